From an optimization exercise on the open Yosys and OpenROAD flow, aimed at small area; shortcuts taken in it are not production practice.
Function was checked by simulation only, so behaviour that the tests miss may differ from the original.
Runs are listed by start time; runs that overlapped did not see each other's results, and the first one shown may already differ from the original design.
Not every run is shown, and edits may drop behaviour that the tests do not exercise.
Power is estimated from default activity; no workload was simulated.

==> flow/design.v <==
package branch_pkg;
  localparam int unsigned XLEN        = 32;
  localparam int unsigned BTB_ENTRIES = 16;
  localparam int unsigned IDX_W       = $clog2(BTB_ENTRIES);
  localparam int unsigned TAG_W       = XLEN - IDX_W - 2;
  localparam logic [1:0] BRANCH = 2'd0;
  localparam logic [1:0] JUMP   = 2'd1;
  localparam logic [1:0] CALL   = 2'd2;
  localparam logic [1:0] RET    = 2'd3;
endpackage
module return_address_stack #(
  parameter int unsigned DEPTH = 4,
  parameter int unsigned W     = 32
) (
  input  logic         clk_i,
  input  logic         rst_ni,
  input  logic         push_i,
  input  logic         pop_i,
  input  logic [W-1:0] data_i,
  output logic [W-1:0] top_o,
  output logic         empty_o
);
  localparam int unsigned PTR_W = $clog2(DEPTH);
  localparam int unsigned CNT_W = PTR_W + 1;
  logic [W-1:0]     stack_q [DEPTH];
  logic [PTR_W-1:0] ptr_q;
  logic [PTR_W-1:0] top_idx;
  logic [CNT_W-1:0] count_q;
  assign top_idx = ptr_q - PTR_W'(1);
  assign top_o   = stack_q[top_idx];
  assign empty_o = (count_q == '0);
  always_ff @(posedge clk_i or negedge rst_ni) begin
    if (!rst_ni) begin
      for (int i = 0; i < int'(DEPTH); i++) stack_q[i] <= '0;
      ptr_q   <= '0;
      count_q <= '0;
    end else if (push_i) begin
      stack_q[ptr_q] <= data_i;
      ptr_q          <= ptr_q + PTR_W'(1);
      if (count_q != CNT_W'(DEPTH)) count_q <= count_q + CNT_W'(1);
    end else if (pop_i && !empty_o) begin
      ptr_q   <= top_idx;
      count_q <= count_q - CNT_W'(1);
    end
  end
endmodule
module branch_predictor
#(
  parameter int unsigned CNT_BITS  = 2,
  parameter int unsigned RAS_DEPTH = 4,
  parameter int unsigned PERF_W    = 16
) (
  input  logic              clk_i,
  input  logic              rst_ni,
  input  logic [31:0]       fetch_pc_i,
  output logic              pred_taken_o,
  output logic [31:0]       pred_target_o,
  input  logic              res_valid_i,
  input  logic [31:0]       res_pc_i,
  input  logic [1:0]        res_kind_i,
  input  logic              res_taken_i,
  input  logic [31:0]       res_target_i,
  input  logic              res_pred_taken_i,
  input  logic [31:0]       res_pred_target_i,
  output logic              redirect_o,
  output logic [31:0]       redirect_pc_o,
  output logic [PERF_W-1:0] mispredict_cnt_o
);
  localparam int unsigned XLEN        = branch_pkg::XLEN;
  localparam int unsigned BTB_ENTRIES = branch_pkg::BTB_ENTRIES;
  localparam int unsigned IDX_W       = branch_pkg::IDX_W;
  localparam int unsigned TAG_W       = branch_pkg::TAG_W;
  localparam logic [1:0]  BRANCH      = branch_pkg::BRANCH;
  localparam logic [1:0]  JUMP        = branch_pkg::JUMP;
  localparam logic [1:0]  CALL        = branch_pkg::CALL;
  localparam logic [1:0]  RET         = branch_pkg::RET;
  localparam logic [CNT_BITS-1:0] CNT_WT  = CNT_BITS'(1 << (CNT_BITS - 1));
  localparam logic [CNT_BITS-1:0] CNT_WNT = CNT_BITS'((1 << (CNT_BITS - 1)) - 1);
  logic                btb_v_q   [BTB_ENTRIES];
  logic [TAG_W-1:0]    btb_tag_q [BTB_ENTRIES];
  logic [1:0]          btb_kind_q[BTB_ENTRIES];
  logic [XLEN-1:0]     btb_tgt_q [BTB_ENTRIES];
  logic [CNT_BITS-1:0] cnt_q     [BTB_ENTRIES];
  logic [PERF_W-1:0]   mis_cnt_q;
  logic [IDX_W-1:0]    f_idx, r_idx;
  logic [TAG_W-1:0]    f_tag, r_tag;
  logic                f_hit, r_hit;
  logic [1:0]          r_kind;
  logic [CNT_BITS-1:0] cnt_r;
  logic [CNT_BITS-1:0] cnt_d;
  logic [XLEN-1:0]     ras_top;
  logic                ras_empty;
  assign f_idx  = fetch_pc_i[IDX_W+1:2];
  assign f_tag  = fetch_pc_i[XLEN-1:IDX_W+2];
  assign f_hit  = btb_v_q[f_idx] && (btb_tag_q[f_idx] == f_tag);
  assign r_idx  = res_pc_i[IDX_W+1:2];
  assign r_tag  = res_pc_i[XLEN-1:IDX_W+2];
  assign r_hit  = btb_v_q[r_idx] && (btb_tag_q[r_idx] == r_tag);
  assign r_kind = res_kind_i;
  assign cnt_r  = cnt_q[r_idx];
  assign mispredict_cnt_o = mis_cnt_q;
  always_comb begin
    pred_taken_o  = 1'b0;
    pred_target_o = fetch_pc_i + XLEN'(4);
    if (f_hit) begin
      case (btb_kind_q[f_idx])
        RET: begin
          pred_taken_o  = 1'b1;
          pred_target_o = ras_empty ? btb_tgt_q[f_idx] : ras_top;
        end
        JUMP, CALL: begin
          pred_taken_o  = 1'b1;
          pred_target_o = btb_tgt_q[f_idx];
        end
        default: begin
          if (cnt_q[f_idx][CNT_BITS-1]) begin
            pred_taken_o  = 1'b1;
            pred_target_o = btb_tgt_q[f_idx];
          end
        end
      endcase
    end
  end
  always_comb begin
    redirect_o    = res_valid_i &&
                    ((res_taken_i != res_pred_taken_i) ||
                     (res_taken_i && (res_target_i != res_pred_target_i)));
    redirect_pc_o = res_taken_i ? res_target_i : res_pc_i + XLEN'(4);
  end
  always_comb begin
    if (res_taken_i) begin
      if (!r_hit)            cnt_d = CNT_WT;
      else if (cnt_r == '1)  cnt_d = cnt_r;
      else                   cnt_d = cnt_r + 1'b1;
    end else begin
      cnt_d = (cnt_r == '0) ? cnt_r : cnt_r - 1'b1;
    end
  end
  always_ff @(posedge clk_i or negedge rst_ni) begin
    if (!rst_ni) begin
      for (int i = 0; i < int'(BTB_ENTRIES); i++) begin
        btb_v_q[i]    <= 1'b0;
        btb_tag_q[i]  <= '0;
        btb_kind_q[i] <= BRANCH;
        btb_tgt_q[i]  <= '0;
        cnt_q[i]      <= CNT_WNT;
      end
      mis_cnt_q <= '0;
    end else begin
      if (redirect_o && (mis_cnt_q != '1)) mis_cnt_q <= mis_cnt_q + PERF_W'(1);
      if (res_valid_i) begin
        if (r_kind == BRANCH) cnt_q[r_idx] <= cnt_d;
        if (res_taken_i) begin
          btb_v_q[r_idx]    <= 1'b1;
          btb_tag_q[r_idx]  <= r_tag;
          btb_kind_q[r_idx] <= r_kind;
          btb_tgt_q[r_idx]  <= res_target_i;
        end
      end
    end
  end
  return_address_stack #(
    .DEPTH (RAS_DEPTH),
    .W     (XLEN)
  ) u_ras (
    .clk_i   (clk_i),
    .rst_ni  (rst_ni),
    .push_i  (res_valid_i && (r_kind == CALL)),
    .pop_i   (res_valid_i && (r_kind == RET)),
    .data_i  (res_pc_i + XLEN'(4)),
    .top_o   (ras_top),
    .empty_o (ras_empty)
  );
endmodule
==> flow/run.sh <==
#!/bin/bash
# synth_recipe.tcl (not shown) runs the flow's synth.tcl, then flattens the netlist and writes it again
# the make line also repeats each setting of config.mk as NAME=value (left out here)
make -C /OpenROAD-flow-scripts/flow DESIGN_CONFIG=/design/flow/config.mk WORK_HOME=/design/flow/orfs CLKGATE_MAP_FILE= SYNTH_SCRIPT=/design/flow/synth_recipe.tcl finish
==> flow/config.mk <==
export PLATFORM = sky130hd
export DESIGN_NAME = branch_predictor
export DESIGN_NICKNAME = branch_predictor
export VERILOG_FILES = /design/flow/design.v
export SDC_FILE = /design/flow/constraint.sdc
export NUM_CORES = 4
export LEC_CHECK = 0
export CAP_MARGIN = 20
export CORE_MARGIN = 2
export CORE_UTILIZATION = 30
export SLEW_MARGIN = 20
==> flow/constraint.sdc <==
create_clock -name core_clock -period 10.0 [get_ports {clk_i}]
set_input_delay 2.0000 -clock core_clock [delete_from_list [all_inputs] [get_ports {clk_i}]]
set_output_delay 2.0000 -clock core_clock [all_outputs]
set_load 0.01 [all_outputs]
==> flow_summary.yaml, run 1 <==
routing:
  drt_iter0_drc: 6869
  vias: 48159
  routed_via_density: 6.093
  wl_per_cell_um: 32.97
  ant_nets: 0
  firstDrtPassIters: 10
  route.detailed.drc: 0
  wl_mm: 260.6
synthesis:
  syn_inst: 5195
  synthesis.nets: 5348
  synthFlopType: "dfrtp_1"
  yosysUniqueCellTypes: 82
  synth.most_common_cell: "dfrtp_1"
  yosysWarnings: 8
  yosysSeqAreaShare: 0.4971
  synth_seq_cells: 1157
  yosys.area.top_type_share: 0.4899
  synth_common_cells: "dfrtp_1 (1141), mux2_2 (919), nand2_1 (390)"
  syn_area_mm2: 0.05829
  synth_edf_count: 0
  synthTopCellsByArea: "dfrtp_1 (49%), mux2_2 (18%), a22oi_1 (3.0%), o21ai_0 (2.7%), nand2_1 (2.5%)"
  synth_top_area_cell: "dfrtp_1"
  async_flop_share: 1.000
  syn_avg_cell_area_um2: 11.22
clock_tree:
  clock_latency_ns: 0.81
  cts-root-buf: "clkbuf_16"
  cts_buffers: 132
  clk_path_buf_depth: 3
  cts_tree: "built"
  postCtsSetupBuffers: 0
  htreeDepth: 4
  clkTransAtPathRegs_ns: 0.06
  cts.sinks: 1157
  cts_resized: 0
  hold_buffers: 0
setup_path:
  critPathRequiredTime_ns: 8.00
  cpMaxStageDelayCell: "nor2_2"
  arrival_ns: 7.42
  slowest_delay_ns: 0.68
  cp-end-kind: "primary output"
  cp-start-kind: "primary input"
  path_cells: "clkdlybuf4s50_1 > inv_1 > ha_4 > or3_1 > nor2_2 > a21oi_1 > nand3_1 > o22a_1 > ha_1 > or2_2 > nand2b_1 > o2bb2ai_1 > nor4_1 > nand4_1 > o21ai_0 > a22oi_2 > clkdlybuf4s50_1"
  worst-setup-path-type: "in -> out"
  critPathMostFrequentCell: "clkdlybuf4s50_1"
  crit_fanout: 25
grt:
  grt_overflow_total: 0
  grt_use_met1: 0.3183
  use_met2: 0.3836
  grt_pass1_vias: 46744
  grt_pass1_wl_mm: 366.1
  grt_start_max_net_pins: 180
  track_usage: 0.2580
  grt.busiest_layer: "met2"
  use_met3: 0.07210
  antenna_found_initial: 25
place:
  gp_congestion: 1.028
  dpl.cell_count: 7658
  portBuffers: 216
  hpwl_mm: 171.7
  pre_cts_slack_ns: 0.6759
layout:
  finalNetCount: 5420
  drive_gt1_frac: 0.2740
  instances_no_fill: 7904
  fillCellCount: 18909
  syn_to_final_growth_pct: 16.71
  multi_input_comb_area_mm2: 0.02713
  seq_area_mm2: 0.02897
  utilization: 0.3529
sta:
  hold_violations: 0
  slew_violations: 0
  whs_ns: 0.4802
  setup_viol: 0
  rsz0062_at_grt: "no"
  tightest_slew_ns: 1.300
  worst_slack_ns: 0.5823
  fin_crit_sh: 0.9418
  relSlewSlack: 0.1241
  timing.fmax_mhz: 106.2
  final.min_clock_period_ns: 9.418
  finalClockSkew_ns: 0.03262
  final.setup.tns_ns: 0
floorplan:
  die_w_um: 444.8
  die_h_um: 444.8
  io-pin-count: 217
  rows: 161
  start_util: 0.3023
  coreArea_mm2: 0.1928
  dieArea_mm2: 0.1978
power:
  cellPowerDensity_mw_per_mm2: 213.9
  p_int_w: 0.009944
  p_comb_frac: 0.213
  irDropWorstVdd_mv: 0.2091
  power.share.clock: 0.340
  switching_share: 0.3166
  switchingPower_w: 0.004608
  power_leakage_nw: 28.54
  pwr-share-seq: 0.447
run_status:
  status: "no timing/DRC/antenna violations"
job:
  cap_violations: 0
worst_hold_path:
  hold_path.class: "reg -> reg"
-- cells in the final DEF, fill, tap and decap left out, drive strengths merged, types with 22 or more instances in the layout --
cell              n
a221oi          121
nor2b            24
mux2            919
or2              28
a31oi            51
clkdlybuf4s50   210
and3             39
clkinv           22
nor2            179
dfrtp          1141
xnor2            55
o22ai            41
o21ai           351
a21oi           126
xor2             65
clkbuf          194
a222oi           94
a32oi            28
nor3             45
mux2i           115
nand2           391
o31ai            30
inv              84
a22oi           236
nand4            45
a22o             90
nand3            92
buf             233
-- routing by layer --
layer	wire, µm	vias to the layer above	part of all wire
met5	155	-	0.00059
met4	22890	24	0.088
met3	27030	871	0.10
met2	112700	3043	0.43
met1	97860	24682	0.38
li1	-	19539	-
-- critical path: cells and delay by family --
kind / cells / cell delay, ns
AO/OA/AOI/OAI: 5 / 1.06
adder cells (fa/ha/maj): 2 / 0.61
buffers and inverters: 3 / 1.41
AND/OR/NAND/NOR: 7 / 2.30
-- through the flow --
| step | instance area (µm²) | total power, W |
|---|---|---|
| CTS | 67950 | 0.01451 |
| global route | 68020 | 0.01512 |
| floorplan | 58290 | 0.008202 |
| finish | 68030 | 0.01455 |
| global placement | 63580 | 0.009477 |
| detailed placement | 63590 | 0.009583 |
-- worst paths after layout --
kind / from / end / slack (ns) / cells after the start
setup / recovery: fetch_pc_i[3] / pred_target_o[8] / 0.58 / 17
hold / removal: u_ras.stack_q[0][13] / u_ras.stack_q[0][13] / 0.48 / 2
setup reg to reg: btb_tag_q[0][24] / cnt_q[12][1] / 6.22 / 10
hold reg to reg: u_ras.stack_q[0][13] / u_ras.stack_q[0][13] / 0.48 / 2
max in group asynchronous: rst_ni / u_ras.stack_q[2][11] / 6.64 / 3
min in group asynchronous: rst_ni / btb_tag_q[10][3] / 1.15 / 1
-- registers in the layout, summed over array words and instances, names as in the netlist --
signal and count:
u_ras.count_q 3, btb_v_q 16, btb_tgt_q 512, u_ras.stack_q 128, btb_tag_q 416, u_ras.ptr_q 2, cnt_q 32, btb_kind_q 32
mis_cnt_q 16
-- power groups by stage --
stage / registers [W] / clock network (W) / logic, W
2_1_floorplan: 0.00630 / 0 / 0.00190
3_3_place_gp: 0.00652 / 0 / 0.00296
3_5_place_dp: 0.00656 / 0 / 0.00303
4_1_cts: 0.00648 / 0.00499 / 0.00304
5_1_grt: 0.00663 / 0.00518 / 0.00331
6_report: 0.00651 / 0.00495 / 0.00310
-- layout make-up --
| class | count | area share |
|---|---|---|
| flip-flops and latches | 1157 | 0.4259 |
| multi-input cells | 3455 | 0.3987 |
| repair buffers | 443 | 0.06016 |
| clock buffers | 194 | 0.05738 |
| well taps | 2526 | 0.04646 |
| clock inverters | 41 | 0.006676 |
| inverters | 78 | 0.004304 |
| diodes | 10 | 0.0003679 |
-- logic make-up (layout without fill, tap and decap cells) --
family / Yosys count / in the layout / synth area share
mux: 1036 / 1036 / 0.1981
other cells: 0 / 10 / 0
compound gates: 1351 / 1351 / 0.1650
simple gates: 930 / 930 / 0.07432
flops: 1157 / 1157 / 0.4971
buf+inv: 583 / 756 / 0.04353
fa+ha+maj: 18 / 18 / 0.003993
xor+xnor: 120 / 120 / 0.01803
==> run 2, diff against run 1 <==
--- a/flow/design.v
+++ b/flow/design.v
@@ -33,3 +33,2 @@
     if (!rst_ni) begin
-      for (int i = 0; i < int'(DEPTH); i++) stack_q[i] <= '0;
       ptr_q   <= '0;
@@ -37,3 +36,2 @@
     end else if (push_i) begin
-      stack_q[ptr_q] <= data_i;
       ptr_q          <= ptr_q + PTR_W'(1);
@@ -44,2 +42,5 @@
     end
+  end
+  always_ff @(posedge clk_i) begin
+    if (push_i) stack_q[ptr_q] <= data_i;
   end
@@ -94,8 +95,30 @@
   assign f_tag  = fetch_pc_i[XLEN-1:IDX_W+2];
-  assign f_hit  = btb_v_q[f_idx] && (btb_tag_q[f_idx] == f_tag);
   assign r_idx  = res_pc_i[IDX_W+1:2];
   assign r_tag  = res_pc_i[XLEN-1:IDX_W+2];
-  assign r_hit  = btb_v_q[r_idx] && (btb_tag_q[r_idx] == r_tag);
   assign r_kind = res_kind_i;
-  assign cnt_r  = cnt_q[r_idx];
+  logic             f_v, r_v;
+  logic [TAG_W-1:0] f_tag_rd, r_tag_rd;
+  logic [1:0]       f_kind_rd;
+  logic [XLEN-1:0]  f_tgt_rd;
+  logic             f_cnt_msb;
+  always_comb begin
+    f_v = 1'b0; r_v = 1'b0; f_tag_rd = '0; r_tag_rd = '0; f_kind_rd = '0;
+    f_tgt_rd = '0; f_cnt_msb = 1'b0; cnt_r = '0;
+    for (int i = 0; i < int'(BTB_ENTRIES); i++) begin
+      if (f_idx == IDX_W'(i)) begin
+        f_v       = f_v       | btb_v_q[i];
+        f_tag_rd  = f_tag_rd  | btb_tag_q[i];
+        f_kind_rd = f_kind_rd | btb_kind_q[i];
+        f_tgt_rd  = f_tgt_rd  | btb_tgt_q[i];
+        f_cnt_msb = f_cnt_msb | cnt_q[i][CNT_BITS-1];
+      end
+      if (r_idx == IDX_W'(i)) begin
+        r_v      = r_v      | btb_v_q[i];
+        r_tag_rd = r_tag_rd | btb_tag_q[i];
+        cnt_r    = cnt_r    | cnt_q[i];
+      end
+    end
+  end
+  assign f_hit  = f_v && (f_tag_rd == f_tag);
+  assign r_hit  = r_v && (r_tag_rd == r_tag);
   assign mispredict_cnt_o = mis_cnt_q;
@@ -105,6 +128,6 @@
     if (f_hit) begin
-      case (btb_kind_q[f_idx])
+      case (f_kind_rd)
         RET: begin
           pred_taken_o  = 1'b1;
-          pred_target_o = ras_empty ? btb_tgt_q[f_idx] : ras_top;
+          pred_target_o = ras_empty ? f_tgt_rd : ras_top;
         end
@@ -112,8 +135,8 @@
           pred_taken_o  = 1'b1;
-          pred_target_o = btb_tgt_q[f_idx];
+          pred_target_o = f_tgt_rd;
         end
         default: begin
-          if (cnt_q[f_idx][CNT_BITS-1]) begin
+          if (f_cnt_msb) begin
             pred_taken_o  = 1'b1;
-            pred_target_o = btb_tgt_q[f_idx];
+            pred_target_o = f_tgt_rd;
           end
@@ -142,5 +165,2 @@
         btb_v_q[i]    <= 1'b0;
-        btb_tag_q[i]  <= '0;
-        btb_kind_q[i] <= BRANCH;
-        btb_tgt_q[i]  <= '0;
         cnt_q[i]      <= CNT_WNT;
@@ -152,9 +172,11 @@
         if (r_kind == BRANCH) cnt_q[r_idx] <= cnt_d;
-        if (res_taken_i) begin
-          btb_v_q[r_idx]    <= 1'b1;
-          btb_tag_q[r_idx]  <= r_tag;
-          btb_kind_q[r_idx] <= r_kind;
-          btb_tgt_q[r_idx]  <= res_target_i;
-        end
+        if (res_taken_i) btb_v_q[r_idx] <= 1'b1;
       end
+    end
+  end
+  always_ff @(posedge clk_i) begin
+    if (res_valid_i && res_taken_i) begin
+      btb_tag_q[r_idx]  <= r_tag;
+      btb_kind_q[r_idx] <= r_kind;
+      btb_tgt_q[r_idx]  <= res_target_i;
     end
==> run 2 against run 1 <==
Effect of this change:
- utilization increased by 0.64 points
- cell count is 25% lower
- still clean
- hold slack improved by 0.015 ns
- sequential cell count unchanged
- critical path depth fell by 2
==> flow_summary.yaml, run 2 <==
synthesis:
  yosysWarnings: 4
  synthesis.nets: 3555
  synth_seq_cells: 1157
  syn_area_mm2: 0.04976
  yosysSeqAreaShare: 0.6916
  synth_top_area_cell: "edfxtp_1"
  yosys.area.top_type_share: 0.6565
  syn_inst: 3404
  synthTopCellsByArea: "edfxtp_1 (66%), a22oi_1 (4.4%), dfrtp_1 (2.7%), a22o_1 (1.7%), mux4_2 (1.7%)"
  yosysUniqueCellTypes: 76
  synth_common_cells: "edfxtp_1 (1088), a22oi_1 (291), nand2_1 (205)"
  async_flop_share: 0.05964
  synth.most_common_cell: "edfxtp_1"
  synth_edf_count: 1088
  syn_avg_cell_area_um2: 14.62
  synthFlopType: "edfxtp_1"
sta:
  worst_slack_ns: 0.5731
  fin_crit_sh: 0.9427
  setup_viol: 0
  final.setup.tns_ns: 0
  tightest_slew_ns: 1.291
  relSlewSlack: 0.1329
  finalClockSkew_ns: 0.08302
  final.min_clock_period_ns: 9.427
  hold_violations: 0
  timing.fmax_mhz: 106.1
  rsz0062_at_grt: "no"
  slew_violations: 0
grt:
  grt_pass1_wl_mm: 273.2
  grt_overflow_total: 0
  antenna_found_initial: 14
  grt_pass1_vias: 33486
  track_usage: 0.2299
  grt_start_max_net_pins: 62
layout:
  finalNetCount: 3812
  syn_to_final_growth_pct: 18.99
  largest_reg_flops: 512
  top_regs: "btb_tgt_q x512, btb_tag_q x416, u_ras.stack_q x128"
  layout_common_cells: "edfxtp_1 (1088), a22oi_1 (290), clkdlybuf4s50_1 (210)"
  layout_commonest_cell: "edfxtp_1"
  drive_gt1_frac: 0.1428
  regMostFlops: "btb_tgt_q"
  final_area_mm2: 0.05921
setup_path:
  cp-end-kind: "primary output"
  slowest_delay_ns: 0.66
  path_cells: "clkdlybuf4s50_1 > buf_4 > inv_1 > ha_4 > buf_4 > a222oi_1 > a221oi_1 > or4_1 > a211oi_1 > nand4_1 > or2_1 > nor4b_4 > buf_4 > o21ai_1 > clkdlybuf4s50_1"
  r2r_cells: 10
  critPathMostFrequentCell: "buf_4"
  r2r_start: "btb_tag_q[3][4]"
  cp-start-kind: "primary input"
  rrSetupSlack_ns: 6.05
  cpMaxStageDelayCell: "nor4b_4"
  crit_fanout: 31
  r2r_end: "cnt_q[3][0]"
  worst-setup-path-type: "in -> out"
  critPathRequiredTime_ns: 8.00
  arrival_ns: 7.43
clock_tree:
  htreeDepth: 3
  cts.sinks: 1157
  cts_tree: "built"
  clock_latency_ns: 0.78
  cts-root-buf: "clkbuf_16"
  postCtsSetupBuffers: 0
  cts_resized: 0
  cts_buffers: 121
  clk_path_buf_depth: 3
  hold_buffers: 0
  clkTransAtPathRegs_ns: 0.06
routing:
  firstDrtPassIters: 9
  drt_iter0_drc: 6453
  wl_mm: 200.4
  vias: 35548
  ant_nets: 0
  wl_per_cell_um: 33.61
  route.detailed.drc: 0
  routed_via_density: 5.963
run_status:
  status: "no timing/DRC/antenna violations"
power:
  cellPowerDensity_mw_per_mm2: 194.7
  pwr-share-seq: 0.478
  p_int_w: 0.008540
  power.share.clock: 0.393
  switching_share: 0.2592
  switchingPower_w: 0.002988
  power_leakage_nw: 18.99
  irDropWorstVdd_mv: 0.1679
  p_comb_frac: 0.129
place:
  pre_cts_slack_ns: 0.7090
  hpwl_mm: 128.9
  portBuffers: 216
  gp_congestion: 0.9967
  placed_cell_area_mm2: 0.05520
floorplan:
  die_w_um: 411.3
  start_util: 0.3020
  io-pin-count: 217
  rows: 149
  coreArea_mm2: 0.1648
  die_h_um: 411.3
  dieArea_mm2: 0.1692
worst_hold_path:
  min_to: "mis_cnt_q[10]"
  whs_path_depth: 1
  hold_path.class: "reg -> reg"
  worstHoldStart: "mis_cnt_q[10]"
job:
  cap_violations: 0
run 2: final cells by class:
| cell class | count | area [µm²] |
|---|---|---|
| Sequential cell | 1157 | 34420 |
| Fill cell | 15674 | 105600 |
| Timing Repair Buffer | 381 | 3482 |
| Clock inverter | 80 | 864.6 |
| Multi-Input combinational cell | 1963 | 14420 |
| Tap cell | 2189 | 2739 |
| Inverter | 37 | 138.9 |
| Clock buffer | 143 | 3120 |
| Antenna cell | 11 | 27.53 |
run 2: cells by family (layout without fill, tap and decap cells):
kind of cell / Yosys count / in the layout / synth area share
and+or+nand+nor: 716 / 716 / 0.07264
other: 0 / 11 / 0
AOI/OAI and AO/OA: 938 / 938 / 0.1414
DFF: 1157 / 1157 / 0.6916
xor gates and xnor gates: 124 / 124 / 0.02182
muxes: 169 / 169 / 0.04480
adders and majority gates: 16 / 16 / 0.004174
buffers and inverters: 284 / 641 / 0.02351
run 2: metrics by stage:
step	utilization	instances	power (W)	hold slack [ns]
2_1_floorplan	-	3404	0.006335	0.4617
3_3_place_gp	0.3348	5726	0.007056	0.4779
3_5_place_dp	0.3349	5727	0.007064	0.4871
4_1_cts	0.3591	5950	0.01154	0.5016
5_1_grt	0.3592	5955	0.01182	0.5046
6_report	0.3593	5961	0.01153	0.4956
run 2: how the worst max path moves through the flow:
stage / cells after the start / end / startpoint
global route: 15 / pred_target_o[10] / fetch_pc_i[2]
CTS: 15 / pred_target_o[9] / fetch_pc_i[2]
global placement: 15 / pred_target_o[5] / fetch_pc_i[2]
floorplan: 21 / pred_target_o[0] / fetch_pc_i[3]
detailed placement: 15 / pred_target_o[9] / fetch_pc_i[2]
finish: 15 / pred_target_o[9] / fetch_pc_i[2]
run 2: critical path: cells and delay by family:
family	cells	cell delay, ns
adders and majority gates	1	0.34
buffers and inverters	6	2.10
and+or+nand+nor	4	1.81
AOI/OAI and AO/OA	4	1.15
run 2: power by group through the flow:
stage                     clock [W]  combinational, W  sequential, W
after detailed placement          0           0.00146        0.00561
after floorplan                   0          0.000749        0.00559
after global routing        0.00475           0.00155        0.00552
after CTS                   0.00457           0.00146        0.00551
final                       0.00454           0.00148        0.00551
after global placement            0           0.00145        0.00560
run 2: metal layers:
layer,GRT usage,part of all wire,vias up
met5,0,0.0018,-
met4,0.08583,0.040,12
met3,0.07401,0.14,414
met2,0.3355,0.43,2756
met1,0.3175,0.39,17976
li1,-,-,14390
==> run 3, diff against run 2 <==
==> flow/design.v (replaced) <==
package branch_pkg;
  localparam int unsigned XLEN        = 32;
  localparam int unsigned BTB_ENTRIES = 16;
  localparam int unsigned IDX_W       = $clog2(BTB_ENTRIES);
  localparam int unsigned TAG_W       = XLEN - IDX_W - 2;
  localparam logic [1:0] BRANCH = 2'd0;
  localparam logic [1:0] JUMP   = 2'd1;
  localparam logic [1:0] CALL   = 2'd2;
  localparam logic [1:0] RET    = 2'd3;
endpackage
module return_address_stack #(
  parameter int unsigned DEPTH = 4,
  parameter int unsigned W     = 32
) (
  input  logic         clk_i,
  input  logic         rst_ni,
  input  logic         push_i,
  input  logic         pop_i,
  input  logic [W-1:0] data_i,
  output logic [W-1:0] top_o,
  output logic         empty_o
);
  localparam int unsigned PTR_W = $clog2(DEPTH);
  localparam int unsigned CNT_W = PTR_W + 1;
  logic [W-1:0]     stack_q [DEPTH];
  logic [PTR_W-1:0] ptr_q;
  logic [PTR_W-1:0] top_idx;
  logic [CNT_W-1:0] count_q;
  assign top_idx = ptr_q - PTR_W'(1);
  assign top_o   = stack_q[top_idx];
  assign empty_o = (count_q == '0);
  always_ff @(posedge clk_i or negedge rst_ni) begin
    if (!rst_ni) begin
      ptr_q   <= '0;
      count_q <= '0;
    end else if (push_i) begin
      ptr_q <= ptr_q + PTR_W'(1);
      if (count_q != CNT_W'(DEPTH)) count_q <= count_q + CNT_W'(1);
    end else if (pop_i && !empty_o) begin
      ptr_q   <= top_idx;
      count_q <= count_q - CNT_W'(1);
    end
  end
  always_ff @(posedge clk_i) begin
    if (push_i) stack_q[ptr_q] <= data_i;
  end
endmodule
module branch_predictor
#(
  parameter int unsigned CNT_BITS  = 2,
  parameter int unsigned RAS_DEPTH = 4,
  parameter int unsigned PERF_W    = 16
) (
  input  logic              clk_i,
  input  logic              rst_ni,
  input  logic [31:0]       fetch_pc_i,
  output logic              pred_taken_o,
  output logic [31:0]       pred_target_o,
  input  logic              res_valid_i,
  input  logic [31:0]       res_pc_i,
  input  logic [1:0]        res_kind_i,
  input  logic              res_taken_i,
  input  logic [31:0]       res_target_i,
  input  logic              res_pred_taken_i,
  input  logic [31:0]       res_pred_target_i,
  output logic              redirect_o,
  output logic [31:0]       redirect_pc_o,
  output logic [PERF_W-1:0] mispredict_cnt_o
);
  localparam int unsigned XLEN  = branch_pkg::XLEN;
  localparam int unsigned N     = branch_pkg::BTB_ENTRIES;
  localparam int unsigned IDX_W = branch_pkg::IDX_W;
  localparam int unsigned TAG_W = branch_pkg::TAG_W;
  localparam logic [1:0]  BRANCH = branch_pkg::BRANCH;
  localparam logic [1:0]  JUMP   = branch_pkg::JUMP;
  localparam logic [1:0]  CALL   = branch_pkg::CALL;
  localparam logic [1:0]  RET    = branch_pkg::RET;
  localparam logic [1:0] CNT_ENC = 2'b01;
  logic [N-1:0]     btb_v_q;
  logic [TAG_W-1:0] btb_tag_q [N];
  logic [1:0]       btb_kind_q[N];
  logic [XLEN-1:0]  btb_tgt_q [N];
  logic [1:0]       cnt_q     [N];    
  logic [PERF_W-1:0] mis_cnt_q;
  logic [N-1:0] f_sel, r_sel;
  always_comb begin
    for (int i = 0; i < int'(N); i++) begin
      f_sel[i] = (fetch_pc_i[IDX_W+1:2] == IDX_W'(i));
      r_sel[i] = (res_pc_i[IDX_W+1:2] == IDX_W'(i));
    end
  end
  logic             f_v, r_v, f_c1;
  logic [TAG_W-1:0] f_tag_rd, r_tag_rd;
  logic [1:0]       f_kind, r_cnt_e;
  logic [XLEN-1:0]  f_tgt;
  always_comb begin
    f_v = 1'b0; r_v = 1'b0; f_c1 = 1'b0; f_tag_rd = '0; r_tag_rd = '0;
    f_kind = '0; r_cnt_e = '0; f_tgt = '0;
    for (int i = 0; i < int'(N); i++) begin
      f_v      = f_v      | (f_sel[i] & btb_v_q[i]);
      f_tag_rd = f_tag_rd | ({TAG_W{f_sel[i]}} & btb_tag_q[i]);
      f_kind   = f_kind   | ({2{f_sel[i]}} & btb_kind_q[i]);
      f_tgt    = f_tgt    | ({XLEN{f_sel[i]}} & btb_tgt_q[i]);
      f_c1     = f_c1     | (f_sel[i] & cnt_q[i][1]);
      r_v      = r_v      | (r_sel[i] & btb_v_q[i]);
      r_tag_rd = r_tag_rd | ({TAG_W{r_sel[i]}} & btb_tag_q[i]);
      r_cnt_e  = r_cnt_e  | ({2{r_sel[i]}} & cnt_q[i]);
    end
  end
  logic f_hit, r_hit;
  assign f_hit = f_v & (f_tag_rd == fetch_pc_i[XLEN-1:IDX_W+2]);
  assign r_hit = r_v & (r_tag_rd == res_pc_i[XLEN-1:IDX_W+2]);
  logic [XLEN-1:0] ras_top;
  logic            ras_empty;
  logic            use_ras;
  assign pred_taken_o  = f_hit & ((f_kind != BRANCH) | f_c1);
  assign use_ras       = (f_kind == RET) & ~ras_empty;
  assign pred_target_o = !pred_taken_o ? fetch_pc_i + XLEN'(4) :
                         use_ras       ? ras_top : f_tgt;
  assign redirect_o    = res_valid_i &&
                         ((res_taken_i != res_pred_taken_i) ||
                          (res_taken_i && (res_target_i != res_pred_target_i)));
  logic [XLEN-1:0] res_pc_p4;
  assign res_pc_p4     = res_pc_i + XLEN'(4);
  assign redirect_pc_o = res_taken_i ? res_target_i : res_pc_p4;
  assign mispredict_cnt_o = mis_cnt_q;
  logic [1:0] cnt_r, cnt_d;
  assign cnt_r = r_cnt_e ^ CNT_ENC;
  always_comb begin
    if (res_taken_i) begin
      if (!r_hit)             cnt_d = 2'd2;
      else if (cnt_r == 2'd3) cnt_d = cnt_r;
      else                    cnt_d = cnt_r + 2'd1;
    end else begin
      cnt_d = (cnt_r == 2'd0) ? cnt_r : cnt_r - 2'd1;
    end
  end
  logic wr_cnt, wr_ent;
  assign wr_cnt = res_valid_i & (res_kind_i == BRANCH);
  assign wr_ent = res_valid_i & res_taken_i;
  always_ff @(posedge clk_i or negedge rst_ni) begin
    if (!rst_ni) begin
      btb_v_q   <= '0;
      for (int i = 0; i < int'(N); i++) cnt_q[i] <= '0;
      mis_cnt_q <= '0;
    end else begin
      if (redirect_o && (mis_cnt_q != '1)) mis_cnt_q <= mis_cnt_q + PERF_W'(1);
      for (int i = 0; i < int'(N); i++) begin
        if (wr_cnt && r_sel[i]) cnt_q[i] <= cnt_d ^ CNT_ENC;
        if (wr_ent && r_sel[i]) btb_v_q[i] <= 1'b1;
      end
    end
  end
  always_ff @(posedge clk_i) begin
    for (int i = 0; i < int'(N); i++) begin
      if (wr_ent && r_sel[i]) begin
        btb_tag_q[i]  <= res_pc_i[XLEN-1:IDX_W+2];
        btb_kind_q[i] <= res_kind_i;
        btb_tgt_q[i]  <= res_target_i;
      end
    end
  end
  return_address_stack #(
    .DEPTH (RAS_DEPTH),
    .W     (XLEN)
  ) u_ras (
    .clk_i   (clk_i),
    .rst_ni  (rst_ni),
    .push_i  (res_valid_i && (res_kind_i == CALL)),
    .pop_i   (res_valid_i && (res_kind_i == RET)),
    .data_i  (res_pc_p4),
    .top_o   (ras_top),
    .empty_o (ras_empty)
  );
endmodule
--- a/flow/config.mk
+++ b/flow/config.mk
@@ -9,3 +9,6 @@
 export CORE_MARGIN = 2
-export CORE_UTILIZATION = 30
+export CORE_UTILIZATION = 55
+export CTS_BUF_LIST = sky130_fd_sc_hd__clkbuf_16
+export CTS_CLUSTER_DIAMETER = 90
+export CTS_CLUSTER_SIZE = 24
 export SLEW_MARGIN = 20
==> run 3 against run 2 <==
Effect of this change:
- still clean on timing, DRC and antenna
- synthesized cell count decreased by 0.26%
- combinational power about the same
- clock skew decreased by 0.049 ns
- cell count decreased by 20%
- utilization increased by 25 points
- maximum frequency increased by 0.58%
- hold slack about the same
- sequential cell count unchanged
- sequential share of layout area increased by 3.4 points
- final area decreased by 5.6%
- critical path type unchanged
==> flow_summary.yaml, run 3 <==
run_status:
  status: "no timing/DRC/antenna violations"
power:
  cellPowerDensity_mw_per_mm2: 172.0
  power_leakage_nw: 17.81
  irDropWorstVdd_mv: 0.2127
setup_path:
  critical-path-top-delay-family: "simple AND/OR/NAND/NOR gates"
  cp-end-kind: "primary output"
  r2r_start: "btb_tag_q[1][4]"
  worst-setup-path-type: "in -> out"
  critPathMostFrequentCell: "clkdlybuf4s50_1"
  critPathRequiredTime_ns: 8.00
  cpMaxStageDelayCell: "nor4_1"
  cp-start-kind: "primary input"
  arrival_ns: 7.37
  crit_path_start: "fetch_pc_i[2]"
  slowest_delay_ns: 0.84
  path_buf_inv: 4
  crit_fanout: 21
  path_cells: "clkdlybuf4s50_1 > inv_1 > ha_2 > buf_4 > nor3b_2 > a22oi_1 > a31oi_1 > o211ai_1 > or4bb_1 > nor4_1 > clkdlybuf4s50_1"
layout:
  layout_common_cells: "edfxtp_1 (1088), a22oi_1 (255), clkdlybuf4s50_1 (210)"
  layout_commonest_cell: "edfxtp_1"
  syn_to_final_growth_pct: 10.88
  largest_reg_flops: 512
  regMostFlops: "btb_tgt_q"
  multi_input_comb_area_mm2: 0.01491
  utilization: 0.6128
  instances_no_fill: 4784
  seq_area_mm2: 0.03440
  drive_gt1_frac: 0.1169
  top_regs: "btb_tgt_q x512, btb_tag_q x416, u_ras.stack_q x128"
  fillCellCount: 6841
  finalNetCount: 3722
clock_tree:
  clock_latency_ns: 0.72
  cts_buffers: 56
  clkTransAtPathRegs_ns: 0.09
  clk_path_buf_depth: 3
  cts_resized: 0
  cts.sinks: 1157
  cts_tree: "built"
  cts-root-buf: "clkbuf_16"
  htreeDepth: 2
  postCtsSetupBuffers: 0
  hold_buffers: 0
sta:
  final.min_clock_period_ns: 9.373
  finalClockSkew_ns: 0.03361
  relSlewSlack: 0.1995
  final.setup.tns_ns: 0
  hold_violations: 0
  rsz0062_at_grt: "no"
  setup_viol: 0
  fin_crit_sh: 0.9373
  slew_violations: 0
  tightest_slew_ns: 1.201
  timing.fmax_mhz: 106.7
  whs_ns: 0.4960
grt:
  grt_pass1_wl_mm: 271.5
  track_usage: 0.4158
  use_met3: 0.1270
  grt.busiest_layer: "met2"
  use_met2: 0.6213
  grt_use_met1: 0.5546
  grt_overflow_total: 0
  grt_pass1_vias: 34494
  antenna_found_initial: 7
  grt_start_max_net_pins: 87
routing:
  firstDrtPassIters: 9
  ant_nets: 0
  route.detailed.drc: 0
  routed_via_density: 7.556
  vias: 36150
  wl_per_cell_um: 41.37
  drt_iter0_drc: 6411
  wl_mm: 197.9
synthesis:
  synth_common_cells: "edfxtp_1 (1088), a22oi_1 (255), nand2_1 (207)"
  synthFlopType: "edfxtp_1"
  yosysWarnings: 6
  synthesis.nets: 3544
  syn_inst: 3395
  synth.most_common_cell: "edfxtp_1"
  yosys.area.top_type_share: 0.6479
  syn_avg_cell_area_um2: 14.85
  synth_edf_count: 1088
  yosysUniqueCellTypes: 88
  yosysSeqAreaShare: 0.6822
  synth_top_area_cell: "edfxtp_1"
  synth_seq_cells: 1157
  syn_area_mm2: 0.05042
  synthTopCellsByArea: "edfxtp_1 (65%), a22oi_1 (3.8%), dfrtp_1 (3.4%), mux2i_1 (2.1%), mux4_2 (1.9%)"
  async_flop_share: 0.05964
job:
  cap_violations: 0
floorplan:
  start_util: 0.5526
  dieArea_mm2: 0.09412
  coreArea_mm2: 0.09125
  die_h_um: 306.8
  die_w_um: 306.8
  io-pin-count: 217
  rows: 111
place:
  hpwl_mm: 126.0
  dpl.cell_count: 4700
  portBuffers: 216
  gp_congestion: 1.025
worst_hold_path:
  hold_path.class: "reg -> reg"
  worstHoldStart: "mis_cnt_q[5]"
-- run 3: cell types whose count changed after synthesis, moves of 28 or more --
cell | before | now
nand3_1 | 151 | 106
nor2_1 | 108 | 71
a22oi_1 | 291 | 255
nand4_1 | 44 | 77
mux2i_1 | 72 | 104
clkbuf_1 | 134 | 106
-- run 3: where the power goes --
part | internal (W) | switching (W) | leakage (nW) | total (W)
clock | 0.00106 | 0.00154 | 0.816 | 0.00260
combinational | 0.000547 | 0.000957 | 6.31 | 0.00150
sequential | 0.00543 | 0.0000826 | 10.7 | 0.00551
-- run 3: layer usage --
layer	vias up	wire length [µm]
met5	-	51
li1	14168	-
met4	8	12430
met3	634	28230
met1	18138	70730
met2	3202	86470
-- run 3: worst paths after layout --
kind	slack, ns	depth (start not counted)	end
max	0.63	11	pred_taken_o
min	0.50	1	mis_cnt_q[5]
max reg2reg	6.06	8	cnt_q[0][1]
min reg2reg	0.50	1	mis_cnt_q[5]
max in group asynchronous	7.91	1	btb_v_q[7]
min in group asynchronous	1.42	1	u_ras.count_q[2]
-- run 3: logic make-up (layout without fill, tap and decap cells) --
| group | Yosys count | count (layout) | share of synthesized area |
|---|---|---|---|
| other | 0 | 5 | 0 |
| buffers and inverters | 285 | 483 | 0.02695 |
| DFF | 1157 | 1157 | 0.6822 |
| AOI/OAI and AO/OA | 903 | 903 | 0.1366 |
| adders and majority gates | 14 | 14 | 0.003623 |
| muxes | 202 | 202 | 0.05228 |
| and+or+nand+nor | 708 | 708 | 0.07645 |
| xor gates and xnor gates | 126 | 126 | 0.02189 |
-- run 3: through the flow --
stage	area [µm²]	setup WS [ns]	total power, W
2_1_floorplan	50420	2.144	0.006361
3_3_place_gp	54280	0.8020	0.007063
3_5_place_dp	54280	0.7499	0.007078
4_1_cts	55870	0.7536	0.009558
5_1_grt	55900	0.4858	0.009806
6_report	55910	0.6274	0.009615
-- run 3: cell type report --
type                       count  share of cell area
tap                         1186             0.02654
timing repair buffer         371             0.06058
sequential                  1157              0.6152
inverter                      34            0.002283
multi-input combinational   1953              0.2667
antenna                        5           0.0002238
clock buffer                  56             0.02506
clock inverter                22            0.003402
==> run 4, diff against run 3 <==
--- a/flow/design.v
+++ b/flow/design.v
@@ -77,3 +77,2 @@
   localparam logic [1:0]  RET    = branch_pkg::RET;
-  localparam logic [1:0] CNT_ENC = 2'b01;
   logic [N-1:0]     btb_v_q;
@@ -82,3 +81,4 @@
   logic [XLEN-1:0]  btb_tgt_q [N];
-  logic [1:0]       cnt_q     [N];    
+  logic [N-1:0]     cnt_hi_q;         
+  logic [N-1:0]     cnt_lo_n_q;       
   logic [PERF_W-1:0] mis_cnt_q;
@@ -103,6 +103,6 @@
       f_tgt    = f_tgt    | ({XLEN{f_sel[i]}} & btb_tgt_q[i]);
-      f_c1     = f_c1     | (f_sel[i] & cnt_q[i][1]);
+      f_c1     = f_c1     | (f_sel[i] & cnt_hi_q[i]);
       r_v      = r_v      | (r_sel[i] & btb_v_q[i]);
       r_tag_rd = r_tag_rd | ({TAG_W{r_sel[i]}} & btb_tag_q[i]);
-      r_cnt_e  = r_cnt_e  | ({2{r_sel[i]}} & cnt_q[i]);
+      r_cnt_e  = r_cnt_e  | ({2{r_sel[i]}} & {cnt_hi_q[i], cnt_lo_n_q[i]});
     end
@@ -127,3 +127,3 @@
   logic [1:0] cnt_r, cnt_d;
-  assign cnt_r = r_cnt_e ^ CNT_ENC;
+  assign cnt_r = {r_cnt_e[1] & r_v, ~r_cnt_e[0]};
   always_comb begin
@@ -143,3 +143,3 @@
       btb_v_q   <= '0;
-      for (int i = 0; i < int'(N); i++) cnt_q[i] <= '0;
+      cnt_lo_n_q <= '0;
       mis_cnt_q <= '0;
@@ -148,3 +148,3 @@
       for (int i = 0; i < int'(N); i++) begin
-        if (wr_cnt && r_sel[i]) cnt_q[i] <= cnt_d ^ CNT_ENC;
+        if (wr_cnt && r_sel[i]) cnt_lo_n_q[i] <= ~cnt_d[0];
         if (wr_ent && r_sel[i]) btb_v_q[i] <= 1'b1;
@@ -155,2 +155,3 @@
     for (int i = 0; i < int'(N); i++) begin
+      if ((wr_cnt || wr_ent) && r_sel[i]) cnt_hi_q[i] <= wr_cnt ? cnt_d[1] : cnt_r[1];
       if (wr_ent && r_sel[i]) begin
==> flow/flow/run.sh (new file) <==
#!/bin/bash
# Layout flow: the standard flow (standard.sh), with
#  - synthesis mapped by ABC with an area-oriented script (flow/synth.tcl),
#  - clock tree synthesis without dummy loads, with large sink clusters,
#  - port buffers of the smallest buffer cell.
set -uo pipefail
HERE=$PWD
export FLOW_ABC_SCRIPT=$HERE/flow/abc_area.script

# 1. synthesis (same steps as standard.sh synth, other ABC script)
make -C "$FLOW_HOME" DESIGN_CONFIG=$HERE/config.mk WORK_HOME=$HERE/orfs CLKGATE_MAP_FILE= \
  SYNTH_SCRIPT=$HERE/flow/synth.tcl synth > $HERE/synth.log 2>&1 || { tail -50 $HERE/synth.log; exit 1; }

# 2. the rest of the standard flow
export CTS_ARGS="-sink_clustering_enable -repair_clock_nets -dont_use_dummy_load -sink_clustering_size 24 -sink_clustering_max_diameter 90 -buf_list sky130_fd_sc_hd__clkbuf_16"
export BUFFER_PORTS_ARGS="-buffer_cell sky130_fd_sc_hd__buf_1"
bash standard.sh finish > $HERE/layout.log 2>&1 || { tail -50 $HERE/layout.log; exit 1; }
==> flow/flow/abc_area.script (new file) <==
&get -n
&st
&dch -f
&nf -R 1000
&put
&get -n
&st
&dch -f
&nf -R 1000
&put
&get -n
&st
&dch -f
&nf -R 1000
&put
topo
stime -c
dnsize -c
==> flow/flow/synth.tcl (new file) <==
# The standard synthesis (synth_recipe.tcl), with one change: ABC maps the
# logic with the area-oriented script abc_area.script beside this file.
proc synth {args} { yosys synth -nofsm -noshare {*}$args }
proc abc {args} {
  set i [lsearch -exact $args -script]
  if { $i >= 0 } {
    set args [lreplace $args [expr { $i + 1 }] [expr { $i + 1 }] $::env(FLOW_ABC_SCRIPT)]
  }
  yosys abc {*}$args
}
source $::env(SCRIPTS_DIR)/synth.tcl
# left out here: clear keep_hierarchy, flatten, clean up, hide names made inside functions, write 1_2_yosys.v
==> flow/standard.sh (new file) <==
#!/bin/bash
# synth_recipe.tcl (not shown) runs the flow's synth.tcl, then flattens the netlist and writes it again
# the make line also repeats each setting of config.mk as NAME=value (left out here)
make -C /OpenROAD-flow-scripts/flow DESIGN_CONFIG=/design/flow/config.mk WORK_HOME=/design/flow/orfs CLKGATE_MAP_FILE= SYNTH_SCRIPT=/design/flow/synth_recipe.tcl "${@:-finish}"
--- a/flow/config.mk
+++ b/flow/config.mk
@@ -9,6 +9,3 @@
 export CORE_MARGIN = 2
-export CORE_UTILIZATION = 55
-export CTS_BUF_LIST = sky130_fd_sc_hd__clkbuf_16
-export CTS_CLUSTER_DIAMETER = 90
-export CTS_CLUSTER_SIZE = 24
+export CORE_UTILIZATION = 45
 export SLEW_MARGIN = 20
removed: flow/run.sh
==> run 4 against run 3 <==
Effect of this change:
- total power is 5.3% lower
- routed wire length down 14%
- critical path depth up 6
- combinational power down 23%
==> flow_summary.yaml, run 4 <==
run_status:
  status: "no timing/DRC/antenna violations"
place:
  gp_congestion: 0.9751
  hpwl_mm: 100.8
  pre_cts_slack_ns: 1.113
  portBuffers: 216
  dpl.cell_count: 4386
  placed_cell_area_mm2: 0.04945
grt:
  antenna_found_initial: 8
  grt_pass1_wl_mm: 234.7
  grt_overflow_total: 0
  use_met3: 0.1015
  grt_use_met1: 0.4376
  use_met2: 0.4810
  track_usage: 0.3211
  grt_start_max_net_pins: 56
  grt.busiest_layer: "met2"
  grt_pass1_vias: 30887
synthesis:
  yosysWarnings: 5
  yosysUniqueCellTypes: 43
  synthFlopType: "edfxtp_1"
  synthesis.nets: 2835
  syn_area_mm2: 0.04577
  syn_avg_cell_area_um2: 17.04
  synth.most_common_cell: "edfxtp_1"
  synth_common_cells: "edfxtp_1 (1104), a222oi_1 (257), a22oi_1 (211)"
  synth_edf_count: 1104
  yosysSeqAreaShare: 0.7534
  synthTopCellsByArea: "edfxtp_1 (72%), a222oi_1 (5.6%), a22oi_1 (3.5%), dfrtp_1 (2.9%), mux4_2 (1.6%)"
  synth_seq_cells: 1157
  syn_inst: 2686
  async_flop_share: 0.04581
  synth_top_area_cell: "edfxtp_1"
  yosys.area.top_type_share: 0.7244
layout:
  largest_reg_flops: 512
  multi_input_comb_area_mm2: 0.01140
  fillCellCount: 8405
  utilization: 0.5072
  final_area_mm2: 0.05094
  drive_gt1_frac: 0.08484
  top_regs: "btb_tgt_q x512, btb_tag_q x416, u_ras.stack_q x128"
  layout_common_cells: "edfxtp_1 (1104), a222oi_1 (257), buf_1 (214)"
  instances_no_fill: 4448
  syn_to_final_growth_pct: 11.31
  seq_area_mm2: 0.03448
  finalNetCount: 3239
  regMostFlops: "btb_tgt_q"
  layout_commonest_cell: "edfxtp_1"
routing:
  wl_per_cell_um: 38.26
  firstDrtPassIters: 13
  drt_iter0_drc: 7001
  ant_nets: 0
  vias: 31830
  route.detailed.drc: 0
  routed_via_density: 7.156
  wl_mm: 170.2
setup_path:
  arrival_ns: 7.10
  cpMaxStageDelayCell: "buf_4"
  rrSetupSlack_ns: 4.80
  critPathMostFrequentCell: "buf_1"
  critPathRequiredTime_ns: 8.00
  slowest_delay_ns: 0.81
  cp-end-kind: "primary output"
  path_cells: "buf_1 > ha_1 > and2_4 > buf_4 > a222oi_1 > nand4_1 > a221oi_1 > nand3_1 > o22ai_1 > a311oi_1 > nand4b_1 > or4_1 > nor4_4 > buf_12 > o221ai_1 > o21ai_0 > buf_1"
  crit_fanout: 52
  cp-start-kind: "primary input"
  crit_path_start: "fetch_pc_i[2]"
  path_buf_inv: 4
  r2r_start: "btb_tag_q[0][7]"
  worst-setup-path-type: "in -> out"
  critical-path-top-delay-family: "simple AND/OR/NAND/NOR gates"
clock_tree:
  hold_buffers: 0
  clock_latency_ns: 0.72
  clk_path_buf_depth: 3
  cts-root-buf: "clkbuf_16"
  htreeDepth: 2
  cts_buffers: 56
  cts_resized: 0
  cts.sinks: 1157
  cts_tree: "built"
  postCtsSetupBuffers: 0
  clkTransAtPathRegs_ns: 0.05
sta:
  tightest_slew_ns: 1.144
  hold_violations: 0
  setup_viol: 0
  relSlewSlack: 0.2321
  slew_violations: 0
  fin_crit_sh: 0.9100
  final.min_clock_period_ns: 9.100
  rsz0062_at_grt: "no"
  timing.fmax_mhz: 109.9
  final.setup.tns_ns: 0
  finalClockSkew_ns: 0.05155
  worst_slack_ns: 0.9004
floorplan:
  coreArea_mm2: 0.1004
  rows: 116
  die_w_um: 322.9
  die_h_um: 322.9
  start_util: 0.4557
  dieArea_mm2: 0.1043
  io-pin-count: 217
power:
  cellPowerDensity_mw_per_mm2: 178.7
  power_leakage_nw: 15.60
  irDropWorstVdd_mv: 0.3594
worst_hold_path:
  worstHoldStart: "mis_cnt_q[14]"
  hold_path.class: "reg -> reg"
job:
  cap_violations: 0
[run 4: worst register-to-register path: cells and delay by family, from the launching register on]
family          cells  cell delay [ns]
buf+inv             1             0.24
flops               1             0.41
simple gates        4             0.68
compound gates     10             3.60
[run 4: cells by family after synthesis]
group,count (synthesis),share of synthesized area
flip-flops,1157,0.7534
AO/OA/AOI/OAI,711,0.1283
AND/OR/NAND/NOR,580,0.06247
XOR/XNOR,120,0.02297
multiplexers,78,0.02674
buffers and inverters,26,0.002132
adder cells (fa/ha/maj),14,0.003992
[run 4: stage by stage]
| stage | hold slack, ns | power, W |
|---|---|---|
| floorplan | 0.4595 | 0.006188 |
| global placement | 0.4742 | 0.006703 |
| detailed placement | 0.4935 | 0.006729 |
| CTS | 0.5088 | 0.009081 |
| global route | 0.5397 | 0.009328 |
| finish | 0.5049 | 0.009104 |
[run 4: area by class of cell]
type / count / share of cell area
multi-input combinational: 1503 / 0.2238
antenna: 3 / 0.0001474
sequential: 1157 / 0.6769
timing repair buffer: 346 / 0.03638
tap: 1357 / 0.03333
clock buffer: 56 / 0.02751
inverter: 26 / 0.001916
[run 4: routing by layer]
| layer | wire [µm] | part of all wire | up-vias |
|---|---|---|---|
| met3 | 25690 | 0.15 | 526 |
| met1 | 61690 | 0.36 | 15976 |
| met5 | 181 | 0.0011 | - |
| met4 | 8307 | 0.049 | 8 |
| met2 | 74330 | 0.44 | 2843 |
| li1 | - | - | 12477 |
[run 4: power by group]
group	internal, W	leakage, nW	switching [W]
sequential	0.00543	10.6	0.0000686
clock	0.000996	0.690	0.00145
combinational	0.000390	4.30	0.000770
[run 4: path summary, 6_finish.rpt]
kind                            cells past startpoint                end
worst min register to register                      1      mis_cnt_q[14]
min in group asynchronous                           2     u_ras.ptr_q[1]
worst max register to register                     15       cnt_hi_q[13]
worst max-delay path                               17  pred_target_o[11]
worst min-delay path                                1      mis_cnt_q[14]
max in group asynchronous                           2      mis_cnt_q[10]
==> run 5, diff against run 4 <==
--- a/flow/design.v
+++ b/flow/design.v
@@ -20,3 +20,5 @@
   output logic [W-1:0] top_o,
-  output logic         empty_o
+  output logic         empty_o,
+  output logic [DEPTH-1:0][W-1:0] slot_o,
+  output logic [DEPTH-1:0] top_sel_o
 );
@@ -30,2 +32,5 @@
   assign top_o   = stack_q[top_idx];
+  always_comb for (int i = 0; i < int'(DEPTH); i++) slot_o[i] = stack_q[i];
+  always_comb
+    for (int i = 0; i < int'(DEPTH); i++) top_sel_o[i] = (top_idx == PTR_W'(i));
   assign empty_o = (count_q == '0);
@@ -117,4 +122,13 @@
   assign use_ras       = (f_kind == RET) & ~ras_empty;
-  assign pred_target_o = !pred_taken_o ? fetch_pc_i + XLEN'(4) :
-                         use_ras       ? ras_top : f_tgt;
+  logic [RAS_DEPTH-1:0][XLEN-1:0] ras_slot;
+  logic [RAS_DEPTH-1:0] ras_top_sel;
+  logic                 sel_tgt, sel_ras;
+  assign sel_tgt = pred_taken_o & ~use_ras;
+  assign sel_ras = pred_taken_o & use_ras;
+  always_comb begin
+    pred_target_o = ({XLEN{~pred_taken_o}} & (fetch_pc_i + XLEN'(4))) |
+                    ({XLEN{sel_tgt}} & f_tgt);
+    for (int k = 0; k < int'(RAS_DEPTH); k++)
+      pred_target_o = pred_target_o | ({XLEN{sel_ras & ras_top_sel[k]}} & ras_slot[k]);
+  end
   assign redirect_o    = res_valid_i &&
@@ -172,4 +186,6 @@
     .data_i  (res_pc_p4),
-    .top_o   (ras_top),
-    .empty_o (ras_empty)
+    .top_o     (ras_top),
+    .empty_o   (ras_empty),
+    .slot_o    (ras_slot),
+    .top_sel_o (ras_top_sel)
   );
--- a/flow/flow/run.sh
+++ b/flow/flow/run.sh
@@ -14,3 +14,4 @@
 # 2. the rest of the standard flow
-export CTS_ARGS="-sink_clustering_enable -repair_clock_nets -dont_use_dummy_load -sink_clustering_size 24 -sink_clustering_max_diameter 90 -buf_list sky130_fd_sc_hd__clkbuf_16"
+export CTS_ARGS="-sink_clustering_enable -repair_clock_nets -dont_use_dummy_load -sink_clustering_size 16 -sink_clustering_max_diameter 70 -buf_list {sky130_fd_sc_hd__clkbuf_8}"
+# Every input and output port gets a buffer, of the smallest buffer cell.
 export BUFFER_PORTS_ARGS="-buffer_cell sky130_fd_sc_hd__buf_1"
==> run 5 against run 4 <==
Effect of this change:
- total power fell by 6.2%
- register-to-register slack improved by 1.1 ns
- final area fell by 0.49%
- worst setup slack got worse by 0.44 ns
- sequential share of layout area rose by 0.33 points
- critical path depth rose by 4
==> flow_summary.yaml, run 5 <==
setup_path:
  r2r_end: "cnt_hi_q[5]"
  worst-setup-path-type: "in -> out"
  path_cells: "buf_1 > clkinv_1 > ha_1 > and2_4 > a222oi_1 > nand3_1 > a221oi_1 > nand3_1 > a221oi_1 > nor2_1 > a211oi_1 > nand3_1 > a221oi_1 > nand4_1 > nor4_2 > buf_4 > and2_2 > nand2_1 > and3_1 > o21ai_0 > buf_1"
  slowest_delay_ns: 0.58
  arrival_ns: 7.54
  cpMaxStageDelayCell: "a221oi_1"
  crit_fanout: 20
  path_buf_inv: 4
  r2r_cells: 11
  cp-end-kind: "primary output"
  rrSetupSlack_ns: 5.87
  critPathRequiredTime_ns: 8.00
  r2r_start: "btb_tag_q[0][25]"
  cp-start-kind: "primary input"
  critical-path-top-delay-family: "simple AND/OR/NAND/NOR gates"
layout:
  instances_no_fill: 4539
  top_regs: "btb_tgt_q x512, btb_tag_q x416, u_ras.stack_q x128"
  layout_commonest_cell: "edfxtp_1"
  finalNetCount: 3327
  regMostFlops: "btb_tgt_q"
  layout_common_cells: "edfxtp_1 (1104), a222oi_1 (312), buf_1 (214)"
  syn_to_final_growth_pct: 11.21
  drive_gt1_frac: 0.08911
  largest_reg_flops: 512
job:
  cap_violations: 0
grt:
  grt_pass1_wl_mm: 237.9
  track_usage: 0.3256
  use_met3: 0.08351
  grt_start_max_net_pins: 54
  grt_pass1_vias: 31425
  grt_use_met1: 0.4432
  grt.busiest_layer: "met2"
  use_met2: 0.5049
  grt_overflow_total: 0
  antenna_found_initial: 10
synthesis:
  yosysWarnings: 5
  synthFlopType: "edfxtp_1"
  yosys.area.top_type_share: 0.7273
  synthXorXnorAreaFrac: 0.02229
  synthAdderAreaFrac: 0.004008
  synthesis.nets: 2873
  synth_seq_cells: 1157
  yosys.area_share.simple: 0.07003
  muxShareOfSynthArea: 0.008153
  synth-compound-area-share: 0.1372
  synth_common_cells: "edfxtp_1 (1104), a222oi_1 (312), a22oi_1 (209)"
  synth_edf_count: 1104
  yosysUniqueCellTypes: 43
  synth_comb_area_leader: "compound AO/OA/AOI/OAI gates"
  syn_avg_cell_area_um2: 16.73
  async_flop_share: 0.04581
  synth.most_common_cell: "edfxtp_1"
  syn_inst: 2724
  yosysSeqAreaShare: 0.7564
  synthTopCellsByArea: "edfxtp_1 (73%), a222oi_1 (6.9%), a22oi_1 (3.4%), dfrtp_1 (2.9%), nand3_1 (1.6%)"
  syn_area_mm2: 0.04558
  synth_top_area_cell: "edfxtp_1"
sta:
  fin_crit_sh: 0.9538
  rsz0062_at_grt: "no"
  slew_violations: 0
  worst_slack_ns: 0.4625
  relSlewSlack: 0.2012
  hold_violations: 0
  final.setup.tns_ns: 0
  tightest_slew_ns: 1.198
  finalClockSkew_ns: 0.08959
  timing.fmax_mhz: 104.8
  setup_viol: 0
  final.min_clock_period_ns: 9.538
worst_hold_path:
  hold_path.class: "reg -> reg"
  min_to: "mis_cnt_q[9]"
  whs_path_depth: 1
  worstHoldStart: "mis_cnt_q[9]"
floorplan:
  dieArea_mm2: 0.1039
  rows: 116
  coreArea_mm2: 0.1003
  die_h_um: 322.3
  io-pin-count: 217
  start_util: 0.4545
  die_w_um: 322.3
clock_tree:
  clock_latency_ns: 0.80
  cts_resized: 0
  clk_path_buf_depth: 3
  cts_buffers: 86
  htreeDepth: 3
  hold_buffers: 0
  cts-root-buf: "clkbuf_8"
  clkTransAtPathRegs_ns: 0.10
  postCtsSetupBuffers: 0
  cts.sinks: 1157
  cts_tree: "built"
place:
  hpwl_mm: 105.1
  portBuffers: 216
  dpl.cell_count: 4446
  pre_cts_slack_ns: 0.6773
  gp_congestion: 0.9979
routing:
  wl_per_cell_um: 37.90
  route.detailed.drc: 0
  vias: 32520
  drt_iter0_drc: 6923
  firstDrtPassIters: 10
  ant_nets: 0
  wl_mm: 172.0
  routed_via_density: 7.165
power:
  p_comb_frac: 0.092
  cellPowerDensity_mw_per_mm2: 168.5
  pwr-share-seq: 0.644
  power_leakage_nw: 15.70
  switching_share: 0.2468
  p_total_w: 0.008542
  switchingPower_w: 0.002108
  irDropWorstVdd_mv: 0.1107
  power.share.clock: 0.263
  p_int_w: 0.006434
run_status:
  status: "no timing/DRC/antenna violations"
[run 5: through the flow]
stage | hold slack [ns] | util | instance area (µm²)
2_1_floorplan | 0.4520 | - | 45580
3_5_place_dp | 0.4867 | 0.4931 | 49460
5_1_grt | 0.5362 | 0.5053 | 50680
6_report | 0.5019 | 0.5054 | 50690
3_3_place_gp | 0.4678 | 0.4927 | 49420
4_1_cts | 0.5019 | 0.5049 | 50640
[run 5: routing by layer]
layer	routed length, µm	vias to the layer above	share of wire
li1	-	12773	-
met2	77380	2838	0.45
met4	7869	8	0.046
met5	48	-	0.00028
met3	23690	502	0.14
met1	63020	16399	0.37
[run 5: worst max path at each step]
stage | startpoint | to | cells after the start
after CTS | fetch_pc_i[2] | pred_target_o[7] | 21
after global placement | fetch_pc_i[2] | pred_target_o[31] | 21
after global routing | fetch_pc_i[2] | pred_target_o[31] | 21
after floorplan | fetch_pc_i[2] | pred_target_o[31] | 17
final | fetch_pc_i[2] | pred_target_o[31] | 21
after detailed placement | fetch_pc_i[2] | pred_target_o[31] | 21
[run 5: cells by family (layout without fill, tap and decap cells)]
kind of cell	after synthesis	count (layout)
buffers and inverters	23	475
xor gates and xnor gates	116	116
other	0	6
and+or+nand+nor	644	644
AOI/OAI and AO/OA	737	737
adders and majority gates	14	14
DFF	1157	1157
muxes	33	33
[run 5: worst register-to-register path, stage by stage (launching register included)]
cell	delay, ns
edfxtp_1	0.40
a222oi_1	0.33
nand3_1	0.15
a221oi_1	0.24
nand3_1	0.11
a221oi_1	0.74
o221ai_1	0.27
or4_1	0.44
nor4_1	0.27
nand3_1	0.28
o21ai_0	0.27
o22ai_2	0.27
[run 5: cell type report]
class	instances	area (µm²)
fillers	8426	49600
flip-flops and latches	1157	34480
multi-input cells	1544	11220
repair buffers	366	2009
well taps	1357	1698
clock buffers	86	1184
inverters	23	86.33
diodes	6	15.01
[run 5: power by group through the flow]
stage                     Combinational [W]  Sequential (W)  Clock, W
after floorplan                    0.000353         0.00560         0
after global placement             0.000754         0.00560         0
after detailed placement           0.000765         0.00561         0
after CTS                          0.000769         0.00550   0.00226
after global routing               0.000827         0.00552   0.00241
final                              0.000788         0.00550   0.00225
==> run 6, diff against run 5 <==
--- a/flow/design.v
+++ b/flow/design.v
@@ -20,5 +20,3 @@
   output logic [W-1:0] top_o,
-  output logic         empty_o,
-  output logic [DEPTH-1:0][W-1:0] slot_o,
-  output logic [DEPTH-1:0] top_sel_o
+  output logic         empty_o
 );
@@ -32,5 +30,2 @@
   assign top_o   = stack_q[top_idx];
-  always_comb for (int i = 0; i < int'(DEPTH); i++) slot_o[i] = stack_q[i];
-  always_comb
-    for (int i = 0; i < int'(DEPTH); i++) top_sel_o[i] = (top_idx == PTR_W'(i));
   assign empty_o = (count_q == '0);
@@ -122,13 +117,4 @@
   assign use_ras       = (f_kind == RET) & ~ras_empty;
-  logic [RAS_DEPTH-1:0][XLEN-1:0] ras_slot;
-  logic [RAS_DEPTH-1:0] ras_top_sel;
-  logic                 sel_tgt, sel_ras;
-  assign sel_tgt = pred_taken_o & ~use_ras;
-  assign sel_ras = pred_taken_o & use_ras;
-  always_comb begin
-    pred_target_o = ({XLEN{~pred_taken_o}} & (fetch_pc_i + XLEN'(4))) |
-                    ({XLEN{sel_tgt}} & f_tgt);
-    for (int k = 0; k < int'(RAS_DEPTH); k++)
-      pred_target_o = pred_target_o | ({XLEN{sel_ras & ras_top_sel[k]}} & ras_slot[k]);
-  end
+  assign pred_target_o = !pred_taken_o ? fetch_pc_i + XLEN'(4) :
+                         use_ras       ? ras_top : f_tgt;
   assign redirect_o    = res_valid_i &&
@@ -186,6 +172,4 @@
     .data_i  (res_pc_p4),
-    .top_o     (ras_top),
-    .empty_o   (ras_empty),
-    .slot_o    (ras_slot),
-    .top_sel_o (ras_top_sel)
+    .top_o   (ras_top),
+    .empty_o (ras_empty)
   );
==> run 6 against run 5 <==
Effect of this change:
- final area is essentially flat
- routed wire length shrank 0.82%
- largest power group unchanged
- maximum frequency grew 4.4%
- critical endpoint is now pred_target_o[11]
- largest cell class unchanged
- global-route usage shrank 0.32 points
- still clean
- highest routed layer unchanged
- die area grew 0.40%
==> flow_summary.yaml, run 6 <==
run_status:
  status: "no timing/DRC/antenna violations"
synthesis:
  synth_seq_cells: 1157
  yosysSeqAreaShare: 0.7534
  synthTopCellsByArea: "edfxtp_1 (72%), a222oi_1 (5.6%), a22oi_1 (3.5%), dfrtp_1 (2.9%), mux4_2 (1.6%)"
  synthFlopType: "edfxtp_1"
  syn_inst: 2686
  synth.most_common_cell: "edfxtp_1"
  yosysWarnings: 5
  syn_area_mm2: 0.04577
  synth_common_cells: "edfxtp_1 (1104), a222oi_1 (257), a22oi_1 (211)"
  syn_avg_cell_area_um2: 17.04
  yosysUniqueCellTypes: 43
  yosys.area.top_type_share: 0.7244
  synth_edf_count: 1104
  synth_top_area_cell: "edfxtp_1"
  async_flop_share: 0.04581
  synthesis.nets: 2835
place:
  dpl.cell_count: 4386
  portBuffers: 216
  gp_congestion: 0.9751
  hpwl_mm: 100.8
  placed_cell_area_mm2: 0.04945
floorplan:
  dieArea_mm2: 0.1043
  rows: 116
  io-pin-count: 217
  start_util: 0.4557
  die_h_um: 322.9
  die_w_um: 322.9
  coreArea_mm2: 0.1004
setup_path:
  worst-setup-path-type: "in -> out"
  r2r_end: "cnt_hi_q[9]"
  rrSetupSlack_ns: 4.87
  arrival_ns: 7.14
  critical-path-top-delay-family: "simple AND/OR/NAND/NOR gates"
  cp-start-kind: "primary input"
  path_cells: "buf_1 > ha_1 > and2_4 > buf_4 > a222oi_1 > nand4_1 > a221oi_1 > nand3_1 > o22ai_1 > a311oi_1 > nand4b_1 > or4_1 > nor4_4 > buf_12 > o221ai_1 > o21ai_0 > buf_1"
  critPathRequiredTime_ns: 8.00
  crit_path_start: "fetch_pc_i[2]"
  r2r_start: "btb_tag_q[0][7]"
  r2r_cells: 15
  cpMaxStageDelayCell: "buf_4"
  crit_fanout: 52
  cp-end-kind: "primary output"
  path_buf_inv: 4
  slowest_delay_ns: 0.79
  critPathMostFrequentCell: "buf_1"
power:
  cellPowerDensity_mw_per_mm2: 175.4
  power_leakage_nw: 15.52
  irDropWorstVdd_mv: 0.3485
  p_total_w: 0.008898
grt:
  grt_pass1_vias: 31186
  grt_pass1_wl_mm: 235.3
  grt_start_max_net_pins: 56
  antenna_found_initial: 11
  track_usage: 0.3223
  grt_overflow_total: 0
worst_hold_path:
  worstHoldStart: "mis_cnt_q[14]"
  min_to: "mis_cnt_q[14]"
  whs_path_depth: 1
  hold_path.class: "reg -> reg"
job:
  cap_violations: 0
clock_tree:
  cts_resized: 0
  cts.sinks: 1157
  clkTransAtPathRegs_ns: 0.06
  cts-root-buf: "clkbuf_8"
  postCtsSetupBuffers: 0
  clock_latency_ns: 0.79
  htreeDepth: 3
  cts_buffers: 88
  cts_tree: "built"
  hold_buffers: 0
  clk_path_buf_depth: 3
sta:
  slew_violations: 0
  setup_viol: 0
  final.min_clock_period_ns: 9.135
  fin_crit_sh: 0.9135
  rsz0062_at_grt: "no"
  finalClockSkew_ns: 0.1053
  hold_violations: 0
  relSlewSlack: 0.09284
  tightest_slew_ns: 1.351
  whs_ns: 0.5055
  timing.fmax_mhz: 109.5
  final.setup.tns_ns: 0
layout:
  finalNetCount: 3270
  drive_gt1_frac: 0.09362
  instances_no_fill: 4481
  largest_reg_flops: 512
  syn_to_final_growth_pct: 10.85
  layout_common_cells: "edfxtp_1 (1104), a222oi_1 (257), buf_1 (213)"
  layout_commonest_cell: "edfxtp_1"
  regMostFlops: "btb_tgt_q"
  top_regs: "btb_tgt_q x512, btb_tag_q x416, u_ras.stack_q x128"
  final_area_mm2: 0.05073
routing:
  vias: 31972
  wl_mm: 170.6
  wl_per_cell_um: 38.07
  drt_iter0_drc: 7193
  firstDrtPassIters: 11
  routed_via_density: 7.135
  ant_nets: 0
  route.detailed.drc: 0
run 6: cell types whose count changed after synthesis, moves of 16 or more:
cell / previous run / this run
nand4_1: 67 / 90
xor2_1: 73 / 47
a222oi_1: 312 / 257
xnor2_1: 43 / 73
nand3_1: 148 / 118
mux4_2: 0 / 32
o21ai_0: 14 / 42
a22o_1: 8 / 24
run 6: logic make-up after synthesis:
kind of cell / synth area share
xor gates and xnor gates: 0.02297
DFF: 0.7534
and+or+nand+nor: 0.06247
muxes: 0.02674
buffers and inverters: 0.002132
AOI/OAI and AO/OA: 0.1283
adders and majority gates: 0.003992
run 6: how the worst max path moves through the flow:
stage / cells after the start / endpoint
after floorplan: 14 / pred_target_o[11]
after global placement: 17 / pred_target_o[0]
after detailed placement: 17 / pred_target_o[11]
after CTS: 16 / pred_target_o[0]
after global routing: 18 / pred_target_o[11]
final: 17 / pred_target_o[11]
run 6: routing by layer:
metal | vias to the layer above | routed length, µm | track usage
li1 | 12503 | - | -
met1 | 16049 | 62260 | 0.4396
met2 | 2887 | 74310 | 0.4803
met3 | 525 | 25440 | 0.1016
met4 | 8 | 8532 | 0.1331
met5 | - | 49 | 0
run 6: cell type report:
cell class	instances	area, µm²
fillers	8457	49710
flip-flops and latches	1157	34480
multi-input cells	1503	11390
repair buffers	345	1843
well taps	1357	1698
clock buffers	88	1211
inverters	26	97.59
diodes	5	12.51
run 6: worst reg2reg max path, cell delays in order, from the launching register on:
cell and delay, ns:
edfxtp_1 0.42, a222oi_1 0.36, nand3_1 0.12, a221oi_1 0.23, nand3_1 0.12, a221oi_1 0.76, o22ai_1 0.16, a311oi_1 0.25
o221ai_1 0.18, nor4bb_1 0.33, nand3_1 0.13, a2111oi_0 0.58, o2111ai_1 0.53, o21ai_0 0.32, o21ai_1 0.18, buf_4 0.24
run 6: power breakdown:
part	leakage, nW	internal, W	switching (W)
registers	10.6	0.00543	0.0000679
clock network	0.633	0.000788	0.00145
logic	4.28	0.000390	0.000770
run 6: through the flow:
stage,utilization,setup slack [ns]
2_1_floorplan,-,0.06168
5_1_grt,0.5050,0.8179
3_5_place_dp,0.4923,1.113
3_3_place_gp,0.4922,1.213
6_report,0.5051,0.8649
4_1_cts,0.5044,1.086

==> static timing again, ports no longer ideal <==
In the flow no input, the clock included, has a driving cell. The finished layouts below were timed again as built, in two steps. Step 1 (the two cells are an assumption about what drives the block):
set clk [get_ports {clk_i}]
set_driving_cell -lib_cell sky130_fd_sc_hd__clkbuf_16 $clk
set_driving_cell -lib_cell sky130_fd_sc_hd__buf_2 [delete_from_list [all_inputs] $clk]
Step 2 adds t to the input delays and takes it off the output delays; t is the mean of the earliest and latest rising clock arrival at the registers after step 1. Input paths then give back, and output paths get back, about the clock's delay inside the block. Three values: ideal ports, drivers, drivers and shift; two values: the first two.
run | t, ns | slack for setup (ns) | worst setup path at the end
run 1 | 0.879 | 0.582 / 0.559 / 0.559 | input to output
run 2 | 0.824 | 0.573 / 0.518 / 0.518 | input to output
run 3 | 0.778 | 0.627 / 0.606 / 0.606 | input to output
run 4 | 0.740 | 0.900 / 0.876 / 0.876 | input to output
run 5 | 0.822 | 0.462 / 0.362 / 0.362 | input to output
run 6 | 0.803 | 0.865 / 0.841 / 0.841 | input to output
After both steps every run listed still meets setup and hold. For run 5, which loses most, drivers alone change the setup slack by -0.100 ns; drivers and shift together by -0.100 ns.
